Background: an optimization exercise with open tools, aiming at small area. Do not read the settings as production practice.
In this exercise RTL edits were held to simulation tests only and were not proved equivalent to the original.
The runs stand in the order in which they began. Some may have run side by side, so a run need not build on the results above it, and the first need not be the original design.
Not every run is shown, and edits may drop behaviour that the tests do not exercise.
No activity file was given, so power comes from the tool's default toggle rates.

<file path="design/flow/design.v">
module wb_regfile #(
  parameter logic [31:0] SP_INIT = 32'h0001_0000
) (
  input  logic        clk_in,
  input  logic        rst_in,
  input  logic        rdy_in,
  input  logic [4:0]  wb_rd_addr,
  input  logic [31:0] wb_rd_val,
  input  logic [6:0]  wb_ins_type,
  input  logic        iss_valid,
  input  logic [4:0]  iss_rd_addr,
  input  logic [4:0]  rs1_addr,
  input  logic [4:0]  rs2_addr,
  output logic [31:0] rs1_val,
  output logic [31:0] rs2_val,
  output logic        rs1_busy,
  output logic        rs2_busy,
  output logic        stall_req
);
  logic [31:0] regs [32];
  logic [31:0] busy, busy_nxt;
  logic [5:0]  cnt;
  logic        wb_we, set_en, inc, dec, hit1, hit2;
  always_comb begin
    wb_we = (wb_ins_type == 7'b0110111 || wb_ins_type == 7'b0010111 ||
             wb_ins_type == 7'b1101111 || wb_ins_type == 7'b1100111 ||
             wb_ins_type == 7'b0000011 || wb_ins_type == 7'b0010011 ||
             wb_ins_type == 7'b0110011) && wb_rd_addr != 5'd0;
    set_en = iss_valid && iss_rd_addr != 5'd0;
    hit1 = wb_we && wb_rd_addr == rs1_addr;
    hit2 = wb_we && wb_rd_addr == rs2_addr;
    rs1_val = rs1_addr == 5'd0 ? 32'd0 : hit1 ? wb_rd_val : regs[rs1_addr];
    rs2_val = rs2_addr == 5'd0 ? 32'd0 : hit2 ? wb_rd_val : regs[rs2_addr];
    rs1_busy = busy[rs1_addr] && !hit1;
    rs2_busy = busy[rs2_addr] && !hit2;
    stall_req = rs1_busy || rs2_busy;
  end
  always_comb begin
    busy_nxt = busy;
    if (wb_we) busy_nxt[wb_rd_addr] = 1'b0;
    if (set_en) busy_nxt[iss_rd_addr] = 1'b1;
    busy_nxt[0] = 1'b0;
    inc = set_en && !busy[iss_rd_addr];
    dec = wb_we && busy[wb_rd_addr] && !(set_en && iss_rd_addr == wb_rd_addr);
  end
  always_ff @(posedge clk_in or posedge rst_in) begin
    if (rst_in) begin
      for (int i = 0; i < 32; i++) regs[i] <= (i == 2) ? SP_INIT : 32'd0;
      busy <= '0;
      cnt <= '0;
    end else if (rdy_in) begin
      if (wb_we) regs[wb_rd_addr] <= wb_rd_val;
      busy <= busy_nxt;
      cnt <= cnt + {5'd0, inc} - {5'd0, dec};
    end
  end
endmodule
</file>
<file path="design/flow/run.sh">
#!/bin/bash
# synth_recipe.tcl (not shown) runs the flow's synth.tcl, then flattens the netlist and writes it again
# the make line also repeats each setting of config.mk as NAME=value (left out here)
make -C /OpenROAD-flow-scripts/flow DESIGN_CONFIG=/design/flow/config.mk WORK_HOME=/design/flow/orfs CLKGATE_MAP_FILE= SYNTH_SCRIPT=/design/flow/synth_recipe.tcl finish
</file>
<file path="design/flow/config.mk">
export PLATFORM = sky130hd
export DESIGN_NAME = wb_regfile
export DESIGN_NICKNAME = wb_regfile
export VERILOG_FILES = /design/flow/design.v
export SDC_FILE = /design/flow/constraint.sdc
export NUM_CORES = 8
export LEC_CHECK = 0
export CAP_MARGIN = 20
export CORE_MARGIN = 2
export CORE_UTILIZATION = 30
export SLEW_MARGIN = 20
</file>
<file path="design/flow/constraint.sdc">
create_clock -name core_clock -period 8.0 [get_ports {clk_in}]
set_input_delay 1.6000 -clock core_clock [delete_from_list [all_inputs] [get_ports {clk_in}]]
set_output_delay 1.6000 -clock core_clock [all_outputs]
set_load 0.01 [all_outputs]
</file>
==> summary.txt, run 1 <==
- Actual slew at the worst max-slew pin: between 1000 and 1500 ps
- Post-synth ARST share: 100.0%
- The worst setup path is launched from a primary input.
- Final setup viols: 0
* Largest net degree at the start of global routing: ~170
- Compared with the post-synthesis result, the final layout area differs by 17.51%.
- In this run the tool buffered the top-level ports with 129 buffer cells.
- 130 I/O pins were placed.
* Most instantiated flip-flop cell in the synthesis netlist: sky130_fd_sc_hd__dfrtp_1
* Required time reported for the critical path endpoint: 6400 ps
* Startpoint of the most critical hold path: regs[1][21]
- The tree built by TritonCTS fans out to 1,023 sinks.
- The design draws 12,330 uW.
* Count of maximum capacitance violations: 0
- Setup repair after global routing left no endpoint under its margin.
* Total Nets Final: 4,921
* ANT nets after route: 0
- CP Class: primary input to output pin
- The pre-antenna-repair detailed-routing pass consisted of 13 iterations.
- Worst min-delay path class: flip-flop to flip-flop
- The total overflow left after global routing is 0.
- Subtracting the final worst setup slack from the clock period gives 7597 ps.
- Dividing total power by cell area gives a power density of 194.7 nW/um2.
* Height of the die: between 400 and 500 um
* Cell depth of the worst flop-to-flop path: 1
* Standby leakage power: 0.02999 uW
- Total global-route track usage: 31.96%
- Run status: no timing/DRC/antenna violations
- For flop-to-flop paths, the worst setup slack is 7060 ps.
* Final HPWL from detailed placement: 185,900 um
- Commonest non-fill, non-tap cells in the layout: sky130_fd_sc_hd__dfrtp_1, sky130_fd_sc_hd__mux2_2, sky130_fd_sc_hd__a22oi_1
* Proportion of layout cells with a drive suffix above 1: 32.84%
- After detailed routing, the average wire length per cell comes to 40.93 um.
* Drc violations: 0
- The worst register-to-register path begins at regs[1][0].
* Gates resized, CTS repair: 0
* Worst-path maximum fanout: 8
* Final-layout fill cell count: 17,740
* Final setup TNS: 0 ps
- Maximum buffer depth of the clock tree: 3
* Count of buffers added by post-CTS timing repair for setup: 0
- Hold slack final: 521.4 ps
- The die covers 183,000 um2.
- The initial antenna violation count came to 46.
- CTS H-tree lvls: 3
* Peak VDD IR: 0.1728 mV
- The netlist uses 76 different library cells.
* Master cell of the clock root buffer: sky130_fd_sc_hd__clkbuf_16
- The worst register-to-register path ends at regs[1][0].
- Detailed routing inserted a total of 51,110 vias.
* Wire length of the first global-routing pass: 405,900 um
* Final GP Congestion: between 1 and 1.5
- The region available for standard cell placement spans between 150,000 and 200,000 um2.
- Using the TritonRoute via totals, the vias-per-cell ratio works out to 6.957.
- TritonCTS built the clock tree.
* Sequential element share of the synthesized area: between 40% and 50%
- After the first detailed-routing iteration, the DRC count stood at 10,310.
* Clock buffer count from CTS: 115
- The via count of the first global-routing pass came to 48,180.
- Headroom to the max-slew limit came out at 9.479%.
- The final max-slew violation count was 0.
* Std-Cell Rows: about 160
- Post-synthesis instance total: 4,800
- The library cell used most frequently in the layout, excluding fill and tap cells, is sky130_fd_sc_hd__dfrtp_1.
* Synthesized area per cell: around 11 um2
- At the later pin of the worst-skew pair, clock insertion delay measures 770 ps.
- Signal arrival time at the worst endpoint: 6000 ps
- The number of hold violations in the final report came to 0.
* Kind of end point of the critical path: output pin
- For the final database, setup skew stands at 0 ps.
* Maximum achievable frequency: between 0.1 and 0.15 GHz
- After clock tree synthesis, the flow added hold-fix buffers numbering 0.
* WHS Endpoint: regs[1][21]
- Synthesis Warnings: 2
- For this block, the routed nets add up to 300,700 um of wire.
* Storage element area: between 20,000 and 30,000 um2
* Total of flip-flops plus latches after synthesis: 1,023
- Fraction of the cycle the final worst path needs: 94.96%
- Multi-input gate area: between 20,000 and 30,000 um2
- Initial core utilization: 30.20%
- Clock-pin slew reported for the worst setup and hold paths after clock tree synthesis: 60 ps
* Netlist Area Pre-Place: 53,880 um2
* Number of synthesized flops with an enable pin: 0
- Synthesis produced a netlist with a net count of 4,873.
* Worst Hold Depth: 1
- The floorplan step set the die width to 427.8 um.
layout make-up:
class	count	share of cell area, %
Multi-Input combinational cell	3272	42.28
Sequential cell	1023	40.44
Timing Repair Buffer	415	5.967
Clock buffer	169	5.421
Tap cell	2355	4.654
Clock inverter	42	0.9170
Antenna cell	49	0.1937
Inverter	21	0.1304
cell usage after synthesis (all sizes together) (9+ instances only):
cell	n	area [um2]
a21oi	49	245.2
buf	214	1119
nand4	149	1013
ha	10	125.1
xnor2	9	78.83
o31ai	21	157.7
nor3b	9	77.57
nand3	114	570.6
a2111oi	119	1049
nor2	111	449.2
mux4	10	225.2
nor3	21	105.1
o21ai	179	895.9
nand2	197	739.5
nand2b	17	106.4
and3	396	2477
dfrtp	1022	25570
or2	13	81.33
a31oi	15	93.84
clkbuf	270	1013
nor4	69	452.9
nand3b	18	135.1
nor2b	10	62.56
inv	21	78.83
a22oi	576	4324
mux2i	31	310.3
nand4b	9	78.83
mux2	978	11010
a221oi	24	210.2
a211oi	12	90.09
worst max-delay path by stage:
| stage | start | endpoint | slack, ps | cells past startpoint |
|---|---|---|---|---|
| global route | wb_rd_addr[0] | rs1_val[7] | 450 | 13 |
| finish | wb_rd_addr[0] | rs1_val[7] | 400 | 13 |
| detailed placement | wb_rd_addr[0] | rs1_val[7] | 710 | 13 |
| floorplan | rst_in | busy[10] | -7700 | 1 |
| global placement | rs1_addr[4] | rs1_val[4] | 770 | 11 |
| CTS | wb_rd_addr[0] | rs1_val[7] | 700 | 13 |
worst max-delay path: stages:
cell                              delay [ps]
sky130_fd_sc_hd__clkdlybuf4s50_1         720
sky130_fd_sc_hd__inv_1                   120
sky130_fd_sc_hd__ha_1                    310
sky130_fd_sc_hd__inv_1                   150
sky130_fd_sc_hd__nor3_1                   80
sky130_fd_sc_hd__ha_1                    210
sky130_fd_sc_hd__nand3b_1                310
sky130_fd_sc_hd__nor4_2                  360
sky130_fd_sc_hd__buf_4                   250
sky130_fd_sc_hd__a21o_1                  890
sky130_fd_sc_hd__o22ai_1                 190
sky130_fd_sc_hd__and2_1                  270
sky130_fd_sc_hd__clkdlybuf4s50_1         510
power breakdown:
part	internal, uW	switching, uW
sequential	5340	161
combinational	325	786
clock	3340	2370
total	9010	3320
cells by family after synthesis:
kind of cell	share of synthesized area (%)
compound gates	14.13
simple gates	12.35
buf+inv	4.104
flops	47.52
xor+xnor	0.2276
mux	21.44
fa+ha+maj	0.2322
routing by layer:
layer	GRT usage, %	up-vias	wire length [um]
met1	38.70	25560	107900
met4	25.30	28	29420
met5	0.8854	-	372
li1	-	18560	-
met2	42.98	5176	117400
met3	15.09	1779	45620
through the flow:
step                instances  util (%)  area (um2)  worst slack (ps)
global placement         7078     33.10       59060             774.0
floorplan                4800         -       53880             -7699
CTS                      7294     35.41       63180             704.7
global route             7308     35.43       63210             446.2
finish                   7346     35.48       63310             403.4
detailed placement       7083     33.16       59170             705.9
registers in the layout (all words and copies together) (netlist names):
name	flops
busy	31
regs	992
==> run 2, diff against run 1 <==
==> design/flow/design.v (replaced) <==
module wbrf_wbit (input logic we, input logic we_n, input logic dp, input logic q,
                  output logic y);
  assign y = ~((we | q) & (we_n | dp));
endmodule
module wbrf_aoi222 (input logic a1, input logic a2, input logic b1, input logic b2,
                    input logic c1, input logic c2, output logic y);
  assign y = ~((a1 & a2) | (b1 & b2) | (c1 & c2));
endmodule
module wbrf_ao221 (input logic a1, input logic a2, input logic b1, input logic b2,
                   input logic c, output logic y);
  assign y = (a1 & a2) | (b1 & b2) | c;
endmodule
module wbrf_nand4 (input logic a, input logic b, input logic c, input logic d,
                   output logic y);
  assign y = ~(a & b & c & d);
endmodule
module wbrf_nand3 (input logic a, input logic b, input logic c, output logic y);
  assign y = ~(a & b & c);
endmodule
module wbrf_nand2 (input logic a, input logic b, output logic y);
  assign y = ~(a & b);
endmodule
module wbrf_or4 (input logic a, input logic b, input logic c, input logic d, output logic y);
  assign y = a | b | c | d;
endmodule
module wbrf_and2 (input logic a, input logic b, output logic y);
  assign y = a & b;
endmodule
module wbrf_and3 (input logic a, input logic b, input logic c, output logic y);
  assign y = a & b & c;
endmodule
module wbrf_or2 (input logic a, input logic b, output logic y);
  assign y = a | b;
endmodule
module wbrf_a21o (input logic a1, input logic a2, input logic b, output logic y);
  assign y = (a1 & a2) | b;
endmodule
module wbrf_hit (input logic we, input logic [4:0] a, input logic [4:0] b, output logic y);
  assign y = we && a == b;
endmodule
module wbrf_xor2 (input logic a, input logic b, output logic y);
  assign y = a ^ b;
endmodule
module wbrf_or3 (input logic a, input logic b, input logic c, output logic y);
  assign y = a | b | c;
endmodule
module wbrf_rdbit #(parameter bit EXTRA = 1'b0) (
  input  logic [31:0] sel,
  input  logic [31:0] d,
  input  logic        extra,
  output logic        y
);
  logic [9:0] l;
  logic [2:0] g;
  logic       h;
  for (genvar k = 0; k < 10; k++) begin : g_aoi
    wbrf_aoi222 u (.a1(sel[3*k]), .a2(d[3*k]), .b1(sel[3*k+1]), .b2(d[3*k+1]),
                   .c1(sel[3*k+2]), .c2(d[3*k+2]), .y(l[k]));
  end
  wbrf_nand4 u_n0 (.a(l[0]), .b(l[1]), .c(l[2]), .d(l[3]), .y(g[0]));
  wbrf_nand4 u_n1 (.a(l[4]), .b(l[5]), .c(l[6]), .d(l[7]), .y(g[1]));
  wbrf_nand2 u_n2 (.a(l[8]), .b(l[9]), .y(g[2]));
  wbrf_ao221 u_a  (.a1(sel[30]), .a2(d[30]), .b1(sel[31]), .b2(d[31]), .c(g[2]), .y(h));
  if (EXTRA) begin : g_x
    wbrf_or4 u_o (.a(g[0]), .b(g[1]), .c(h), .d(extra), .y(y));
  end else begin : g_n
    wbrf_or3 u_o (.a(g[0]), .b(g[1]), .c(h), .y(y));
  end
endmodule
module wbrf_rdport #(parameter logic [31:0] INIT = 32'h0) (
  input  logic [31:0]       sel,    
  input  logic              init,   
  input  logic              ph,
  input  logic [31:0]       wb_val,
  input  logic [31:1][31:0] regs,
  output logic [31:0]       y
);
  for (genvar b = 0; b < 32; b++) begin : g_bit
    logic [31:0] d;
    logic        yp;
    assign d[0] = wb_val[b];
    for (genvar i = 1; i < 32; i++) begin : g_d
      assign d[i] = regs[i][b];
    end
    wbrf_rdbit #(.EXTRA(INIT[b])) u (.sel(sel), .d(d), .extra(init), .y(yp));
    wbrf_xor2 u_x (.a(yp), .b(ph), .y(y[b]));
  end
endmodule
module wb_regfile #(
  parameter logic [31:0] SP_INIT = 32'h0001_0000
) (
  input  logic        clk_in,
  input  logic        rst_in,
  input  logic        rdy_in,
  input  logic [4:0]  wb_rd_addr,
  input  logic [31:0] wb_rd_val,
  input  logic [6:0]  wb_ins_type,
  input  logic        iss_valid,
  input  logic [4:0]  iss_rd_addr,
  input  logic [4:0]  rs1_addr,
  input  logic [4:0]  rs2_addr,
  output logic [31:0] rs1_val,
  output logic [31:0] rs2_val,
  output logic        rs1_busy,
  output logic        rs2_busy,
  output logic        stall_req
);
  logic [31:1][31:0] regs, regs_nxt;
  logic [31:1] valid, valid_nxt;
  logic [31:1] busy, busy_nxt;
  logic        op_we, wb_we, hit1, hit2, init1, init2, valid2_n;
  logic [3:0]  wlo, slo, rlo1, rlo2;
  logic [7:0]  whi, shi, rhi1, rhi2;
  logic [31:1] wr, wr_n, set;
  logic [31:0] sel1, sel2;
  logic        phase, ph1, ph2;
  logic [31:0] wb_dp;
  assign op_we = wb_ins_type == 7'b0110111 || wb_ins_type == 7'b0010111 ||
                 wb_ins_type == 7'b1101111 || wb_ins_type == 7'b1100111 ||
                 wb_ins_type == 7'b0000011 || wb_ins_type == 7'b0010011 ||
                 wb_ins_type == 7'b0110011;
  assign wb_we = op_we && wb_rd_addr != 5'd0;
  wbrf_hit u_hit1 (.we(wb_we), .a(wb_rd_addr), .b(rs1_addr), .y(hit1));
  wbrf_hit u_hit2 (.we(wb_we), .a(wb_rd_addr), .b(rs2_addr), .y(hit2));
  always_comb begin
    for (int j = 0; j < 4; j++) begin
      wlo[j]  = wb_rd_addr[1:0] == 2'(j);
      slo[j]  = iss_rd_addr[1:0] == 2'(j);
      rlo1[j] = rs1_addr[1:0] == 2'(j) && !hit1;
      rlo2[j] = rs2_addr[1:0] == 2'(j) && !hit2;
    end
    for (int k = 0; k < 8; k++) begin
      whi[k]  = wb_rd_addr[4:2] == 3'(k) && rdy_in && op_we;
      shi[k]  = iss_rd_addr[4:2] == 3'(k) && rdy_in && iss_valid;
      rhi1[k] = rs1_addr[4:2] == 3'(k);
      rhi2[k] = rs2_addr[4:2] == 3'(k);
    end
  end
  assign sel1[0] = hit1;
  assign sel2[0] = hit2;
  for (genvar i = 1; i < 32; i++) begin : g_dec
    wbrf_and2  u_wr  (.a(wlo[i % 4]), .b(whi[i / 4]), .y(wr[i]));
    wbrf_nand2 u_wrn (.a(wlo[i % 4]), .b(whi[i / 4]), .y(wr_n[i]));
    wbrf_and2  u_set (.a(slo[i % 4]), .b(shi[i / 4]), .y(set[i]));
    wbrf_and3  u_s1  (.a(rlo1[i % 4]), .b(rhi1[i / 4]), .c(valid[i]), .y(sel1[i]));
    wbrf_and3  u_s2  (.a(rlo2[i % 4]), .b(rhi2[i / 4]), .c(valid[i]), .y(sel2[i]));
    wbrf_a21o  u_bn  (.a1(busy[i]), .a2(wr_n[i]), .b(set[i]), .y(busy_nxt[i]));
    wbrf_or2   u_vn  (.a(valid[i]), .b(wr[i]), .y(valid_nxt[i]));
  end
  assign valid2_n = !valid[2];
  wbrf_and3 u_i1 (.a(rlo1[2]), .b(rhi1[0]), .c(valid2_n), .y(init1));
  wbrf_and3 u_i2 (.a(rlo2[2]), .b(rhi2[0]), .c(valid2_n), .y(init2));
  assign ph1 = phase && |sel1[31:1];
  assign ph2 = phase && |sel2[31:1];
  wbrf_rdport #(.INIT(SP_INIT)) u_rd1 (.sel(sel1), .init(init1), .ph(ph1), .wb_val(wb_rd_val),
                                       .regs(regs), .y(rs1_val));
  wbrf_rdport #(.INIT(SP_INIT)) u_rd2 (.sel(sel2), .init(init2), .ph(ph2), .wb_val(wb_rd_val),
                                       .regs(regs), .y(rs2_val));
  assign rs1_busy = busy[rs1_addr] && rs1_addr != 5'd0 && !hit1;
  assign rs2_busy = busy[rs2_addr] && rs2_addr != 5'd0 && !hit2;
  assign stall_req = rs1_busy || rs2_busy;
  for (genvar b = 0; b < 32; b++) begin : g_dp
    wbrf_xor2 u (.a(wb_rd_val[b]), .b(phase), .y(wb_dp[b]));
  end
  for (genvar i = 1; i < 32; i++) begin : g_wr
    for (genvar b = 0; b < 32; b++) begin : g_b
      wbrf_wbit u (.we(wr[i]), .we_n(wr_n[i]), .dp(wb_dp[b]), .q(regs[i][b]),
                   .y(regs_nxt[i][b]));
    end
  end
  always_ff @(posedge clk_in) regs <= regs_nxt;
  always_ff @(posedge clk_in or posedge rst_in) begin
    if (rst_in) begin
      phase <= 1'b0;
      valid <= '0;
      busy <= '0;
    end else begin
      phase <= !phase;
      valid <= valid_nxt;
      busy <= busy_nxt;
    end
  end
endmodule
==> design/flow/flow/run.sh (new file) <==
#!/bin/bash
# Standard ORFS layout (standard.sh), with small port buffers: every input and
# output port still gets its own buffer, but a buf_2 instead of the slow clkdlybuf4s50_1
# that buffer_ports picks by default.
set -euo pipefail
export BUFFER_PORTS_ARGS="-buffer_cell sky130_fd_sc_hd__buf_2"
bash standard.sh > standard.log 2>&1
==> design/flow/standard.sh (new file) <==
#!/bin/bash
# synth_recipe.tcl (not shown) runs the flow's synth.tcl, then flattens the netlist and writes it again
# the make line also repeats each setting of config.mk as NAME=value (left out here)
make -C /OpenROAD-flow-scripts/flow DESIGN_CONFIG=/design/flow/config.mk WORK_HOME=/design/flow/orfs CLKGATE_MAP_FILE= SYNTH_SCRIPT=/design/flow/synth_recipe.tcl "${@:-finish}"
--- a/design/flow/config.mk
+++ b/design/flow/config.mk
@@ -7,5 +7,10 @@
 export LEC_CHECK = 0
 export CAP_MARGIN = 20
 export CORE_MARGIN = 2
-export CORE_UTILIZATION = 30
+export CORE_UTILIZATION = 45
+export CTS_BUF_LIST = sky130_fd_sc_hd__clkbuf_8
+export CTS_CLUSTER_DIAMETER = 100
+export CTS_CLUSTER_SIZE = 12
 export SLEW_MARGIN = 20
+export SYNTH_HIERARCHICAL = 1
+export SYNTH_MINIMUM_KEEP_SIZE = 0
removed: design/flow/run.sh
==> summary.txt, run 2 <==
- Run status: no timing/DRC/antenna violations
* Width of the die: 301.6 um
- Clock buffer count from CTS: 98
* Worst-path maximum fanout: 33
- Net switching power figure: 2350 uW
- Routability-driven placement finished with a final weighted congestion of 0.9472.
- A synthesized cell averages ~11 um2.
- Cell internal power was estimated by the tool at 6860 uW.
- TritonCTS built the clock tree.
* Combinational group share of total power: 6.2%
* Final setup TNS: 0 ps
- Counting I/O delays and the setup requirement, the final critical path takes 7302 ps.
* Post-synth ARST share: 5.972%
- Count of buffers added by post-CTS timing repair for setup: 0
- Height of the die: 301.6 um
- Area growth from synthesis to layout: 13.23%
* Area fraction in and, or, nand and nor cells after synthesis: 7.977%
- The min-delay analysis places its worst path in the category flip-flop to flip-flop.
* Slowest CP cell: sky130_fd_sc_hd__nand4_1
- Data on the critical path arrives at its endpoint at 5700 ps.
* DR vias: 41,970
- Sorting the synthesized cells by area gives the leading types as sky130_fd_sc_hd__dfxtp_1, sky130_fd_sc_hd__a222oi_1, sky130_fd_sc_hd__o22ai_1.
- Summing the areas of all compound-gate instances in the mapped netlist gives 34.09% of the synthesized area.
- Drt total wl: between 150,000 and 200,000 um
- Maximum buffer depth of the clock tree: 3
* Power per cell area: 204.1 nW/um2
- In the final design database the tool counted 3,959 nets.
* Number of flip-flops under the largest register name: about 990
- Clock-pin slew reported for the worst setup and hold paths after clock tree synthesis: 80 ps
- Switching portion of total power: 25.52%
- Number of antenna violations at the first check in global routing: 12
- Fraction of the cycle the final worst path needs: 91.27%
- Maximum achievable frequency: 0.1370 GHz
- IR analysis of the VDD net gives a maximum drop of 0.1468 mV.
- The detail route stage leaves a number of antenna-violating nets equal to 0.
* Gates resized, CTS repair: 0
- Standby leakage power: about 0.017 uW
- In this run the core area contains about 110 standard-cell rows.
- Commonest non-fill, non-tap cells in the layout: sky130_fd_sc_hd__o22ai_1, sky130_fd_sc_hd__dfxtp_1, sky130_fd_sc_hd__a222oi_1
* Dominant combinational cell family by area after synthesis: compound AO/OA/AOI/OAI gates
- Combined buffer and inverter count along the critical path: 2
- Placeable core region: between 80,000 and 90,000 um2
* Ordered cell list for the critical path: buf_2 > nor2_1 > o21ai_0 > a21oi_1 > o21a_1 > and3_2 > nor2b_1 > and3_2 > a222oi_1 > nand4_1 > or3_1 > xor2_1 > buf_2
* R2r setup slk: between 5000 and 6000 ps
- Register bank with the most flops: regs
- CP Launch Type: primary input
- CP Class: primary input to output pin
- Count of maximum capacitance violations: 0
- Setup repair after global routing left no endpoint under its margin.
- Total global-route track usage: 40.47%
- Placement Cell Area: around 43,000 um2
- The worst pin sits at a relative slew slack of 14.79%.
- After Yosys synthesis, XOR and XNOR cells account for 2.543% of the synthesized area.
- Final setup viols: 0
- Wire length of the first global-routing pass: 270,200 um
- Overall overflow remaining after global route: 0
- The clock reaches the later pin of the worst-skew pair after slightly above 800 ps.
* CTS H-tree lvls: 3
* Most instantiated flip-flop cell in the synthesis netlist: sky130_fd_sc_hd__dfxtp_1
- Distinct cells, synth: between 40 and 50
- Across the routed clock network, the largest skew measured is 42.09 ps.
- Multiplexer share of the synthesized area: 1.083%
- Required time reported for the critical path endpoint: 6400 ps
- Most numerous cell types in the synthesized netlist: sky130_fd_sc_hd__dfxtp_1, sky130_fd_sc_hd__o22ai_1, sky130_fd_sc_hd__a222oi_1
- Clock net sink count: 1,055
- Summed over all instances, the cell type with the most area after synthesis is sky130_fd_sc_hd__dfxtp_1.
* Proportion of layout cells with a drive suffix above 1: 13.12%
- The first detailed-routing pass ran for 14 iterations.
- The mapped netlist covers between 30,000 and 40,000 um2.
- Total of flip-flops plus latches after synthesis: 1,055
- The largest registers in the layout are regs: 992 flops, busy: 31 flops, valid: 31 flops.
- For this configuration, the core starts out at a cell density of 45.24%.
* Final routed wire length divided by cell count: between 30 and 40 um
* Drc violations: 0
* Fraction of power consumed by sequential logic: 61.3%
- The final max-slew violation count came to 0.
* Post-synthesis instance total: 3,512
- Post-synthesis net count: 3,585
- The worst setup path is captured at an output pin.
* Count of pins on the block boundary: 130
- The synthesized netlist devotes 0.3139% of its cell area to adder and majority cells.
* Post-CTS Hold Buffers: 0
- Counting flops with a built-in enable in the synthesized netlist gives 0.
- During synthesis, Yosys emitted a total of 7 warnings.
* Sequential element share of the synthesized area: between 50% and 60%
- Worst path max stage delay: 670 ps
* Non-Filler Cell Area, Final: 45,130 um2
* Area share of the leading cell type in the synthesized netlist: 49.83%
* DIE AREA: 90,960 um2
* Actual slew at the worst max-slew pin: 1278 ps
* IO Port Bufs: 129
- The via count of the first global-routing pass is 38,320.
* Largest net degree at the start of global routing: 64
* Vias/cell: 8.270
* Number of violations reported at the end of detailed-routing iteration 0: 9,575
- The clock network burns between 30% and 40% of the power.
* Final HPWL from detailed placement: between 100,000 and 150,000 um
- CP top delay family: simple AND/OR/NAND/NOR gates
* Master cell of the clock root buffer: sky130_fd_sc_hd__clkbuf_8
- The number of hold violations in the final report is 0.
[run 2: cell types whose count changed after synthesis, moves of 118 or more]
cell | before | now
sky130_fd_sc_hd__a2111oi_0 | 118 | 0
sky130_fd_sc_hd__o21ai_0 | 168 | 1
sky130_fd_sc_hd__mux2_2 | 972 | 1
sky130_fd_sc_hd__clkbuf_1 | 270 | 6
sky130_fd_sc_hd__o22ai_1 | 4 | 992
sky130_fd_sc_hd__buf_2 | 192 | 2
sky130_fd_sc_hd__dfxtp_1 | 0 | 992
sky130_fd_sc_hd__and3_1 | 396 | 68
sky130_fd_sc_hd__dfrtp_1 | 1022 | 63
sky130_fd_sc_hd__a222oi_1 | 1 | 640
sky130_fd_sc_hd__a22oi_1 | 576 | 0
[run 2: final cells by class]
type	count	area, um2
diodes	7	17.52
clock buffers	100	1376
well taps	1165	1458
repair buffers	284	1944
multi-input cells	2440	18770
flip-flops and latches	1055	21440
clock inverters	17	96.34
inverters	7	26.28
fillers	8131	42980
[run 2: cells by family (layout without fill, tap and decap cells)]
logic type,count (synthesis),in the layout
other cells,0,7
fa+ha+maj,10,10
flops,1055,1055
compound gates,1740,1740
simple gates,554,554
mux,22,22
buf+inv,17,408
xor+xnor,114,114
[run 2: power groups by stage]
| stage | Combinational, uW | Sequential [uW] | Clock [uW] |
|---|---|---|---|
| 4_1_cts | 553 | 5630 | 2990 |
| 6_report | 572 | 5640 | 3000 |
| 3_5_place_dp | 553 | 5760 | 0 |
| 5_1_grt | 602 | 5670 | 3180 |
| 3_3_place_gp | 541 | 5750 | 0 |
| 2_1_floorplan | 359 | 5710 | 0 |
[run 2: per-layer routing]
layer  up-vias  GRT usage [%]  routed length, um
li1      16780              -                  -
met2      3832          55.54              76500
met5         -              0                 40
met3       744          15.30              30750
met4         8          25.19              14610
met1     20610          53.30              70760
[run 2: Yosys stat by module, one instance, submodules excluded, excerpt]
module | cells | flip-flops and latches
wbrf_nand2 | 1 | 0
wbrf_nand4 | 1 | 0
wbrf_a21o | 1 | 0
wbrf_or2 | 1 | 0
wbrf_wbit | 1 | 0
wbrf_hit | 7 | 0
[run 2: path summary, 6_finish.rpt]
check	startpoint	to	depth (start not counted)
worst max-delay path	wb_ins_type[2]	rs1_val[29]	13
worst min-delay path	regs[794]	regs[794]	1
worst max register to register	phase	regs[857]	3
worst min register to register	regs[794]	regs[794]	1
max in group asynchronous	rst_in	phase	3
min in group asynchronous	rst_in	busy[9]	3
[run 2: through the flow]
stage | worst slack (ps) | total power (uW) | std cells | utilization (%) | hold slack (ps)
after global placement | 964.1 | 6291 | 4945 | 49.36 | 454.6
after floorplan | 138.9 | 6071 | 3512 | - | 439.4
final | 698.1 | 9210 | 5075 | 51.22 | 482.0
after CTS | 1006 | 9182 | 5062 | 51.03 | 482.6
after global routing | 711.7 | 9447 | 5070 | 51.21 | 493.3
after detailed placement | 1010 | 6308 | 4945 | 49.36 | 457.4
[run 2: worst reg2reg max path, cell delays in order (launching register included)]
cell and delay [ps]:
sky130_fd_sc_hd__dfrtp_4 850, sky130_fd_sc_hd__buf_4 670, sky130_fd_sc_hd__xor2_4 1020, sky130_fd_sc_hd__o22ai_1 260
==> run 3, diff against run 2 <==
==> design/flow/run.sh (new file) <==
#!/bin/bash
# synth_recipe.tcl (not shown) runs the flow's synth.tcl, then flattens the netlist and writes it again
# the make line also repeats each setting of config.mk as NAME=value (left out here)
make -C /OpenROAD-flow-scripts/flow DESIGN_CONFIG=/design/flow/config.mk WORK_HOME=/design/flow/orfs CLKGATE_MAP_FILE= SYNTH_SCRIPT=/design/flow/synth_recipe.tcl finish
--- a/design/flow/config.mk
+++ b/design/flow/config.mk
@@ -11,6 +11,7 @@
 export CTS_BUF_LIST = sky130_fd_sc_hd__clkbuf_8
 export CTS_CLUSTER_DIAMETER = 100
 export CTS_CLUSTER_SIZE = 12
+export SETUP_SLACK_MARGIN = 0.6
 export SLEW_MARGIN = 20
 export SYNTH_HIERARCHICAL = 1
 export SYNTH_MINIMUM_KEEP_SIZE = 0
removed: design/flow/flow/run.sh
removed: design/flow/standard.sh
==> summary.txt, run 3 <==
- Top cell type by total area after synthesis: sky130_fd_sc_hd__dfxtp_1
* Pre-CTS setup slack: 393.2 ps
- Ordered cell list for the critical path: clkdlybuf4s50_1 > xor2_1 > nor4_1 > and3_4 > nor2b_1 > buf_4 > and3_2 > buf_6 > a222oi_1 > nand4_1 > or3_4 > xor2_1 > clkdlybuf4s50_1
- STA classifies the critical path startpoint as a primary input.
- For hold timing, the worst endpoint is regs[858].
- Fraction of the cycle the final worst path needs: 94.41%
* ANT nets after route: 0
* Clock net sink count: 1,055
- Final core area utilization: 52.56%
* Maximum achievable frequency: 0.1324 GHz
- Worst Clk Skew: roughly 39 ps
- After detailed routing, the number of vias per cell comes to 8.275.
* Maximum buffer depth of the clock tree: 3
- Max-cap violations in this run came to 0.
* Power per cell area: 199.5 nW/um2
- Number of optimization iterations in the first detailed-route pass: 14
- Among cell families on the critical path, the largest total delay comes from simple AND/OR/NAND/NOR gates.
- The final route contains 42,180 vias.
- The analysis attributes to net switching a power of between 2000 and 2500 uW.
* Worst-path maximum fanout: 26
* Via count of the first global-routing pass: around 38,000
- After technology mapping, the gate count stands at 3,512.
- In this run the most critical hold path is launched from regs[858].
- Remaining max-slew budget at the tightest pin: 15.57%
- Final hold viol count: 0
- After clock tree synthesis, the clock-pin slew on the worst setup and hold paths is 80 ps.
* Distinct cells, synth: 48
- In this run, post-CTS hold repair placed 0 buffers.
* Commonest non-fill, non-tap cells in the layout: sky130_fd_sc_hd__o22ai_1, sky130_fd_sc_hd__dfxtp_1, sky130_fd_sc_hd__a222oi_1
* Proportion of layout cells with a drive suffix above 1: between 10% and 20%
- Final setup TNS: 0 ps
- In this run the critical register-to-register path is launched from phase.
- On the worst path, the slowest cell contributes a delay of 560 ps.
- In this run, synthesis produced a sequential element count of 1,055.
- Clock network latency to the later pin of the worst-skew pair: 790 ps
- Net switching is 25.42% of the power.
- Setup repair after global routing could not meet its margin everywhere.
- After layout, the worst setup slack is 447.3 ps.
* Total global-route track usage: 40.69%
- Compared with the post-synthesis result, the final layout area differs by 16.19%.
- Combinational group share of total power: 6.8%
- The run finished with no timing, DRC or antenna violations.
* Cell depth of the worst flop-to-flop path: 4
- From bottom edge to top edge, the die measures between 300 and 400 um.
* Number of synthesized flops with an enable pin: 0
- Final HPWL from detailed placement: 115,300 um
- Main area contributors after synthesis: sky130_fd_sc_hd__dfxtp_1, sky130_fd_sc_hd__a222oi_1, sky130_fd_sc_hd__o22ai_1
- Most instantiated flip-flop cell in the synthesis netlist: sky130_fd_sc_hd__dfxtp_1
- Setup violations remaining at the end of the flow were counted as 0.
- Sequential element share of the synthesized area: 53.78%
* Width of the die: 301.6 um
- The floorplan has 109 rows.
* Combined buffer and inverter count along the critical path: 4
- The largest individual stage delay along the critical path comes from the cell sky130_fd_sc_hd__clkdlybuf4s50_1.
- Ranked by flip-flop count, first place goes to regs.
- Synthesis Warnings: 7
* Synthesized area per cell: between 10 and 15 um2
- Signal arrival time at the worst endpoint: 5950 ps
- Peak VDD IR: 0.1194 mV
- In this run the number of H-tree levels came out at 3.
- For this design the top-level I/O count stands at 130.
* Drc violations: 0
* Most numerous cell types in the synthesized netlist: sky130_fd_sc_hd__dfxtp_1, sky130_fd_sc_hd__o22ai_1, sky130_fd_sc_hd__a222oi_1
* Worst Hold Depth: 1
- Destination of the worst register-to-register timing path: regs[906]
- For this design the static power due to leakage is 0.01750 uW.
- Kind of end point of the critical path: output pin
* DIE AREA: ~90,000 um2
* Largest net degree at the start of global routing: 64
- Of all flip-flops after synthesis, the portion carrying an async set or reset was under 10%.
* Actual slew at the worst max-slew pin: ~1300 ps
- Critical Path Source: rs1_addr[1]
- The internal power of the cells totals 6889 uW.
- After floorplanning, the core was sized to cover 88,100 um2.
- The worst path in the final design needs a cycle of between 7000 and 8000 ps, including I/O delays and setup.
- The number of nets handed over by synthesis was ~3,600.
* Drt total wl: 193,400 um
- Fraction of power consumed by sequential logic: between 60% and 70%
* Count of buffers added by post-CTS timing repair for setup: 0
* Final count of pins violating max slew: 0
* CTS tree: built
- The share of total power dissipated in the clock network is 32.2%.
- Registers with the most flip-flops: regs: 992 flops, busy: 31 flops, valid: 31 flops
- The synthesized design devotes to its leading area cell type 49.83% of total area.
- The first global-routing pass estimated around 270,000 um of wire.
- Netlist Area Pre-Place: 39,850 um2
- The initial antenna violation count is 9.
- The register with the most flip-flops in the layout has 992 of them.
- STA puts the critical path data required time at roughly 6400 ps.
- The first routing iteration left 10,090 violations.
- Worst min-delay path class: flip-flop to flip-flop
- Overall overflow remaining after global route: 0
- The tree is rooted in a sky130_fd_sc_hd__clkbuf_8.
- Once the floorplan was initialized, standard cells occupied 45.24% of the core.
- IO Port Bufs: 129
* Total Nets Final: around 4,000
- The critical path is of the primary input to output pin type.
* Final routed wire length divided by cell count: 37.95 um
- TritonCTS created 97 clock buffers.
- R2r setup slk: 5240 ps
- Final GP Congestion: 0.9269
==> run 3: cell counts after synthesis <==
Identical to the previous run, type by type.
==> run 3: worst max-delay path by stage <==
stage | cells past startpoint | slack, ps | end
2_1_floorplan | 11 | 870 | rs1_val[0]
3_3_place_gp | 14 | 360 | rs2_val[23]
3_5_place_dp | 14 | 390 | rs2_val[23]
4_1_cts | 16 | 600 | rs2_val[10]
5_1_grt | 14 | 410 | rs1_val[16]
6_report | 13 | 450 | rs1_val[23]
==> run 3: worst register-to-register path, stage by stage, from the launching register on <==
cell and delay (ps):
sky130_fd_sc_hd__dfrtp_4 760, sky130_fd_sc_hd__buf_4 720, sky130_fd_sc_hd__xor2_2 490, sky130_fd_sc_hd__buf_4 470, sky130_fd_sc_hd__o22ai_1 200
==> run 3: routing by layer <==
metal | GRT usage (%) | part of all wire (%)
met5 | 0.8466 | 0.071
met4 | 25.29 | 7.4
met3 | 13.46 | 15
met2 | 57.68 | 41
met1 | 53.18 | 36
==> run 3: power by group through the flow <==
| stage | Combinational [uW] | Sequential, uW | Clock, uW |
|---|---|---|---|
| after CTS | 606 | 5630 | 2970 |
| after floorplan | 360 | 5710 | 0 |
| after detailed placement | 606 | 5750 | 0 |
| after global placement | 595 | 5750 | 0 |
| final | 624 | 5640 | 2970 |
| after global routing | 653 | 5670 | 3180 |
==> run 3: layout make-up <==
| class | count | area (um2) |
|---|---|---|
| diodes | 6 | 15.01 |
| multi-input cells | 2440 | 18960 |
| flip-flops and latches | 1055 | 21440 |
| well taps | 1165 | 1458 |
| fillers | 8088 | 41800 |
| inverters | 7 | 26.28 |
| repair buffers | 309 | 2962 |
| clock buffers | 99 | 1363 |
| clock inverters | 16 | 86.33 |
==> run 3: what timing repair did <==
action / CTS / global route
gates resized for setup: 17 / 72
pin swaps: 4 / 54
cloned: 0 / 0
setup endpoints to repair: 64 / 64
==> run 3: through the flow <==
stage                     hold WS (ps)  power (uW)  cells  area, um2
final                            483.6        9237   5097      46310
after global routing             495.0        9497   5092      46290
after CTS                        481.9        9206   5089      45960
after detailed placement         457.6        6359   4974      44460
after global placement           457.9        6343   4974      44460
after floorplan                  439.4        6071   3512      39860
==> run 3: modules after synthesis (local to each module, per instance), excerpt <==
module / cell area [um2] / flip-flops and latches / times used
wbrf_nand4: 6.256 / 0 / 128
wbrf_nand2: 3.754 / 0 / 95
wbrf_or3: 6.256 / 0 / 62
wbrf_a21o: 7.507 / 0 / 31
wbrf_wbit: 6.256 / 0 / 992
wbrf_and2: 6.256 / 0 / 62
wbrf_ao221: 10.01 / 0 / 64
wbrf_or4: 7.507 / 0 / 2
wbrf_hit: 56.30 / 0 / 2
wbrf_and3: 6.256 / 0 / 64
wbrf_xor2: 8.758 / 0 / 96
wb_regfile: 22870 / 1055 / 1
wbrf_or2: 6.256 / 0 / 31
wbrf_aoi222: 10.01 / 0 / 640
==> run 3: cell families (layout without fill, tap and decap cells) <==
kind of cell,after synthesis,after routing,share of synthesized area (%)
xor gates and xnor gates,114,114,2.543
other,0,6,0
AOI/OAI and AO/OA,1740,1740,34.09
DFF,1055,1055,53.78
buffers and inverters,17,431,0.2041
and+or+nand+nor,554,554,7.977
adders and majority gates,10,10,0.3139
muxes,22,22,1.083
==> run 4, diff against run 3 <==
==> design/flow/flow/run.sh (new file) <==
#!/bin/bash
# Standard ORFS layout (standard.sh) with two changes:
# - every input and output port still gets its own buffer, but a buf_1 instead of the
#   slow clkdlybuf4s50_1 that buffer_ports picks by default;
# - before global placement, weak drivers of high-fanout nets (the per-register decode
#   gates) are upsized to their _4 variant, which is smaller than the driver plus the
#   buffer the resizer would otherwise add.
set -euo pipefail
export BUFFER_PORTS_ARGS="-buffer_cell sky130_fd_sc_hd__buf_1"
export PRE_GLOBAL_PLACE_TCL="$PWD/flow/upsize_drivers.tcl"
bash standard.sh > standard.log 2>&1
==> design/flow/flow/upsize_drivers.tcl (new file) <==
# upsize weak drivers of high-fanout nets to their _4 variant, where that is smaller than
# the driver plus a buffer
set up_map {and2_1 and2_4 and2_0 and2_4 and3_1 and3_4 or2_1 or2_4 or2_0 or2_4 a21o_1 a21o_2}
set n 0
foreach inst [[ord::get_db_block] getInsts] {
  set m [[$inst getMaster] getName]
  if {![regexp {^sky130_fd_sc_hd__(.*)$} $m -> short]} continue
  if {![dict exists $up_map $short]} continue
  set fo 0
  foreach it [$inst getITerms] {
    if {[$it isOutputSignal] && [$it getNet] != "NULL"} { set fo [expr {[llength [[$it getNet] getITerms]] - 1}] }
  }
  if {$fo >= 16} {
    $inst swapMaster [[ord::get_db] findMaster sky130_fd_sc_hd__[dict get $up_map $short]]
    incr n
  }
}
puts "hook: upsized $n drivers"
==> design/flow/standard.sh (new file) <==
#!/bin/bash
# synth_recipe.tcl (not shown) runs the flow's synth.tcl, then flattens the netlist and writes it again
# the make line also repeats each setting of config.mk as NAME=value (left out here)
make -C /OpenROAD-flow-scripts/flow DESIGN_CONFIG=/design/flow/config.mk WORK_HOME=/design/flow/orfs CLKGATE_MAP_FILE= SYNTH_SCRIPT=/design/flow/synth_recipe.tcl "${@:-finish}"
--- a/design/flow/config.mk
+++ b/design/flow/config.mk
@@ -11,7 +11,6 @@
 export CTS_BUF_LIST = sky130_fd_sc_hd__clkbuf_8
 export CTS_CLUSTER_DIAMETER = 100
 export CTS_CLUSTER_SIZE = 12
-export SETUP_SLACK_MARGIN = 0.6
 export SLEW_MARGIN = 20
 export SYNTH_HIERARCHICAL = 1
 export SYNTH_MINIMUM_KEEP_SIZE = 0
removed: design/flow/run.sh
==> summary.txt, run 4 <==
- Required time reported for the critical path endpoint: 6400 ps
- The post-route netlist has under 10% of its cells at a drive strength greater than 1.
- DIE AREA: 90,960 um2
- Top cell type by total area after synthesis: sky130_fd_sc_hd__dfxtp_1
- Actual slew at the worst max-slew pin: about 1100 ps
- Based on the critical path, the design can be clocked at up to about 0.13 GHz.
* Final setup viols: 0
- Worst Clk Skew: 60.12 ps
* Area growth from synthesis to layout: 12.10%
- Distinct cells, synth: 48
* Maximum buffer depth of the clock tree: 3
- Setup repair after global routing left no endpoint under its margin.
- Routability-driven placement finished with a final weighted congestion of 0.9556.
- Clock latency on the worst-skew pair, taken at its later pin, is 790 ps.
- Gates resized, CTS repair: 0
- Worst min-delay path class: flip-flop to flip-flop
- After detailed routing, the average wire length per cell comes to 39.28 um.
- Post-synthesis net count: 3,585
* Clock-pin slew reported for the worst setup and hold paths after clock tree synthesis: 80 ps
* Signal arrival time at the worst endpoint: 5950 ps
* CP Launch Type: primary input
* Post-synthesis instance total: 3,512
* Master cell of the clock root buffer: sky130_fd_sc_hd__clkbuf_8
- After detailed routing, the number of vias per cell comes to approximately 8.3.
- After the first detailed-routing iteration, the DRC count stood at 9,675.
- Count of maximum capacitance violations: 0
- Final hold viol count: 0
* DR vias: 41,740
- In this run the post-CTS setup repair buffer count came out at 0.
- Once the floorplan was initialized, standard cells occupied about 45% of the core.
- The analysis attributes to cell leakage a power of roughly 0.016 uW.
* Number of synthesized flops with an enable pin: 0
* Register bank with the most flops: regs
- The worst setup path is captured at an output pin.
- Hold slack final: between 400 and 500 ps
- The critical path contains buffers and inverters numbering 4 combined.
* Commonest non-fill, non-tap cells in the layout: sky130_fd_sc_hd__o22ai_1, sky130_fd_sc_hd__dfxtp_1, sky130_fd_sc_hd__a222oi_1
- Drc violations: 0
* Via count of the first global-routing pass: 38,500
- Setup total negative slack on the finished layout was measured at 0 ps.
- Clock period minus worst slack: 7550 ps
* Overall overflow remaining after global route: 0
* Post-CTS Hold Buffers: 0
- Main area contributors after synthesis: sky130_fd_sc_hd__dfxtp_1, sky130_fd_sc_hd__a222oi_1, sky130_fd_sc_hd__o22ai_1
* Area share of the leading cell type in the synthesized netlist: 49.83%
- Post-synth ARST share: 5.972%
- The floorplan step set the die height to approximately 300 um.
- Netlist Area Pre-Place: 39,850 um2
- Most numerous cell types in the synthesized netlist: sky130_fd_sc_hd__dfxtp_1, sky130_fd_sc_hd__o22ai_1, sky130_fd_sc_hd__a222oi_1
- Global routing consumed, over all layers together, approximately 41% of the routing resources.
- Traced cell by cell, the critical path runs through buf_1 > nor2_1 > buf_4 > nand2_1 > o21a_1 > and3_4 > nor2b_1 > and3_4 > nor4_1 > nand4_1 > nor2_1 > nor2_4 > buf_4 > xor2_1 > buf_1.
- Largest net degree at the start of global routing: 64
* Number of flip-flops under the largest register name: 992
- The worst pin sits at a relative slew slack of 24.84%.
- Worst-path maximum fanout: 33
* Fraction of the cycle the final worst path needs: between 90% and 100%
- The worst-case IR drop observed on VDD is 0.1451 mV.
* CTS H-tree lvls: 3
* Drt total wl: 196,500 um
- The run finished with no timing, DRC or antenna violations.
* Synthesis Warnings: 7
- Synthesis inferred 1,055 register bits.
* Wire length of the first global-routing pass: about 270,000 um
* Registers with the most flip-flops: regs: 992 flops, busy: 31 flops, valid: 31 flops
- The net count of the finished layout is 3,882.
- Clock net sink count: roughly 1,100
- The initial antenna violation count is 8.
- Final count of pins violating max slew: 0
- Sequential element share of the synthesized area: 53.78%
* IO Port Bufs: 129
* CP Class: primary input to output pin
* Power per cell area: 205.8 nW/um2
* Width of the die: 301.6 um
- On the critical path the largest part of the delay comes from simple AND/OR/NAND/NOR gates.
- After floorplanning, the core was sized to cover a little under 90,000 um2.
- R2r setup slk: 5170 ps
* Synthesized area per cell: 11.35 um2
- Final HPWL from detailed placement: between 100,000 and 150,000 um
- The largest single stage delay on the critical path is 830 ps.
- Slowest CP cell: sky130_fd_sc_hd__and3_4
* Number of optimization iterations in the first detailed-route pass: 14
* Clock buffer count from CTS: 97
- In this run the count of I/O pins placed on the die edge is 130.
- Most instantiated flip-flop cell in the synthesis netlist: sky130_fd_sc_hd__dfxtp_1
* ANT nets after route: 0
- Std-Cell Rows: 109
- TritonCTS built the clock tree.
## run 4: cell counts after synthesis
No cell type changed its count.
## run 4: power by group
group          internal, uW  switching [uW]  total, uW  leakage, uW
combinational           247             320        567      0.00566
clock                  1120            1850       2980     0.000795
sequential             5470             174       5650      0.00987
## run 4: cell families (layout without fill, tap and decap cells)
group	count (synthesis)	after routing	synth area share, %
AOI/OAI and AO/OA	1740	1740	34.09
DFF	1055	1055	53.78
and+or+nand+nor	554	554	7.977
xor gates and xnor gates	114	114	2.543
muxes	22	22	1.083
buffers and inverters	17	331	0.2041
adders and majority gates	10	10	0.3139
other	0	12	0
## run 4: area by class of cell
cell class	count	area (um2)
diodes	12	30.03
flip-flops and latches	1055	21440
clock buffers	100	1376
fillers	8167	43430
inverters	7	26.28
clock inverters	16	85.08
well taps	1165	1458
repair buffers	208	1170
multi-input cells	2440	19090
## run 4: final timing paths
kind / endpoint / startpoint / depth (start not counted)
setup / recovery: rs2_val[1] / wb_rd_addr[1] / 15
hold / removal: regs[702] / regs[702] / 1
setup reg to reg: regs[793] / phase / 3
hold reg to reg: regs[702] / regs[702] / 1
max in group asynchronous: phase / rst_in / 3
min in group asynchronous: busy[1] / rst_in / 3
## run 4: per-layer routing
layer,wire length (um),vias up,GRT usage (%),share of wire (%)
met5,130,-,0.8466,0.066
met4,16870,6,30.83,8.6
met3,30410,864,14.99,15
met2,78510,3843,56.42,40
met1,70610,20410,53.16,36
li1,-,16620,-,-
## run 4: Yosys stat by module (local to each module, per instance), excerpt
module | flops+latches | copies in the design
wbrf_or3 | 0 | 62
wbrf_a21o | 0 | 31
wbrf_or4 | 0 | 2
wbrf_hit | 0 | 2
wbrf_and2 | 0 | 62
wbrf_wbit | 0 | 992
wbrf_ao221 | 0 | 64
wbrf_aoi222 | 0 | 640
wbrf_xor2 | 0 | 96
## run 4: metrics by stage
step	util (%)	instance area, um2	setup slack (ps)	cells	total power [uW]
final	50.71	44680	449.6	5003	9192
after global routing	50.68	44650	462.7	4994	9453
after CTS	50.55	44540	668.6	4987	9153
after detailed placement	48.89	43070	688.0	4871	6308
after floorplan	-	39850	138.9	3512	6071
after global placement	48.89	43070	807.7	4871	6292
==> run 5, diff against run 4 <==
--- a/design/flow/config.mk
+++ b/design/flow/config.mk
@@ -10,7 +10,7 @@
 export CORE_UTILIZATION = 45
 export CTS_BUF_LIST = sky130_fd_sc_hd__clkbuf_8
 export CTS_CLUSTER_DIAMETER = 100
-export CTS_CLUSTER_SIZE = 12
+export CTS_CLUSTER_SIZE = 15
 export SLEW_MARGIN = 20
 export SYNTH_HIERARCHICAL = 1
 export SYNTH_MINIMUM_KEEP_SIZE = 0
==> summary.txt, run 5 <==
* Run status: no timing/DRC/antenna violations
- STA classifies the critical path startpoint as a primary input.
* Reg2reg start: phase
- Area share of the leading cell type in the synthesized netlist: 49.83%
- Yosys attributes the largest share of cell area to sky130_fd_sc_hd__dfxtp_1, sky130_fd_sc_hd__a222oi_1, sky130_fd_sc_hd__o22ai_1.
* Startpoint of the most critical hold path: regs[8]
* Clock network latency to the later pin of the worst-skew pair: slightly below 800 ps
- Kind of end point of the critical path: output pin
- DIE AREA: 90,960 um2
* IO Port Bufs: about 130
- Most numerous cell types in the synthesized netlist: sky130_fd_sc_hd__dfxtp_1, sky130_fd_sc_hd__o22ai_1, sky130_fd_sc_hd__a222oi_1
- Based on the critical path, the design can be clocked at up to 0.1330 GHz.
* Worst min-delay path class: flip-flop to flip-flop
- Detailed placement ended at an HPWL of between 100,000 and 150,000 um.
* Number of antenna violations at the first check in global routing: 8
- Setup repair after global routing left no endpoint under its margin.
- The register with the most flip-flops in the layout has 992 of them.
- The region available for standard cell placement spans 88,100 um2.
- Number of synthesized flops with an enable pin: 0
* Via count of the first global-routing pass: 38,110
- In the final layout, the share of cells above drive strength 1 is 8.592%.
- ANT nets after route: 0
- After synthesis, the netlist uses 48 different library cells.
- Peak VDD IR: ~0.12 mV
- Master cell of the clock root buffer: sky130_fd_sc_hd__clkbuf_8
- For the final database, setup skew stands at ~27 ps.
* Number of violations reported at the end of detailed-routing iteration 0: 9,628
* Synthesis Warnings: 7
- Pin placement for this block handled 130 I/O pins.
- Register bank with the most flops: regs
- Clock net sink count: 1,055
* Vias/cell: approximately 8.4
* Netlist Area Pre-Place: 39,850 um2
- Overall overflow remaining after global route: 0
- Final hold viol count: 0
- The worst path needs approximately 7500 ps of the cycle, external delays included.
- Across the run, the number of max-cap violations was 0.
- Fraction of the cycle the final worst path needs: between 90% and 100%
- The synthesized design contains 1,055 register bits.
* Remaining max-slew budget at the tightest pin: 18.52%
- Counting every instance in the synthesized netlist gives 3,512.
- Final GP Congestion: 0.9556
* Actual slew at the worst max-slew pin: roughly 1200 ps
- Number of optimization iterations in the first detailed-route pass: 15
* Count of buffers added by post-CTS timing repair for setup: 0
* Drt total wl: 196,700 um
* Std-Cell Rows: 109
- Of the synthesized area, sequential elements account for 53.78%.
- Setup violations remaining at the end of the flow were counted as 0.
* CP Class: primary input to output pin
- Dividing the detail-routed wire length by the instance count gives 39.48 um.
* Post-synth ARST share: 5.972%
* Worst-path maximum fanout: 33
- At the worst endpoint, the arrival time is 5920 ps.
- The final max-slew violation count is 0.
* DR vias: 41,730
- Post-synthesis net count: about 3,600
* Final instance count without filler cells: 4,982
- Final setup TNS: 0 ps
- The most critical setup path has its startpoint at wb_rd_addr[1].
* Total global-route track usage: 41.39%
- Power spread over the standard cell area amounts to 202.4 nW/um2.
- Synthesized area per cell: 11.35 um2
* Final-layout fill cell count: 8,187
* Drc violations: 0
- Post-CTS Hold Buffers: 0
- Top cell type by total area after synthesis: sky130_fd_sc_hd__dfxtp_1
- For this configuration, the core starts out at a cell density of 45.24%.
- CTS H-tree lvls: 3
- For this run, the leading register cell type out of synthesis is sky130_fd_sc_hd__dfxtp_1.
* Clock buffer count from CTS: 80
* Height of the die: 301.6 um
* Registers with the most flip-flops: regs: 992 flops, busy: 31 flops, valid: 31 flops
- The first global-routing pass estimated 275,100 um of wire.
- Largest net degree at the start of global routing: 64
- Maximum buffer depth of the clock tree: 3
- Clock-pin slew reported for the worst setup and hold paths after clock tree synthesis: 100 ps
- Standby leakage power: 0.01619 uW
- TritonCTS built the clock tree.
* Area growth from synthesis to layout: 11.44%
- Post-CTS repair changed the size of 0 cells.
* Placed instance count: 4,871
- The die is 301.6 um wide.
- In the final design database the tool counted roughly 3,900 nets.
* Commonest non-fill, non-tap cells in the layout: sky130_fd_sc_hd__o22ai_1, sky130_fd_sc_hd__dfxtp_1, sky130_fd_sc_hd__a222oi_1
- Required time reported for the critical path endpoint: 6400 ps
-- run 5: cell counts after synthesis --
Identical to the previous run, type by type.
-- run 5: per-module statistics from Yosys (local to each module, per instance), excerpt --
| module | flip-flops and latches | copies in the design | cell area (um2) | cells inside |
|---|---|---|---|---|
| wbrf_or4 | 0 | 2 | 7.507 | 1 |
| wbrf_and2 | 0 | 62 | 6.256 | 1 |
| wbrf_nand2 | 0 | 95 | 3.754 | 1 |
| wbrf_xor2 | 0 | 96 | 8.758 | 1 |
| wbrf_nand4 | 0 | 128 | 6.256 | 1 |
| wbrf_a21o | 0 | 31 | 7.507 | 1 |
| wbrf_ao221 | 0 | 64 | 10.01 | 1 |
| wbrf_hit | 0 | 2 | 56.30 | 7 |
-- run 5: cells by family (layout without fill, tap and decap cells) --
logic type | Yosys count | in the layout | synth area share, %
and+or+nand+nor | 554 | 554 | 7.977
adders and majority gates | 10 | 10 | 0.3139
DFF | 1055 | 1055 | 53.78
buffers and inverters | 17 | 311 | 0.2041
muxes | 22 | 22 | 1.083
xor gates and xnor gates | 114 | 114 | 2.543
other | 0 | 11 | 0
AOI/OAI and AO/OA | 1740 | 1740 | 34.09
-- run 5: where the power goes --
group	internal [uW]	leakage, uW	switching (uW)
combinational	246	0.00565	320
sequential	5480	0.00987	175
clock	962	0.000674	1810
total	6680	0.0162	2300
-- run 5: final cells by class --
class	count	area (um2)	area share (%)
repair buffers	207	1142	2.572
clock buffers	85	1170	2.634
multi-input cells	2440	19090	42.99
inverters	7	26.28	0.05916
well taps	1165	1458	3.282
diodes	11	27.53	0.06198
flip-flops and latches	1055	21440	48.27
clock inverters	12	58.81	0.1324
-- run 5: metrics by stage --
step                      worst slack (ps)  total power, uW  hold slack, ps  utilization (%)  instance area (um2)
after floorplan                      138.9             6071           439.4                -                39850
after global placement               807.7             6292           461.8            48.89                43070
after detailed placement             688.0             6308           470.8            48.89                43070
after CTS                            656.1             8932           486.2            50.29                44300
after global routing                 476.3             9232           497.6            50.39                44390
final                                478.9             8987           486.8            50.41                44410
-- run 5: worst max-delay path, stage by stage --
cell	delay, ps
sky130_fd_sc_hd__buf_1	180
sky130_fd_sc_hd__nor2_1	140
sky130_fd_sc_hd__buf_4	230
sky130_fd_sc_hd__nand2_1	90
sky130_fd_sc_hd__o21a_1	190
sky130_fd_sc_hd__and3_4	170
sky130_fd_sc_hd__nor2b_1	690
sky130_fd_sc_hd__and3_4	760
sky130_fd_sc_hd__nor4_1	140
sky130_fd_sc_hd__nand4_1	150
sky130_fd_sc_hd__nor2_1	80
sky130_fd_sc_hd__nor2_4	700
sky130_fd_sc_hd__buf_4	370
sky130_fd_sc_hd__xor2_1	200
sky130_fd_sc_hd__buf_1	190
-- run 5: worst paths after layout --
path | end | slack (ps) | cells past startpoint
worst max-delay path | rs2_val[1] | 480 | 15
min in group asynchronous | busy[4] | 1030 | 3
max in group asynchronous | phase | 6290 | 3
worst max register to register | regs[674] | 5060 | 3
worst min-delay path | regs[8] | 490 | 1
worst min register to register | regs[8] | 490 | 1
-- run 5: metal layers --
layer	routed length, um	global-route usage, %	vias up
met4	16050	29.29	8
met3	30300	14.82	856
met5	114	0.7407	-
li1	-	-	16570
met1	70800	53.40	20450
met2	79420	57.04	3855
==> run 6, diff against run 5 <==
--- a/design/flow/design.v
+++ b/design/flow/design.v
@@ -16,6 +16,9 @@
 endmodule
 module wbrf_nand3 (input logic a, input logic b, input logic c, output logic y);
   assign y = ~(a & b & c);
+endmodule
+module wbrf_inv (input logic a, output logic y);
+  assign y = ~a;
 endmodule
 module wbrf_nand2 (input logic a, input logic b, output logic y);
   assign y = ~(a & b);
@@ -66,6 +69,26 @@
   end else begin : g_n
     wbrf_or3 u_o (.a(g[0]), .b(g[1]), .c(h), .y(y));
   end
+endmodule
+module wbrf_busyrd (input logic [3:0] lo, input logic [7:0] hi, input logic [31:1] busy,
+                    output logic y);
+  logic [7:0] l, m;
+  logic [7:1] n;
+  logic [1:0] h;
+  logic       g;
+  wbrf_aoi222 u_l0 (.a1(lo[1]), .a2(busy[1]), .b1(lo[2]), .b2(busy[2]), .c1(lo[3]), .c2(busy[3]),
+                    .y(l[0]));
+  wbrf_inv u_m0 (.a(l[0]), .y(m[0]));
+  for (genvar k = 1; k < 8; k++) begin : g_k
+    wbrf_aoi222 u_l (.a1(lo[0]), .a2(busy[4*k]), .b1(lo[1]), .b2(busy[4*k+1]),
+                     .c1(lo[2]), .c2(busy[4*k+2]), .y(l[k]));
+    wbrf_nand2 u_n (.a(lo[3]), .b(busy[4*k+3]), .y(n[k]));
+    wbrf_nand2 u_m (.a(l[k]), .b(n[k]), .y(m[k]));
+  end
+  wbrf_aoi222 u_h0 (.a1(hi[0]), .a2(m[0]), .b1(hi[1]), .b2(m[1]), .c1(hi[2]), .c2(m[2]), .y(h[0]));
+  wbrf_aoi222 u_h1 (.a1(hi[3]), .a2(m[3]), .b1(hi[4]), .b2(m[4]), .c1(hi[5]), .c2(m[5]), .y(h[1]));
+  wbrf_nand2 u_g (.a(h[0]), .b(h[1]), .y(g));
+  wbrf_ao221 u_y (.a1(hi[6]), .a2(m[6]), .b1(hi[7]), .b2(m[7]), .c(g), .y(y));
 endmodule
 module wbrf_rdport #(parameter logic [31:0] INIT = 32'h0) (
   input  logic [31:0]       sel,    
@@ -109,7 +132,8 @@
   logic [31:1] valid, valid_nxt;
   logic [31:1] busy, busy_nxt;
   logic        op_we, wb_we, hit1, hit2, init1, init2, valid2_n;
-  logic [3:0]  wlo, slo, rlo1, rlo2;
+  logic [3:0]  wlo, wlo_n, slo, rlo1, rlo2;
+  logic [7:0]  whi_n;
   logic [7:0]  whi, shi, rhi1, rhi2;
   logic [31:1] wr, wr_n, set;
   logic [31:0] sel1, sel2;
@@ -125,12 +149,14 @@
   always_comb begin
     for (int j = 0; j < 4; j++) begin
       wlo[j]  = wb_rd_addr[1:0] == 2'(j);
+      wlo_n[j] = !wlo[j];
       slo[j]  = iss_rd_addr[1:0] == 2'(j);
       rlo1[j] = rs1_addr[1:0] == 2'(j) && !hit1;
       rlo2[j] = rs2_addr[1:0] == 2'(j) && !hit2;
     end
     for (int k = 0; k < 8; k++) begin
       whi[k]  = wb_rd_addr[4:2] == 3'(k) && rdy_in && op_we;
+      whi_n[k] = !whi[k];
       shi[k]  = iss_rd_addr[4:2] == 3'(k) && rdy_in && iss_valid;
       rhi1[k] = rs1_addr[4:2] == 3'(k);
       rhi2[k] = rs2_addr[4:2] == 3'(k);
@@ -140,7 +166,7 @@
   assign sel2[0] = hit2;
   for (genvar i = 1; i < 32; i++) begin : g_dec
     wbrf_and2  u_wr  (.a(wlo[i % 4]), .b(whi[i / 4]), .y(wr[i]));
-    wbrf_nand2 u_wrn (.a(wlo[i % 4]), .b(whi[i / 4]), .y(wr_n[i]));
+    wbrf_or2   u_wrn (.a(wlo_n[i % 4]), .b(whi_n[i / 4]), .y(wr_n[i]));
     wbrf_and2  u_set (.a(slo[i % 4]), .b(shi[i / 4]), .y(set[i]));
     wbrf_and3  u_s1  (.a(rlo1[i % 4]), .b(rhi1[i / 4]), .c(valid[i]), .y(sel1[i]));
     wbrf_and3  u_s2  (.a(rlo2[i % 4]), .b(rhi2[i / 4]), .c(valid[i]), .y(sel2[i]));
@@ -156,8 +182,8 @@
                                        .regs(regs), .y(rs1_val));
   wbrf_rdport #(.INIT(SP_INIT)) u_rd2 (.sel(sel2), .init(init2), .ph(ph2), .wb_val(wb_rd_val),
                                        .regs(regs), .y(rs2_val));
-  assign rs1_busy = busy[rs1_addr] && rs1_addr != 5'd0 && !hit1;
-  assign rs2_busy = busy[rs2_addr] && rs2_addr != 5'd0 && !hit2;
+  wbrf_busyrd u_b1 (.lo(rlo1), .hi(rhi1), .busy(busy), .y(rs1_busy));
+  wbrf_busyrd u_b2 (.lo(rlo2), .hi(rhi2), .busy(busy), .y(rs2_busy));
   assign stall_req = rs1_busy || rs2_busy;
   for (genvar b = 0; b < 32; b++) begin : g_dp
     wbrf_xor2 u (.a(wb_rd_val[b]), .b(phase), .y(wb_dp[b]));
==> summary.txt, run 6 <==
* Run status: no timing/DRC/antenna violations
* Synthesized area per cell: around 11 um2
- After clock tree synthesis, the clock-pin slew on the worst setup and hold paths is 90 ps.
* Initial core utilization: 45.46%
- The final critical path takes up 95.97% of the cycle.
- Worst Hold Depth: 1
- Data on the critical path is required at its endpoint by about 6400 ps.
- The total overflow left after global routing is 0.
* Top cell type by total area after synthesis: sky130_fd_sc_hd__dfxtp_1
- Post-CTS repair changed the size of 0 cells.
- ANT nets after route: 0
- After detailed placement, the total cell area comes to 42,840 um2.
* RSZ-0062 raised after global routing: no
- Yosys mapped a number of flops with a built-in enable equal to 0.
* Cell depth of the worst flop-to-flop path: 4
* Number of antenna violations at the first check in global routing: 11
- Remaining max-slew budget at the tightest pin: 21.30%
* Number of violations reported at the end of detailed-routing iteration 0: between 10,000 and 15,000
* Destination of the worst register-to-register timing path: regs[865]
- Count of maximum capacitance violations: 0
* Post-synthesis net count: 3,561
* Final setup viols: 0
- Most numerous cell types in the synthesized netlist: sky130_fd_sc_hd__dfxtp_1, sky130_fd_sc_hd__o22ai_1, sky130_fd_sc_hd__a222oi_1
* Overall power: 8897 uW
- Vias/cell: 8.279
* Netlist Area Pre-Place: a little under 40,000 um2
- Setup slack on the worst reg-to-reg path comes out at 5150 ps.
* Count of pins on the block boundary: 130
- After clock tree synthesis, the flow added hold-fix buffers numbering 0.
- CP Class: primary input to output pin
* Multi-input gate area: 18,790 um2
* Maximum buffer depth of the clock tree: 3
* Via count of the first global-routing pass: ~37,000
* Area share of the leading cell type in the synthesized netlist: 50.28%
- Buffers placed on the I/O ports in this run total 129.
- The path with the worst hold slack has its endpoint at regs[749].
- Final hold viol count: 0
- Power per cell area: ~200 nW/um2
- Signal arrival time at the worst endpoint: 6080 ps
- Sorting the synthesized cells by area gives the leading types as sky130_fd_sc_hd__dfxtp_1, sky130_fd_sc_hd__a222oi_1, sky130_fd_sc_hd__o22ai_1.
- For the final routed database, the setup TNS stands at 0 ps.
- The worst setup path is launched from a primary input.
* Largest net degree at the start of global routing: 64
- The synthesized design contains 1,055 register bits.
- DR vias: between 40,000 and 50,000
- Ranked by flip-flop count, first place goes to regs.
- Proportion of layout cells with a drive suffix above 1: 9.093%
- Total global-route track usage: between 40 and 50%
* Drt total wl: 189,500 um
- Final-layout fill cell count: 7,974
- Final GP Congestion: 0.9422
* Post-synth ARST share: between 5 and 6%
- In this design, the stage delay of the slowest critical-path cell is 940 ps.
- The area growth from synthesis to layout is 11.61%.
* Non-Filler Cell Area, Final: 44,080 um2
- The worst hold path begins at regs[749].
* Drc violations: 0
- Worst min-delay path class: flip-flop to flip-flop
- Peak VDD IR: 0.1420 mV
- Synthesis Warnings: 7
- Clock network latency to the later pin of the worst-skew pair: 740 ps
- Commonest non-fill, non-tap cells in the layout: sky130_fd_sc_hd__o22ai_1, sky130_fd_sc_hd__dfxtp_1, sky130_fd_sc_hd__a222oi_1
* DIE AREA: around 90,000 um2
- Final count of pins violating max slew: 0
- The worst setup path is captured at an output pin.
* Distinct cells, synth: 34
- Storage element area: 21,440 um2
* Placeable core region: 86,890 um2
- Dividing the detail-routed wire length by the instance count gives about 38 um.
- The die is 300.3 um wide.
- Reg2reg start: phase
- Ordered cell list for the critical path: buf_1 > o21bai_1 > a21oi_2 > nor3_1 > and3_4 > nor3b_2 > and3_4 > buf_4 > a222oi_1 > nand4_1 > or3_1 > xor2_1 > buf_1
- Total Nets Final: about 3,900
- Clock period minus worst slack: between 7000 and 8000 ps
* Std-Cell Rows: 108
- Master cell of the clock root buffer: sky130_fd_sc_hd__clkbuf_8
* Sequential element share of the synthesized area: between 50% and 60%
- Most instantiated flip-flop cell in the synthesis netlist: sky130_fd_sc_hd__dfxtp_1
* Actual slew at the worst max-slew pin: 1175 ps
- Worst Clk Skew: 27.18 ps
- Post-CTS timing repair inserted 0 buffers for setup.
* Worst-path maximum fanout: 20
- The register with the most flip-flops in the layout has between 900 and 1,000 of them.
- Maximum achievable frequency: 0.1302 GHz
* Final HPWL from detailed placement: 110,500 um
* Number of optimization iterations in the first detailed-route pass: 14
- CTS tree: built
- The first global-routing pass estimated 266,300 um of wire.
- Standby leakage power: 0.01612 uW
- Height of the die: 300.3 um
- The number of clock buffers added by TritonCTS is 80.
- CTS H-tree lvls: 3
- The tree built by TritonCTS fans out to 1,055 sinks.
- Registers with the most flip-flops: regs: 992 flops, busy: 31 flops, valid: 31 flops
* Post-synthesis instance total: 3,498
- On the critical path, the stage with the largest delay is an instance of sky130_fd_sc_hd__nor3b_2.
## run 6: cell types whose count changed in the layout (fill, tap and decap cells not counted), sizes merged, moves of 6 or more
cell / before / now
nor4: 16 / 24
mux4: 14 / 0
or4: 2 / 10
nor2: 25 / 9
nand3: 8 / 1
ha: 10 / 0
buf: 207 / 215
a222oi: 640 / 660
nor2b: 12 / 2
mux2i: 6 / 0
or2: 32 / 65
## run 6: worst max-delay path: cells and delay by family
family | cells | cell delay [ps]
AOI/OAI and AO/OA | 3 | 920
xor gates and xnor gates | 1 | 150
and+or+nand+nor | 6 | 2730
buffers and inverters | 3 | 600
## run 6: how the worst max path moves through the flow
stage                       end  slack (ps)           start  cells past startpoint
floorplan            rs1_val[0]         450  wb_ins_type[2]                     11
global placement    rs1_val[20]         700  wb_ins_type[4]                     14
detailed placement   rs1_val[3]         530  wb_ins_type[4]                     13
CTS                  rs1_val[3]         530  wb_ins_type[4]                     13
global route        rs1_val[20]         370  wb_ins_type[2]                     14
finish               rs2_val[3]         320  wb_ins_type[4]                     13
## run 6: layout make-up
type,count,area share (%)
sequential,1055,48.63
multi-input combinational,2432,42.61
tap,1155,3.278
timing repair buffer,215,2.637
clock buffer,83,2.591
clock inverter,11,0.1362
inverter,9,0.07663
antenna,6,0.03406
## run 6: metrics by stage
stage | util (%) | cells | hold slack (ps) | setup slack, ps
after global routing | 50.73 | 4963 | 497.3 | 368.0
after global placement | 49.30 | 4865 | 462.6 | 699.6
final | 50.74 | 4966 | 486.1 | 322.0
after floorplan | - | 3498 | 439.4 | 446.3
after CTS | 50.69 | 4959 | 485.6 | 526.1
after detailed placement | 49.30 | 4865 | 470.1 | 531.9
## run 6: power breakdown
group          leakage, uW  total, uW  internal (uW)  switching, uW
logic              0.00560        540            218            322
registers          0.00987       5650           5480            173
clock network     0.000652       2710            942           1770
## run 6: kinds of logic after synthesis
kind of cell / synth area share (%)
AO/OA/AOI/OAI: 34.78
flip-flops: 54.27
AND/OR/NAND/NOR: 8.480
XOR/XNOR: 2.350
buffers and inverters: 0.1235
## run 6: per-module statistics from Yosys, one instance, submodules excluded, a selection
| module | cell area (um2) | times used | cells | flip-flops and latches |
|---|---|---|---|---|
| wb_regfile | 22100 | 1 | 1163 | 1055 |
| wbrf_and2 | 6.256 | 62 | 1 | 0 |
| wbrf_and3 | 6.256 | 64 | 1 | 0 |
| wbrf_ao221 | 10.01 | 66 | 1 | 0 |
| wbrf_nand2 | 3.754 | 94 | 1 | 0 |
| wbrf_nand4 | 6.256 | 128 | 1 | 0 |
| wbrf_or4 | 7.507 | 2 | 1 | 0 |
| wbrf_wbit | 6.256 | 992 | 1 | 0 |
| wbrf_xor2 | 8.758 | 96 | 1 | 0 |
## run 6: layer usage
layer	track usage, %	vias up	wire length (um)
li1	-	16590	-
met1	53.22	20180	69190
met2	55.13	3658	75630
met3	13.12	678	30070
met4	26.32	4	14620
met5	0.3175	-	30
==> run 7, diff against run 6 <==
--- a/design/flow/config.mk
+++ b/design/flow/config.mk
@@ -11,6 +11,7 @@
 export CTS_BUF_LIST = sky130_fd_sc_hd__clkbuf_8
 export CTS_CLUSTER_DIAMETER = 100
 export CTS_CLUSTER_SIZE = 15
+export SETUP_SLACK_MARGIN = 0.3
 export SLEW_MARGIN = 20
 export SYNTH_HIERARCHICAL = 1
 export SYNTH_MINIMUM_KEEP_SIZE = 0
==> summary.txt, run 7 <==
- The routed design could run at a clock period as short as 7678 ps.
* Gates resized, CTS repair: 0
- The initial utilization of the core area, before any placement, comes to 45.46%.
* Signal arrival time at the worst endpoint: a little over 6000 ps
- Main area contributors after synthesis: sky130_fd_sc_hd__dfxtp_1, sky130_fd_sc_hd__a222oi_1, sky130_fd_sc_hd__o22ai_1
- Storage element area: approximately 21,000 um2
- Area share of fa/ha/maj cells after synthesis: 0%
- In this run the critical register-to-register path is launched from phase.
- Clock net sink count: 1,055
- Clock network latency to the later pin of the worst-skew pair: 740 ps
- In the finished design, the share of the clock period the worst path needs comes to around 96%.
* Count of maximum capacitance violations: 0
* Overall overflow remaining after global route: 0
* Multiplexer share of the synthesized area: 0%
- Total Nets Final: around 3,900
- The most critical setup path has its startpoint at wb_ins_type[4].
* Fraction of power consumed by sequential logic: 63.5%
- Clock buffer count from CTS: 80
- The cell area that synthesis handed to floorplanning was 39,500 um2.
* Total of flip-flops plus latches after synthesis: roughly 1,100
- The first TritonRoute pass finished after 14 iterations.
- Total global-route track usage: approximately 40%
- The synthesized netlist devotes roughly 2.4% of its cell area to XOR and XNOR gates.
* CP Launch Type: primary input
* Final-layout fill cell count: 7,974
- Count of buffers added by post-CTS timing repair for setup: 0
* Placement Cell Area: 42,840 um2
* Final count of pins violating max slew: 0
- Routability-driven placement finished with a final weighted congestion of 0.9422.
- Setup violations remaining at the end of the flow were counted as 0.
* Worst-path maximum fanout: 20
- Of the cells placed in the final design, the portion with a size suffix greater than 1 is 9.093%.
- The number of different library cells used by synthesis comes to 34.
- Multi-input gate area: 18,790 um2
* Final hold viol count: 0
- More flip-flops sit in one register than any other, and that register is regs.
* Overall power: 8897 uW
- Registers with the most flip-flops: regs: 992 flops, busy: 31 flops, valid: 31 flops
- Buffers inserted to repair hold after CTS numbered 0.
- Largest net degree at the start of global routing: 64
- DIE AREA: 90,160 um2
- Synthesized area per cell: around 11 um2
- CTS H-tree lvls: 3
- Run status: no timing/DRC/antenna violations
* CTS tree: built
* Peak VDD IR: 0.1420 mV
- Combined buffer and inverter count along the critical path: 3
- Final routed wire length divided by cell count: 38.17 um
* Top cell type by total area after synthesis: sky130_fd_sc_hd__dfxtp_1
- After synthesis, the largest family of logic cells by area is compound AO/OA/AOI/OAI gates.
* ANT nets after route: 0
* Worst Clk Skew: 27.18 ps
- The kind of cell with the highest combined delay along the critical path is simple AND/OR/NAND/NOR gates.
- The startpoint identified for the worst hold timing path is regs[749].
- Net switching power figure: 2261 uW
- Maximum buffer depth of the clock tree: 3
- Synthesis Warnings: 7
* Number of synthesized flops with an enable pin: 0
- From left edge to right edge, the die measures 300.3 um.
- Std-Cell Rows: 108
* Post-synthesis net count: 3,561
* CP Class: primary input to output pin
- Number of antenna violations at the first check in global routing: 11
- On the critical path, the stage with the largest delay is an instance of sky130_fd_sc_hd__nor3b_2.
* Switching portion of total power: 25.42%
- Power per cell area: 201.8 nW/um2
- The via count of the first global-routing pass was 37,100.
- Setup repair after global routing left no endpoint under its margin.
* Maximum achievable frequency: 0.1302 GHz
- Actual slew at the worst max-slew pin: 1175 ps
- Relative to the synthesized area, the layout overhead comes to 11.61%.
- The count of buffers added on input and output ports is 129.
* Worst min-delay path class: flip-flop to flip-flop
* Non-Filler Cell Area, Final: roughly 44,000 um2
- After detailed routing, the number of vias per cell comes to 8.279.
- Counting every instance in the synthesized netlist gives ~3,500.
* Number of violations reported at the end of detailed-routing iteration 0: 10,420
* Placeable core region: 86,890 um2
- Remaining max-slew budget at the tightest pin: 21.30%
- For this run, the register share of the synthesized area comes to 54.27%.
* Height of the die: 300.3 um
- Drc violations: 0
- In this run, the clock network consumes 30.4% of the power.
- The worst register-to-register path has a setup slack of 5150 ps.
- The commonest cells after synthesis are sky130_fd_sc_hd__dfxtp_1, sky130_fd_sc_hd__o22ai_1, sky130_fd_sc_hd__a222oi_1.
- During I/O placement, the number of pins put on the boundary was 130.
- Post-synth ARST share: 5.972%
* DR vias: 41,110
- Cells fill 50.74% of the core in the end.
* Wire length of the first global-routing pass: about 270,000 um
* Final HPWL from detailed placement: roughly 110,000 um
* Final setup TNS: 0 ps
* Standby leakage power: roughly 0.016 uW
- The share of total power dissipated in combinational logic is 6.1%.
- For this run, the leading register cell type out of synthesis is sky130_fd_sc_hd__dfxtp_1.
- Area fraction in compound gates after synthesis: 34.78%
- Before CTS, the worst setup slack after placement is roughly 530 ps.
- Total internal power: 6636 uW
- Traced cell by cell, the critical path runs through buf_1 > o21bai_1 > a21oi_2 > nor3_1 > and3_4 > nor3b_2 > and3_4 > buf_4 > a222oi_1 > nand4_1 > or3_1 > xor2_1 > buf_1.
- For this run, the slowest stage of the critical path takes 940 ps.
- Commonest non-fill, non-tap cells in the layout: sky130_fd_sc_hd__o22ai_1, sky130_fd_sc_hd__dfxtp_1, sky130_fd_sc_hd__a222oi_1
- Required time reported for the critical path endpoint: 6400 ps
- The top cell type by area accounts for 50.28% of the synthesized area.
- Clock-pin slew reported for the worst setup and hold paths after clock tree synthesis: 90 ps
- Minimum setup slack in the final design: 322.0 ps
- Summed over all layers, the routed wires come to 189,500 um.
- The worst setup path is captured at an output pin.
* Area fraction in and, or, nand and nor cells after synthesis: 8.480%
- Master cell of the clock root buffer: sky130_fd_sc_hd__clkbuf_8
* Number of flip-flops under the largest register name: roughly 990
## run 7: cell counts in the layout (fill, tap and decap cells not counted)
Identical to the previous run, type by type.
## run 7: cell families after synthesis
family / Yosys count
AOI/OAI and AO/OA: 1753
DFF: 1055
and+or+nand+nor: 573
xor gates and xnor gates: 106
buffers and inverters: 11
## run 7: cell type report
cell class	instances	area share, %
multi-input cells	2432	42.61
diodes	6	0.03406
clock inverters	11	0.1362
repair buffers	215	2.637
clock buffers	83	2.591
flip-flops and latches	1055	48.63
inverters	9	0.07663
well taps	1155	3.278
## run 7: power by group through the flow
stage / Combinational, uW / Clock [uW] / Sequential, uW
after global placement: 508 / 0 / 5760
after detailed placement: 521 / 0 / 5760
final: 540 / 2710 / 5650
after global routing: 565 / 2900 / 5680
after CTS: 520 / 2720 / 5640
after floorplan: 326 / 0 / 5710
## run 7: metrics by stage
stage,hold WS [ps],std cells
after floorplan,439.4,3498
after global placement,462.6,4865
after detailed placement,470.1,4865
after CTS,485.6,4959
after global routing,497.3,4963
final,486.1,4966
## run 7: worst paths after layout
| check | to | cells after the start |
|---|---|---|
| max | rs2_val[3] | 13 |
| max reg2reg | regs[865] | 4 |
| min in group asynchronous | busy[2] | 3 |
| max in group asynchronous | phase | 3 |
| min | regs[749] | 1 |
| min reg2reg | regs[749] | 1 |
## run 7: modules after synthesis (local to each module, per instance), excerpt
module      flip-flops and latches  area, um2
wbrf_nand4                       0      6.256
wbrf_xor2                        0      8.758
wbrf_or2                         0      6.256
wbrf_ao221                       0      10.01
wbrf_nand2                       0      3.754
wbrf_a21o                        0      7.507
## run 7: layer usage
metal / wire, um / global-route usage (%)
met1: 69190 / 53.22
met2: 75630 / 55.13
met3: 30070 / 13.12
met4: 14620 / 26.32
met5: 30 / 0.3175
==> run 8, diff against run 7 <==
--- a/design/flow/design.v
+++ b/design/flow/design.v
@@ -14,9 +14,6 @@
                    output logic y);
   assign y = ~(a & b & c & d);
 endmodule
-module wbrf_nand3 (input logic a, input logic b, input logic c, output logic y);
-  assign y = ~(a & b & c);
-endmodule
 module wbrf_inv (input logic a, output logic y);
   assign y = ~a;
 endmodule
@@ -35,8 +32,9 @@
 module wbrf_or2 (input logic a, input logic b, output logic y);
   assign y = a | b;
 endmodule
-module wbrf_a21o (input logic a1, input logic a2, input logic b, output logic y);
-  assign y = (a1 & a2) | b;
+module wbrf_a22o (input logic a1, input logic a2, input logic b1, input logic b2,
+                  output logic y);
+  assign y = (a1 & a2) | (b1 & b2);
 endmodule
 module wbrf_hit (input logic we, input logic [4:0] a, input logic [4:0] b, output logic y);
   assign y = we && a == b;
@@ -135,7 +133,7 @@
   logic [3:0]  wlo, wlo_n, slo, rlo1, rlo2;
   logic [7:0]  whi_n;
   logic [7:0]  whi, shi, rhi1, rhi2;
-  logic [31:1] wr, wr_n, set;
+  logic [31:1] wr, wr_n;
   logic [31:0] sel1, sel2;
   logic        phase, ph1, ph2;
   logic [31:0] wb_dp;
@@ -167,10 +165,10 @@
   for (genvar i = 1; i < 32; i++) begin : g_dec
     wbrf_and2  u_wr  (.a(wlo[i % 4]), .b(whi[i / 4]), .y(wr[i]));
     wbrf_or2   u_wrn (.a(wlo_n[i % 4]), .b(whi_n[i / 4]), .y(wr_n[i]));
-    wbrf_and2  u_set (.a(slo[i % 4]), .b(shi[i / 4]), .y(set[i]));
     wbrf_and3  u_s1  (.a(rlo1[i % 4]), .b(rhi1[i / 4]), .c(valid[i]), .y(sel1[i]));
     wbrf_and3  u_s2  (.a(rlo2[i % 4]), .b(rhi2[i / 4]), .c(valid[i]), .y(sel2[i]));
-    wbrf_a21o  u_bn  (.a1(busy[i]), .a2(wr_n[i]), .b(set[i]), .y(busy_nxt[i]));
+    wbrf_a22o  u_bn  (.a1(busy[i]), .a2(wr_n[i]), .b1(slo[i % 4]), .b2(shi[i / 4]),
+                      .y(busy_nxt[i]));
     wbrf_or2   u_vn  (.a(valid[i]), .b(wr[i]), .y(valid_nxt[i]));
   end
   assign valid2_n = !valid[2];
--- a/design/flow/config.mk
+++ b/design/flow/config.mk
@@ -11,7 +11,6 @@
 export CTS_BUF_LIST = sky130_fd_sc_hd__clkbuf_8
 export CTS_CLUSTER_DIAMETER = 100
 export CTS_CLUSTER_SIZE = 15
-export SETUP_SLACK_MARGIN = 0.3
 export SLEW_MARGIN = 20
 export SYNTH_HIERARCHICAL = 1
 export SYNTH_MINIMUM_KEEP_SIZE = 0
==> summary.txt, run 8 <==
- Area share of the leading cell type in the synthesized netlist: between 50% and 60%
- The floorplan step set the die height to 299.7 um.
- Using the TritonRoute via totals, the vias-per-cell ratio works out to 8.445.
- Once detail routing completed, the nets flagged for antenna violations numbered 0.
- Via count of the first global-routing pass: 37,910
- For this run, the leading register cell type out of synthesis is sky130_fd_sc_hd__dfxtp_1.
* Main area contributors after synthesis: sky130_fd_sc_hd__dfxtp_1, sky130_fd_sc_hd__a222oi_1, sky130_fd_sc_hd__o22ai_1
* Top cell type by total area after synthesis: sky130_fd_sc_hd__dfxtp_1
* Most numerous cell types in the synthesized netlist: sky130_fd_sc_hd__dfxtp_1, sky130_fd_sc_hd__o22ai_1, sky130_fd_sc_hd__a222oi_1
- Count of maximum capacitance violations: 0
* CP Class: primary input to output pin
* Registers with the most flip-flops: regs: 992 flops, busy: 31 flops, valid: 31 flops
* Clock period minus worst slack: 7683 ps
- Number of optimization iterations in the first detailed-route pass: 22
- In the synthesized netlist the async set-or-reset flop fraction comes to 5.972%.
- The worst setup path is captured at an output pin.
- Actual slew at the worst max-slew pin: roughly 1100 ps
* Maximum achievable frequency: 0.1302 GHz
- After clock tree synthesis, the clock-pin slew on the worst setup and hold paths is roughly 100 ps.
* Distinct cells, synth: 34
- Synthesis inferred 1,055 register bits.
- Maximum buffer depth of the clock tree: 3
* Count of pins on the block boundary: 130
- Commonest non-fill, non-tap cells in the layout: sky130_fd_sc_hd__o22ai_1, sky130_fd_sc_hd__dfxtp_1, sky130_fd_sc_hd__a222oi_1
* Overall overflow remaining after global route: 0
- DR vias: 41,490
- Worst path max stage delay: 810 ps
* Fraction of the cycle the final worst path needs: between 90% and 100%
- In this run the power density over the cells is 204.5 nW/um2.
- Total Nets Final: 3,795
- Area growth from synthesis to layout: 11.22%
- CP top delay family: simple AND/OR/NAND/NOR gates
- Sequential element share of the synthesized area: 54.48%
- Ordered cell list for the critical path: buf_1 > o21bai_1 > a21oi_2 > nor3_1 > and3_4 > nor3b_2 > and3_4 > nor4_1 > nand4_1 > o21a_2 > buf_4 > xor2_1 > buf_1
* Clock net sink count: 1,055
- Required time reported for the critical path endpoint: approximately 6400 ps
* Minimum setup slack in the final design: between 300 and 400 ps
* Largest net degree at the start of global routing: 64
- At the worst endpoint, the arrival time is 6080 ps.
- Worst Hold Depth: 1
- Final count of pins violating max slew: 0
* Drt total wl: 194,600 um
* Pre-CTS setup slack: roughly 450 ps
- In the routed design, unresolved DRC markers number 0.
* CTS H-tree lvls: 3
- Hold timing on the final database bottoms out at a slack of 487.0 ps.
* Standby leakage power: ~0.016 uW
- Number of flip-flops under the largest register name: 992
* Post-CTS Hold Buffers: 0
- Clock network latency to the later pin of the worst-skew pair: 750 ps
* Initial core utilization: 45.35%
- In this run the standard cell core region covers 86,750 um2.
- Final GP Congestion: 0.9305
* Clock buffer count from CTS: 80
* Number of violations reported at the end of detailed-routing iteration 0: 11,200
* CP Launch Type: primary input
- Counting flops with a built-in enable in the synthesized netlist gives 0.
- In this run the number of cells on the critical path is 13.
- Remaining max-slew budget at the tightest pin: 25.31%
- Std-Cell Rows: 108
- In this run the mean area of a mapped cell was 11.35 um2.
- Gates resized, CTS repair: 0
* Proportion of layout cells with a drive suffix above 1: 8.516%
* Slowest CP cell: sky130_fd_sc_hd__nor3b_2
* Final hold viol count: 0
- Setup violations remaining at the end of the flow were counted as 0.
* Total global-route track usage: 41.00%
- Width of the die: between 200 and 300 um
* Master cell of the clock root buffer: sky130_fd_sc_hd__clkbuf_8
- Peak VDD IR: 0.1187 mV
* Synthesis Warnings: 7
* Register bank with the most flops: regs
- After detailed routing, the average wire length per cell comes to slightly below 40 um.
- The finished layout holds 4,913 standard cells, fillers aside.
- Cell depth of the worst flop-to-flop path: 4
- Count of buffers added by post-CTS timing repair for setup: 0
* Number of antenna violations at the first check in global routing: 13
* RSZ-0062 raised after global routing: no
- Final setup TNS: 0 ps
- The critical path contains buffers and inverters numbering 3 combined.
- Buffers placed on the I/O ports in this run total 129.
* Placed instance count: about 4,800
- Counting every net in the synthesized netlist gives 3,530.
- Worst Clk Skew: 25.93 ps
- Netlist Area Pre-Place: 39,340 um2
* CTS tree: built
- The path class of the tightest hold or removal check is flip-flop to flip-flop.
- Final core area utilization: 50.44%
- DIE AREA: 89,810 um2
- The cell count after synthesis came out at 3,467.
* Run status: no timing/DRC/antenna violations
- Final HPWL from detailed placement: around 110,000 um
- The first global-routing pass estimated 270,600 um of wire.
- Worst-path maximum fanout: 36
## run 8: changes by cell type after synthesis, sizes merged
cell	delta
and2	-31
a21o	-31
a22o	+31
## run 8: report_power, final
group / switching (uW) / internal (uW) / total [uW]
logic: 319 / 223 / 542
clock network: 1790 / 970 / 2760
registers: 173 / 5480 / 5650
## run 8: modules after synthesis (local to each module, per instance), excerpt
| module | copies in the design | cell area [um2] |
|---|---|---|
| wbrf_aoi222 | 660 | 10.01 |
| wbrf_xor2 | 96 | 8.758 |
| wbrf_and3 | 64 | 6.256 |
| wbrf_or3 | 62 | 6.256 |
| wbrf_nand4 | 128 | 6.256 |
| wbrf_wbit | 992 | 6.256 |
| wbrf_hit | 2 | 56.30 |
| wb_regfile | 1 | 22100 |
| wbrf_and2 | 31 | 6.256 |
| wbrf_nand2 | 94 | 3.754 |
| wbrf_or2 | 62 | 6.256 |
| wbrf_ao221 | 66 | 10.01 |
## run 8: layout make-up
cell class	count	area, um2
multi-input cells	2401	18650
inverters	9	33.78
repair buffers	185	924.6
well taps	1155	1445
clock buffers	86	1184
flip-flops and latches	1055	21440
diodes	12	30.03
fillers	8042	43000
clock inverters	10	48.80
## run 8: worst register-to-register path: stages, from the launching register on
cell	delay [ps]
sky130_fd_sc_hd__dfrtp_4	1000
sky130_fd_sc_hd__buf_4	580
sky130_fd_sc_hd__xor2_2	180
sky130_fd_sc_hd__buf_4	430
sky130_fd_sc_hd__o22ai_1	230
## run 8: final timing paths
path | end | from | slack (ps)
min in group asynchronous | valid[11] | rst_in | 1080
max in group asynchronous | phase | rst_in | 6270
max | rs2_val[23] | wb_ins_type[4] | 320
min | regs[703] | regs[703] | 490
min reg2reg | regs[703] | regs[703] | 490
max reg2reg | regs[357] | phase | 5420
## run 8: kinds of logic (layout without fill, tap and decap cells)
logic type | after synthesis | in the layout | share of synthesized area, %
xor+xnor | 106 | 106 | 2.360
buf+inv | 11 | 290 | 0.1240
compound gates | 1753 | 1753 | 35.01
flops | 1055 | 1055 | 54.48
simple gates | 542 | 542 | 8.020
other cells | 0 | 12 | 0
## run 8: per-stage QoR
stage	power, uW	instance area, um2
2_1_floorplan	6046	39340
3_3_place_gp	6267	42470
3_5_place_dp	6280	42470
4_1_cts	8900	43700
5_1_grt	9186	43740
6_report	8946	43760
## run 8: metal layers
metal	track usage [%]	routed length [um]	vias up
met5	0.3704	59	-
met1	53.63	69980	20280
li1	-	-	16470
met2	57.16	78030	3977
met4	26.42	15110	4
met3	14.41	31420	758

## port drivers added, routing unchanged
How much do the figures lean on ideal ports? The routed layouts below were timed once more, with nothing changed but the port constraints.
Step 1: set_driving_cell puts a clkbuf_16 on clk_in and a buf_2 on each other input, an assumption about the parent block.
Step 2 also shifts input and output timing later by t, the mid clock arrival at the registers, as if the neighbouring blocks saw the same clock.
a / b / c = no drivers / after step 1 / after step 2; a / b = the first two.
| run | t (ns) | slack for setup (ns) | hold slack, ns | slew at the worst register clock pin (ns) | worst slew at a driven data input, ns |
|---|---|---|---|---|---|
| run 1 | 0.842 | 0.403 / 0.377 / 0.377 | 0.521 / 0.521 / 0.521 | 0.07 / 0.07 | 0.17 |
| run 2 | 0.855 | 0.698 / 0.678 / 0.678 | 0.482 / 0.482 / 0.482 | 0.09 / 0.09 | 0.09 |
| run 3 | 0.830 | 0.447 / 0.424 / 0.424 | 0.484 / 0.484 / 0.484 | 0.10 / 0.10 | 0.04 |
| run 4 | 0.831 | 0.450 / 0.429 / 0.429 | 0.483 / 0.483 / 0.483 | 0.10 / 0.10 | 0.07 |
| run 5 | 0.826 | 0.479 / 0.458 / 0.458 | 0.487 / 0.487 / 0.487 | 0.11 / 0.11 | 0.07 |
| run 6 | 0.804 | 0.322 / 0.301 / 0.301 | 0.486 / 0.486 / 0.486 | 0.12 / 0.12 | 0.09 |
| run 7 | 0.804 | 0.322 / 0.301 / 0.301 | 0.486 / 0.486 / 0.486 | 0.12 / 0.12 | 0.09 |
| run 8 | 0.813 | 0.317 / 0.295 / 0.295 | 0.487 / 0.487 / 0.487 | 0.11 / 0.11 | 0.10 |
After both steps setup and hold are still met in every run listed. The setup slack of run 1, which loses most, moves by -0.026 ns with the drivers and by -0.026 ns with both steps.
